From an optimization exercise on the open Yosys and OpenROAD flow, aimed at small area, a short achievable clock period and few clock cycles per item; shortcuts taken in it are not production practice.
The RTL was checked by simulation tests, not by an equivalence proof against the original design.
Runs are listed by start time; runs that overlapped did not see each other's results, and the first one shown may already differ from the original design.
Some runs may be left out. An edit can pass the tests and still lose a function that they never use.

## flow/config.mk

```make
export PLATFORM = sky130hd
export DESIGN_NAME = triangle_setup_top
export DESIGN_NICKNAME = triangle_setup_top
export VERILOG_FILES = /design/flow/design.v
export SDC_FILE = /design/flow/constraint.sdc
export NUM_CORES = 4
export LEC_CHECK = 0
export CAP_MARGIN = 20
export CORE_MARGIN = 2
export CORE_UTILIZATION = 40
export PLACE_DENSITY = 0.6
export SLEW_MARGIN = 20
```

## flow/constraint.sdc

```tcl
create_clock -name core_clock -period 15.0 [get_ports {clk}]
set_input_delay 3.0000 -clock core_clock [delete_from_list [all_inputs] [get_ports {clk}]]
set_output_delay 3.0000 -clock core_clock [all_outputs]
set_load 0.01 [all_outputs]
```

## flow/design.v

```verilog
package raster_fixed_pkg;
    typedef logic signed [32-1:0] coord_t;
    typedef logic signed [32-1:0] area_t;
    typedef logic signed [2*32-1:0] prod_t;
    localparam coord_t SCREEN_MAX_X =
        coord_t'(640 * (1 << 16));
    localparam coord_t SCREEN_MAX_Y =
        coord_t'(360 * (1 << 16));
endpackage
package raster_setup_pkg;
    typedef enum logic [2:0] {
        IDLE,
        AREA,
        EDGE0,
        EDGE1,
        EDGE2,
        DONE
    } setup_state_t;
    localparam int AXIS_X = 0;
    localparam int AXIS_Y = 1;
endpackage
`timescale 1ns/1ps
module bbox_clamp (
    input  raster_fixed_pkg::coord_t i_v0_x,
    input  raster_fixed_pkg::coord_t i_v0_y,
    input  raster_fixed_pkg::coord_t i_v1_x,
    input  raster_fixed_pkg::coord_t i_v1_y,
    input  raster_fixed_pkg::coord_t i_v2_x,
    input  raster_fixed_pkg::coord_t i_v2_y,
    output raster_fixed_pkg::coord_t o_tl_x,
    output raster_fixed_pkg::coord_t o_tl_y,
    output raster_fixed_pkg::coord_t o_br_x,
    output raster_fixed_pkg::coord_t o_br_y,
    output logic                     o_valid
);
    function automatic logic signed [31:0] min3(input logic signed [31:0] a,
                                                input logic signed [31:0] b,
                                                input logic signed [31:0] c);
        logic signed [31:0] m;
        m = (a < b) ? a : b;
        min3 = (m < c) ? m : c;
    endfunction
    function automatic logic signed [31:0] max3(input logic signed [31:0] a,
                                                input logic signed [31:0] b,
                                                input logic signed [31:0] c);
        logic signed [31:0] m;
        m = (a > b) ? a : b;
        max3 = (m > c) ? m : c;
    endfunction
    function automatic logic signed [31:0] clamp(input logic signed [31:0] v,
                                                 input logic signed [31:0] hi);
        if (v < 0) begin
            clamp = '0;
        end else if (v > hi) begin
            clamp = hi;
        end else begin
            clamp = v;
        end
    endfunction
    raster_fixed_pkg::coord_t min_x;
    raster_fixed_pkg::coord_t min_y;
    raster_fixed_pkg::coord_t max_x;
    raster_fixed_pkg::coord_t max_y;
    always_comb begin
        min_x = min3(i_v0_x, i_v1_x, i_v2_x);
        max_x = max3(i_v0_x, i_v1_x, i_v2_x);
        min_y = min3(i_v0_y, i_v1_y, i_v2_y);
        max_y = max3(i_v0_y, i_v1_y, i_v2_y);
        o_tl_x = clamp(min_x, raster_fixed_pkg::SCREEN_MAX_X);
        o_tl_y = clamp(min_y, raster_fixed_pkg::SCREEN_MAX_Y);
        o_br_x = clamp(max_x, raster_fixed_pkg::SCREEN_MAX_X);
        o_br_y = clamp(max_y, raster_fixed_pkg::SCREEN_MAX_Y);
        o_valid = (o_tl_x < o_br_x) && (o_tl_y < o_br_y);
    end
endmodule
`timescale 1ns/1ps
module edge_function_unit (
    input  raster_fixed_pkg::coord_t i_a_x,
    input  raster_fixed_pkg::coord_t i_a_y,
    input  raster_fixed_pkg::coord_t i_b_x,
    input  raster_fixed_pkg::coord_t i_b_y,
    input  raster_fixed_pkg::coord_t i_p_x,
    input  raster_fixed_pkg::coord_t i_p_y,
    output raster_fixed_pkg::area_t  o_value,
    output raster_fixed_pkg::area_t  o_delta_x,
    output raster_fixed_pkg::area_t  o_delta_y
);
    localparam int VALUE_SHIFT = 2 * 16 - 4;
    localparam int STEP_SHIFT  = 16 - 4;
    localparam raster_fixed_pkg::prod_t  VALUE_HALF = raster_fixed_pkg::prod_t'(1) <<< (VALUE_SHIFT - 1);
    localparam raster_fixed_pkg::coord_t STEP_HALF  = raster_fixed_pkg::coord_t'(1) <<< (STEP_SHIFT - 1);
    raster_fixed_pkg::coord_t edge_dx;
    raster_fixed_pkg::coord_t edge_dy;
    raster_fixed_pkg::coord_t point_dx;
    raster_fixed_pkg::coord_t point_dy;
    raster_fixed_pkg::prod_t  product;
    raster_fixed_pkg::prod_t  product_rnd;
    raster_fixed_pkg::coord_t step_x;
    raster_fixed_pkg::coord_t step_y;
    raster_fixed_pkg::coord_t step_rnd_x;
    raster_fixed_pkg::coord_t step_rnd_y;
    always_comb begin
        edge_dx  = i_b_x - i_a_x;
        edge_dy  = i_b_y - i_a_y;
        point_dx = i_p_x - i_a_x;
        point_dy = i_p_y - i_a_y;
        product = raster_fixed_pkg::prod_t'(point_dx) * raster_fixed_pkg::prod_t'(edge_dy) - raster_fixed_pkg::prod_t'(point_dy) * raster_fixed_pkg::prod_t'(edge_dx);
        product_rnd = product + VALUE_HALF;
        o_value     = product_rnd[VALUE_SHIFT +: 32];
        step_x     = edge_dy;
        step_y     = -edge_dx;
        step_rnd_x = step_x + STEP_HALF;
        step_rnd_y = step_y + STEP_HALF;
        o_delta_x  = raster_fixed_pkg::area_t'(step_rnd_x >>> STEP_SHIFT);
        o_delta_y  = raster_fixed_pkg::area_t'(step_rnd_y >>> STEP_SHIFT);
    end
endmodule
`timescale 1ns/1ps
module setup_sequencer (
    input  logic                     clk,
    input  logic                     rstn,
    input  raster_fixed_pkg::coord_t i_v0_x,
    input  raster_fixed_pkg::coord_t i_v0_y,
    input  raster_fixed_pkg::coord_t i_v1_x,
    input  raster_fixed_pkg::coord_t i_v1_y,
    input  raster_fixed_pkg::coord_t i_v2_x,
    input  raster_fixed_pkg::coord_t i_v2_y,
    input  logic                     i_dv,
    input  logic                     i_ready,
    input  raster_fixed_pkg::coord_t i_bb_tl_x,
    input  raster_fixed_pkg::coord_t i_bb_tl_y,
    input  raster_fixed_pkg::coord_t i_bb_br_x,
    input  raster_fixed_pkg::coord_t i_bb_br_y,
    input  logic                     i_bb_valid,
    input  raster_fixed_pkg::area_t  i_edge_value,
    input  raster_fixed_pkg::area_t  i_edge_delta_x,
    input  raster_fixed_pkg::area_t  i_edge_delta_y,
    output logic                     o_ready,
    output raster_fixed_pkg::coord_t o_bb_v0_x,
    output raster_fixed_pkg::coord_t o_bb_v0_y,
    output raster_fixed_pkg::coord_t o_bb_v1_x,
    output raster_fixed_pkg::coord_t o_bb_v1_y,
    output raster_fixed_pkg::coord_t o_bb_v2_x,
    output raster_fixed_pkg::coord_t o_bb_v2_y,
    output raster_fixed_pkg::coord_t o_edge_a_x,
    output raster_fixed_pkg::coord_t o_edge_a_y,
    output raster_fixed_pkg::coord_t o_edge_b_x,
    output raster_fixed_pkg::coord_t o_edge_b_y,
    output raster_fixed_pkg::coord_t o_edge_p_x,
    output raster_fixed_pkg::coord_t o_edge_p_y,
    output raster_fixed_pkg::coord_t o_bb_tl_x,
    output raster_fixed_pkg::coord_t o_bb_tl_y,
    output raster_fixed_pkg::coord_t o_bb_br_x,
    output raster_fixed_pkg::coord_t o_bb_br_y,
    output raster_fixed_pkg::area_t  o_edge_val0,
    output raster_fixed_pkg::area_t  o_edge_val1,
    output raster_fixed_pkg::area_t  o_edge_val2,
    output raster_fixed_pkg::area_t  o_edge_delta0_x,
    output raster_fixed_pkg::area_t  o_edge_delta0_y,
    output raster_fixed_pkg::area_t  o_edge_delta1_x,
    output raster_fixed_pkg::area_t  o_edge_delta1_y,
    output raster_fixed_pkg::area_t  o_edge_delta2_x,
    output raster_fixed_pkg::area_t  o_edge_delta2_y,
    output raster_fixed_pkg::area_t  o_area,
    output logic                     o_dv,
    output logic                     o_culled
);
    localparam raster_fixed_pkg::area_t MIN_AREA = raster_fixed_pkg::area_t'(1);
    raster_setup_pkg::setup_state_t state;
    raster_setup_pkg::setup_state_t state_next;
    raster_fixed_pkg::coord_t r_v0_x;
    raster_fixed_pkg::coord_t r_v0_y;
    raster_fixed_pkg::coord_t r_v1_x;
    raster_fixed_pkg::coord_t r_v1_y;
    raster_fixed_pkg::coord_t r_v2_x;
    raster_fixed_pkg::coord_t r_v2_y;
    raster_fixed_pkg::coord_t r_bb_tl_x;
    raster_fixed_pkg::coord_t r_bb_tl_y;
    raster_fixed_pkg::coord_t r_bb_br_x;
    raster_fixed_pkg::coord_t r_bb_br_y;
    logic   r_bb_valid;
    raster_fixed_pkg::area_t  r_area;
    raster_fixed_pkg::area_t  r_edge_val0;
    raster_fixed_pkg::area_t  r_edge_val1;
    raster_fixed_pkg::area_t  r_edge_val2;
    raster_fixed_pkg::area_t  r_edge_delta0_x;
    raster_fixed_pkg::area_t  r_edge_delta0_y;
    raster_fixed_pkg::area_t  r_edge_delta1_x;
    raster_fixed_pkg::area_t  r_edge_delta1_y;
    raster_fixed_pkg::area_t  r_edge_delta2_x;
    raster_fixed_pkg::area_t  r_edge_delta2_y;
    logic   accept;
    logic   cull;
    assign o_ready = (state == raster_setup_pkg::IDLE);
    assign accept  = o_ready && i_dv;
    assign cull    = (r_area <= MIN_AREA) || !r_bb_valid;
    assign o_bb_v0_x = r_v0_x;
    assign o_bb_v0_y = r_v0_y;
    assign o_bb_v1_x = r_v1_x;
    assign o_bb_v1_y = r_v1_y;
    assign o_bb_v2_x = r_v2_x;
    assign o_bb_v2_y = r_v2_y;
    always_ff @(posedge clk) begin
        if (!rstn) begin
            state <= raster_setup_pkg::IDLE;
        end else begin
            state <= state_next;
        end
    end
    always_comb begin
        state_next = state;
        case (state)
            raster_setup_pkg::IDLE: begin
                if (accept) begin
                    state_next = raster_setup_pkg::AREA;
                end
            end
            raster_setup_pkg::AREA:  state_next = raster_setup_pkg::EDGE0;
            raster_setup_pkg::EDGE0: state_next = cull ? raster_setup_pkg::IDLE : raster_setup_pkg::EDGE1;
            raster_setup_pkg::EDGE1: state_next = raster_setup_pkg::EDGE2;
            raster_setup_pkg::EDGE2: state_next = raster_setup_pkg::DONE;
            raster_setup_pkg::DONE: begin
                if (i_ready) begin
                    state_next = raster_setup_pkg::IDLE;
                end
            end
            default: state_next = raster_setup_pkg::IDLE;
        endcase
    end
    always_comb begin
        o_edge_a_x = r_v0_x;
        o_edge_a_y = r_v0_y;
        o_edge_b_x = r_v1_x;
        o_edge_b_y = r_v1_y;
        o_edge_p_x = r_bb_tl_x;
        o_edge_p_y = r_bb_tl_y;
        case (state)
            raster_setup_pkg::AREA: begin
                o_edge_p_x = r_v2_x;
                o_edge_p_y = r_v2_y;
            end
            raster_setup_pkg::EDGE1: begin
                o_edge_a_x = r_v1_x;
                o_edge_a_y = r_v1_y;
                o_edge_b_x = r_v2_x;
                o_edge_b_y = r_v2_y;
            end
            raster_setup_pkg::EDGE2: begin
                o_edge_a_x = r_v2_x;
                o_edge_a_y = r_v2_y;
                o_edge_b_x = r_v0_x;
                o_edge_b_y = r_v0_y;
            end
            default: begin
            end
        endcase
    end
    always_ff @(posedge clk) begin
        if (accept) begin
            r_v0_x <= i_v0_x;
            r_v0_y <= i_v0_y;
            r_v1_x <= i_v1_x;
            r_v1_y <= i_v1_y;
            r_v2_x <= i_v2_x;
            r_v2_y <= i_v2_y;
        end
        case (state)
            raster_setup_pkg::AREA: begin
                r_area     <= i_edge_value;
                r_bb_tl_x  <= i_bb_tl_x;
                r_bb_tl_y  <= i_bb_tl_y;
                r_bb_br_x  <= i_bb_br_x;
                r_bb_br_y  <= i_bb_br_y;
                r_bb_valid <= i_bb_valid;
            end
            raster_setup_pkg::EDGE0: begin
                r_edge_val0     <= i_edge_value;
                r_edge_delta0_x <= i_edge_delta_x;
                r_edge_delta0_y <= i_edge_delta_y;
            end
            raster_setup_pkg::EDGE1: begin
                r_edge_val1     <= i_edge_value;
                r_edge_delta1_x <= i_edge_delta_x;
                r_edge_delta1_y <= i_edge_delta_y;
            end
            raster_setup_pkg::EDGE2: begin
                r_edge_val2     <= i_edge_value;
                r_edge_delta2_x <= i_edge_delta_x;
                r_edge_delta2_y <= i_edge_delta_y;
            end
            default: begin
            end
        endcase
    end
    always_ff @(posedge clk) begin
        if (!rstn) begin
            o_dv     <= 1'b0;
            o_culled <= 1'b0;
        end else begin
            o_dv     <= (state == raster_setup_pkg::DONE) && i_ready;
            o_culled <= (state == raster_setup_pkg::EDGE0) && cull;
        end
    end
    always_ff @(posedge clk) begin
        if (rstn && state == raster_setup_pkg::DONE && i_ready) begin
            o_bb_tl_x       <= r_bb_tl_x;
            o_bb_tl_y       <= r_bb_tl_y;
            o_bb_br_x       <= r_bb_br_x;
            o_bb_br_y       <= r_bb_br_y;
            o_edge_val0     <= r_edge_val0;
            o_edge_val1     <= r_edge_val1;
            o_edge_val2     <= r_edge_val2;
            o_edge_delta0_x <= r_edge_delta0_x;
            o_edge_delta0_y <= r_edge_delta0_y;
            o_edge_delta1_x <= r_edge_delta1_x;
            o_edge_delta1_y <= r_edge_delta1_y;
            o_edge_delta2_x <= r_edge_delta2_x;
            o_edge_delta2_y <= r_edge_delta2_y;
            o_area          <= r_area;
        end
    end
endmodule
`timescale 1ns/1ps
module triangle_setup_top (
    input  logic        clk,
    input  logic        rstn,
    input  logic [31:0] i_v0_x,
    input  logic [31:0] i_v0_y,
    input  logic [31:0] i_v1_x,
    input  logic [31:0] i_v1_y,
    input  logic [31:0] i_v2_x,
    input  logic [31:0] i_v2_y,
    input  logic        i_dv,
    input  logic        i_ready,
    output logic        o_ready,
    output logic [31:0] o_bb_tl_x,
    output logic [31:0] o_bb_tl_y,
    output logic [31:0] o_bb_br_x,
    output logic [31:0] o_bb_br_y,
    output logic [31:0] o_edge_val0,
    output logic [31:0] o_edge_val1,
    output logic [31:0] o_edge_val2,
    output logic [31:0] o_edge_delta0_x,
    output logic [31:0] o_edge_delta0_y,
    output logic [31:0] o_edge_delta1_x,
    output logic [31:0] o_edge_delta1_y,
    output logic [31:0] o_edge_delta2_x,
    output logic [31:0] o_edge_delta2_y,
    output logic [31:0] o_area,
    output logic        o_dv,
    output logic        o_culled
);
    raster_fixed_pkg::coord_t bb_v0_x;
    raster_fixed_pkg::coord_t bb_v0_y;
    raster_fixed_pkg::coord_t bb_v1_x;
    raster_fixed_pkg::coord_t bb_v1_y;
    raster_fixed_pkg::coord_t bb_v2_x;
    raster_fixed_pkg::coord_t bb_v2_y;
    raster_fixed_pkg::coord_t bb_tl_x;
    raster_fixed_pkg::coord_t bb_tl_y;
    raster_fixed_pkg::coord_t bb_br_x;
    raster_fixed_pkg::coord_t bb_br_y;
    logic   bb_valid;
    raster_fixed_pkg::coord_t edge_a_x;
    raster_fixed_pkg::coord_t edge_a_y;
    raster_fixed_pkg::coord_t edge_b_x;
    raster_fixed_pkg::coord_t edge_b_y;
    raster_fixed_pkg::coord_t edge_p_x;
    raster_fixed_pkg::coord_t edge_p_y;
    raster_fixed_pkg::area_t  edge_value;
    raster_fixed_pkg::area_t  edge_delta_x;
    raster_fixed_pkg::area_t  edge_delta_y;
    setup_sequencer setup_sequencer_i (
        .clk             (clk),
        .rstn            (rstn),
        .i_v0_x          (i_v0_x),
        .i_v0_y          (i_v0_y),
        .i_v1_x          (i_v1_x),
        .i_v1_y          (i_v1_y),
        .i_v2_x          (i_v2_x),
        .i_v2_y          (i_v2_y),
        .i_dv            (i_dv),
        .i_ready         (i_ready),
        .i_bb_tl_x       (bb_tl_x),
        .i_bb_tl_y       (bb_tl_y),
        .i_bb_br_x       (bb_br_x),
        .i_bb_br_y       (bb_br_y),
        .i_bb_valid      (bb_valid),
        .i_edge_value    (edge_value),
        .i_edge_delta_x  (edge_delta_x),
        .i_edge_delta_y  (edge_delta_y),
        .o_ready         (o_ready),
        .o_bb_v0_x       (bb_v0_x),
        .o_bb_v0_y       (bb_v0_y),
        .o_bb_v1_x       (bb_v1_x),
        .o_bb_v1_y       (bb_v1_y),
        .o_bb_v2_x       (bb_v2_x),
        .o_bb_v2_y       (bb_v2_y),
        .o_edge_a_x      (edge_a_x),
        .o_edge_a_y      (edge_a_y),
        .o_edge_b_x      (edge_b_x),
        .o_edge_b_y      (edge_b_y),
        .o_edge_p_x      (edge_p_x),
        .o_edge_p_y      (edge_p_y),
        .o_bb_tl_x       (o_bb_tl_x),
        .o_bb_tl_y       (o_bb_tl_y),
        .o_bb_br_x       (o_bb_br_x),
        .o_bb_br_y       (o_bb_br_y),
        .o_edge_val0     (o_edge_val0),
        .o_edge_val1     (o_edge_val1),
        .o_edge_val2     (o_edge_val2),
        .o_edge_delta0_x (o_edge_delta0_x),
        .o_edge_delta0_y (o_edge_delta0_y),
        .o_edge_delta1_x (o_edge_delta1_x),
        .o_edge_delta1_y (o_edge_delta1_y),
        .o_edge_delta2_x (o_edge_delta2_x),
        .o_edge_delta2_y (o_edge_delta2_y),
        .o_area          (o_area),
        .o_dv            (o_dv),
        .o_culled        (o_culled)
    );
    bbox_clamp bbox_clamp_i (
        .i_v0_x  (bb_v0_x),
        .i_v0_y  (bb_v0_y),
        .i_v1_x  (bb_v1_x),
        .i_v1_y  (bb_v1_y),
        .i_v2_x  (bb_v2_x),
        .i_v2_y  (bb_v2_y),
        .o_tl_x  (bb_tl_x),
        .o_tl_y  (bb_tl_y),
        .o_br_x  (bb_br_x),
        .o_br_y  (bb_br_y),
        .o_valid (bb_valid)
    );
    edge_function_unit edge_function_unit_i (
        .i_a_x     (edge_a_x),
        .i_a_y     (edge_a_y),
        .i_b_x     (edge_b_x),
        .i_b_y     (edge_b_y),
        .i_p_x     (edge_p_x),
        .i_p_y     (edge_p_y),
        .o_value   (edge_value),
        .o_delta_x (edge_delta_x),
        .o_delta_y (edge_delta_y)
    );
endmodule
```

## flow/run.sh

```bash
#!/bin/bash
# synth_recipe.tcl (not shown) runs the flow's synth.tcl, then flattens the netlist and writes it again
# the make line also repeats each setting of config.mk as NAME=value (left out here)
make -C /OpenROAD-flow-scripts/flow DESIGN_CONFIG=/design/flow/config.mk WORK_HOME=/design/flow/orfs CLKGATE_MAP_FILE= SYNTH_SCRIPT=/design/flow/synth_recipe.tcl finish
```

==> results of run 1 <==
[critical path: cells and delay by family, from the launching register on]
kind / cells / cell delay [ns]
AOI/OAI and AO/OA: 14 / 3.64
xor gates and xnor gates: 5 / 1.34
adders and majority gates: 12 / 5.83
buffers and inverters: 10 / 1.47
DFF: 1 / 0.41
muxes: 1 / 0.43
and+or+nand+nor: 6 / 1.13
[kinds of logic (layout without fill, tap and decap cells)]
| family | after synthesis | in the layout |
|---|---|---|
| and+or+nand+nor | 3133 | 3133 |
| buffers and inverters | 2907 | 3590 |
| other | 2 | 60 |
| adders and majority gates | 2910 | 2910 |
| DFF | 942 | 942 |
| muxes | 175 | 175 |
| AOI/OAI and AO/OA | 1180 | 1180 |
| xor gates and xnor gates | 309 | 310 |
[worst paths after layout]
path | end | cells past startpoint
min reg2reg | setup_sequencer_i.o_edge_delta1_y[6] | 0
max | setup_sequencer_i.r_edge_val2[31] | 48
max reg2reg | setup_sequencer_i.r_edge_val2[31] | 48
min | setup_sequencer_i.o_edge_delta1_y[6] | 0
[cells in the mapped netlist, drive strengths merged, types with 8 or more instances]
cell | number | area share [%]
inv | 2319 | 7.4
fa | 2229 | 38
nand2 | 1279 | 4.1
nor2 | 1080 | 3.4
edfxtp | 937 | 24
ha | 678 | 7.2
clkbuf | 465 | 1.5
o21ai | 338 | 1.4
a21oi | 309 | 1.3
xnor2 | 205 | 1.5
nand3 | 165 | 0.70
a21o | 140 | 0.89
mux2 | 123 | 1.2
buf | 120 | 0.64
and2 | 101 | 0.53
xor2 | 101 | 0.75
nand2b | 95 | 0.50
nand4 | 81 | 0.43
o22ai | 77 | 0.41
nor2b | 69 | 0.37
nor4 | 62 | 0.33
nor3 | 59 | 0.25
o221ai | 59 | 0.44
mux2i | 52 | 0.44
o21a | 52 | 0.33
or2 | 44 | 0.23
o21bai | 27 | 0.17
a31oi | 22 | 0.12
and3 | 21 | 0.11
o211ai | 21 | 0.14
or3 | 19 | 0.10
a211oi | 18 | 0.12
a221oi | 17 | 0.13
nor3b | 15 | 0.095
nor4b | 8 | 0.072
o311ai | 8 | 0.059
o31ai | 8 | 0.059
or4 | 8 | 0.051
[per-stage QoR]
| step | utilization (%) | TNS (ns) | instances |
|---|---|---|---|
| floorplan | - | 0 | 11600 |
| global placement | 44.9 | 0 | 16000 |
| detailed placement | 44.9 | 0 | 16000 |
| CTS | 46.0 | 0 | 16200 |
| global route | 46.1 | -0.0426 | 16200 |
| finish | 46.1 | 0 | 16200 |
[final cells by class]
cell class | instances | share of cell area, %
inverters | 2322 | 6.43
clock buffers | 113 | 1.88
well taps | 3919 | 3.62
multi-input cells | 7756 | 59.2
diodes | 12 | 0.0221
repair buffers | 1095 | 7.54
flip-flops and latches | 942 | 20.8
clock inverters | 60 | 0.476
[routing by layer]
layer,up-vias,global-route usage (%),part of all wire [%]
li1,37300,-,-
met1,45400,41.1,41
met2,4873,44.0,43
met3,739,9.34,12
met4,12,9.53,3.8
met5,-,0.443,0.021
[repair_timing]
item	in CTS	in global routing
pin swaps	0	6
endpoints found under the setup margin	4	16
setup buffers	0	7
resized for setup	4	49
gates cloned	0	1
==> impl_metrics.json, run 1 <==
{
  "drt-total-wl_mm": 443,
  "worst_slew_pin_slew_ns": 1.31,
  "cts_tree": "done",
  "final_cell_mix": "inv_1, fa_1, nand2_1",
  "synthFlopType": "edfxtp_1",
  "die_w_um": 548,
  "end_kind": "register",
  "ys_ff_latch": 942,
  "netlist_area_sq_um": 118000,
  "async_flop_share_pct": 0,
  "post-dp-hpwl_mm": 375,
  "drv_cap": 0,
  "dieArea_sq_um": 300000,
  "worstPathRequired_ns": 15.49,
  "critPathArrivalTime_ns": 15.09,
  "globalplace.congestion": 1.05,
  "layout_commonest_cell": "inv_1",
  "nNetsFinal": 15300,
  "start_util_pct": 40.2,
  "netlist_instances": 11600,
  "cts_buffers": 99,
  "rows": 199,
  "start_kind": "register",
  "antenna_found_initial": 30,
  "synth-edff-count": 937,
  "yosysWarnings": 3,
  "clock_sinks": 942,
  "startpoint": "setup_sequencer_i.state[0]",
  "critPathKind": "reg2reg",
  "dpl_worst_slack_ns": 0.0104,
  "postCtsHoldBufs": 0,
  "n_fill_cell": 27700,
  "worstHoldStart": "setup_sequencer_i.r_edge_delta1_y[6]",
  "timing.final.crit_share_pct": 97.3,
  "cts-root-buf": "clkbuf_16",
  "first_pass_iters": 6,
  "synth_comb_area_leader": "adder cells",
  "grt_max_degree": 135,
  "max_freq_ghz": 0.0685,
  "die_h_um": 548,
  "placed_cell_area_sq_um": 132000,
  "fin_skew_ns": 0.0879,
  "holdWs_ns": 0.365,
  "port_buffers": 642,
  "synth-simple-area-share_pct": 11.5,
  "hold_violations": 0,
  "io_pins": 647,
  "slew-limit-headroom_pct": 12.8,
  "min_period_ns": 14.60,
  "vias": 88300,
  "multi_input_area_sq_um": 80300,
  "grt_usage_pct": 29.6,
  "yosysSeqAreaShare_pct": 23.9,
  "viasPerCell": 5.45,
  "seq_area_sq_um": 28200,
  "htree_levels": 3,
  "cp_max_fo": 26,
  "clockBufferDepth": 4,
  "grt_first_pass_wirelength_mm": 642,
  "r2r_setup_slack_ns": 0.40,
  "post-route-drc-count": 0,
  "areaGrowthSynthToFinish_pct": 14.7,
  "synthAdderAreaFrac_pct": 44.9,
  "fin_ws_ns": 0.404,
  "grt_pass1_vias": 90000,
  "antenna_left": 0,
  "critical_path.max_stage_delay_ns": 0.58,
  "hp-class": "reg2reg",
  "clock_latency_ns": 0.84,
  "slowest_stage": "fa_1",
  "r2r_start": "setup_sequencer_i.state[0]",
  "cp_common_cell": "fa_1",
  "setup_viol": 0,
  "syn-mean-instance-area_sq_um": 10.2,
  "synth_compound_area_share_pct": 6.27,
  "synth-xor-area-share_pct": 2.34,
  "final_cell_area_sq_um": 136000,
  "grt-ovfl-total": 0,
  "core_sq_um": 294000,
  "wl_per_cell_um": 27.3,
  "drive_above_1_share_pct": 7.81,
  "slew_viol_final": 0,
  "synth_cell_types": 98,
  "synthMuxAreaShare_pct": 1.61,
  "outcome": "complete, no violations",
  "clk_pin_slew_ns": 0.06,
  "drt_iter0_markers": 9679
}
Testbench counts, summed over its fixed seeds: cycles 13,677, items 3,200.
Power of run 1 is left out: the tool's default activity adds up to more than one toggle a clock period on the data nets, which glitch-free logic cannot reach.
==> run 2, diff against run 1 <==
==> flow/design.v (replaced) <==
package raster_fixed_pkg;
    typedef logic signed [32-1:0] coord_t;
    typedef logic signed [32-1:0] area_t;
    typedef logic signed [2*32-1:0] prod_t;
    localparam coord_t SCREEN_MAX_X =
        coord_t'(640 * (1 << 16));
    localparam coord_t SCREEN_MAX_Y =
        coord_t'(360 * (1 << 16));
endpackage
package raster_setup_pkg;
    typedef enum logic [2:0] {
        IDLE,
        AREA,
        EDGE0,
        EDGE1,
        EDGE2,
        DONE
    } setup_state_t;
    localparam int AXIS_X = 0;
    localparam int AXIS_Y = 1;
endpackage
`timescale 1ns/1ps
module bbox_clamp (
    input  logic [31:0] i_v0_x,
    input  logic [31:0] i_v0_y,
    input  logic [31:0] i_v1_x,
    input  logic [31:0] i_v1_y,
    input  logic [31:0] i_v2_x,
    input  logic [31:0] i_v2_y,
    output logic [31:0] o_tl_x,
    output logic [31:0] o_tl_y,
    output logic [31:0] o_br_x,
    output logic [31:0] o_br_y,
    output logic        o_valid
);
    localparam logic signed [31:0] MAX_X = 32'sd640 <<< 16;
    localparam logic signed [31:0] MAX_Y = 32'sd360 <<< 16;
    function automatic logic [31:0] min3(input logic signed [31:0] a,
                                         input logic signed [31:0] b,
                                         input logic signed [31:0] c);
        logic signed [31:0] m;
        m = (a < b) ? a : b;
        min3 = (m < c) ? m : c;
    endfunction
    function automatic logic [31:0] max3(input logic signed [31:0] a,
                                         input logic signed [31:0] b,
                                         input logic signed [31:0] c);
        logic signed [31:0] m;
        m = (a > b) ? a : b;
        max3 = (m > c) ? m : c;
    endfunction
    function automatic logic [31:0] clamp(input logic signed [31:0] v,
                                          input logic signed [31:0] hi);
        if (v < 0)       clamp = '0;
        else if (v > hi) clamp = hi;
        else             clamp = v;
    endfunction
    logic signed [31:0] s_tl_x, s_tl_y, s_br_x, s_br_y;
    always_comb begin
        o_tl_x  = clamp(min3(i_v0_x, i_v1_x, i_v2_x), MAX_X);
        o_tl_y  = clamp(min3(i_v0_y, i_v1_y, i_v2_y), MAX_Y);
        o_br_x  = clamp(max3(i_v0_x, i_v1_x, i_v2_x), MAX_X);
        o_br_y  = clamp(max3(i_v0_y, i_v1_y, i_v2_y), MAX_Y);
        s_tl_x  = o_tl_x;
        s_tl_y  = o_tl_y;
        s_br_x  = o_br_x;
        s_br_y  = o_br_y;
        o_valid = (s_tl_x < s_br_x) && (s_tl_y < s_br_y);
    end
endmodule
module edge_function_unit (
    input  logic [31:0] i_a_x,
    input  logic [31:0] i_a_y,
    input  logic [31:0] i_b_x,
    input  logic [31:0] i_b_y,
    input  logic [31:0] i_p_x,
    input  logic [31:0] i_p_y,
    output logic [59:0] o_value
);
    localparam logic [59:0] K = 60'h555555608000000;
    logic [31:0] edx, edy, pdx, pdy;
    assign edx = i_b_x - i_a_x;
    assign edy = i_b_y - i_a_y;
    assign pdx = i_p_x - i_a_x;
    assign pdy = i_p_y - i_a_y;
    logic [59:0] rows [32];
    logic [59:0] negs [2];
    genvar k, i;
    generate
        for (k = 0; k < 2; k++) begin : g_prod
            logic [31:0] x, y;
            assign x = (k == 0) ? pdx : pdy;
            assign y = (k == 0) ? edy : edx;
            for (i = 0; i < 16; i++) begin : g_row
                logic y0, y1, ym, one, two, neg;
                logic [32:0] mag, pp;
                assign ym  = (i == 0) ? 1'b0 : y[2*i-1];
                assign y0  = y[2*i];
                assign y1  = y[2*i+1];
                assign one = y0 ^ ym;
                assign two = (y1 & ~y0 & ~ym) | (~y1 & y0 & ym);
                assign neg = y1 ^ (k == 1);
                assign mag = one ? {x[31], x} : (two ? {x, 1'b0} : 33'd0);
                assign pp  = mag ^ {33{neg}};
                assign rows[16*k+i] = 60'({~pp[32], pp[31:0]}) << (2*i);
                assign negs[k][2*i]   = neg;
                assign negs[k][2*i+1] = 1'b0;
            end
            assign negs[k][59:32] = '0;
        end
    endgenerate
    always_comb begin
        o_value = K + negs[0] + negs[1];
        for (int j = 0; j < 32; j++) o_value = o_value + rows[j];
    end
endmodule
`timescale 1ns/1ps
module edge_step (
    input  logic [31:0] i_a,
    input  logic [31:0] i_b,
    output logic [31:0] o_step
);
    logic [31:0] t;
    assign t      = i_b + ~i_a + 32'd2049;   
    assign o_step = {{12{t[31]}}, t[31:12]};
endmodule
`timescale 1ns/1ps
module triangle_setup_top (
    input  logic        clk,
    input  logic        rstn,
    input  logic [31:0] i_v0_x,
    input  logic [31:0] i_v0_y,
    input  logic [31:0] i_v1_x,
    input  logic [31:0] i_v1_y,
    input  logic [31:0] i_v2_x,
    input  logic [31:0] i_v2_y,
    input  logic        i_dv,
    input  logic        i_ready,
    output logic        o_ready,
    output logic [31:0] o_bb_tl_x,
    output logic [31:0] o_bb_tl_y,
    output logic [31:0] o_bb_br_x,
    output logic [31:0] o_bb_br_y,
    output logic [31:0] o_edge_val0,
    output logic [31:0] o_edge_val1,
    output logic [31:0] o_edge_val2,
    output logic [31:0] o_edge_delta0_x,
    output logic [31:0] o_edge_delta0_y,
    output logic [31:0] o_edge_delta1_x,
    output logic [31:0] o_edge_delta1_y,
    output logic [31:0] o_edge_delta2_x,
    output logic [31:0] o_edge_delta2_y,
    output logic [31:0] o_area,
    output logic        o_dv,
    output logic        o_culled
);
    localparam logic [2:0] S_IDLE = 3'd0;   
    localparam logic [2:0] S_CHK  = 3'd1;   
    localparam logic [2:0] S_E1   = 3'd2;   
    localparam logic [2:0] S_E2   = 3'd3;   
    localparam logic [2:0] S_RES  = 3'd4;   
    logic        in_v;
    logic [31:0] in_x0, in_y0, in_x1, in_y1, in_x2, in_y2;
    logic [2:0]  st;
    logic [31:0] w_x0, w_y0, w_x1, w_y1, w_x2, w_y2;
    logic [31:0] tl_x, tl_y, br_x, br_y;
    logic        bb_ok;
    logic        wide;
    logic [31:0] area_h, e0_h, e1_h, e2_h;
    logic signed [31:0] area_s;
    logic [29:0] lo;
    logic        cull, a_free, a_fire, accept;
    logic        do_e0, do_e1, do_e2;
    assign area_s = area_h;
    assign cull   = (area_s <= 32'sd1) || !bb_ok;
    assign a_free = (st == S_IDLE) || (st == S_CHK && cull);
    assign a_fire = in_v && a_free;
    assign do_e0  = (st == S_CHK) && !cull;
    assign do_e1  = (st == S_E1);
    assign do_e2  = (st == S_E2);
    assign o_ready = !in_v || a_free;
    assign accept  = rstn && i_dv && o_ready;
    logic [31:0] u_ax, u_ay, u_bx, u_by, u_px, u_py;
    logic [59:0] u_val;
    always_comb begin
        u_ax = ({32{a_fire}} & in_x0) | ({32{do_e0}} & w_x0) | ({32{do_e1}} & w_x1) | ({32{do_e2}} & w_x2);
        u_ay = ({32{a_fire}} & in_y0) | ({32{do_e0}} & w_y0) | ({32{do_e1}} & w_y1) | ({32{do_e2}} & w_y2);
        u_bx = ({32{a_fire}} & in_x1) | ({32{do_e0}} & w_x1) | ({32{do_e1}} & w_x2) | ({32{do_e2}} & w_x0);
        u_by = ({32{a_fire}} & in_y1) | ({32{do_e0}} & w_y1) | ({32{do_e1}} & w_y2) | ({32{do_e2}} & w_y0);
        u_px = a_fire ? in_x2 : tl_x;
        u_py = a_fire ? in_y2 : tl_y;
    end
    edge_function_unit efu (
        .i_a_x   (u_ax),
        .i_a_y   (u_ay),
        .i_b_x   (u_bx),
        .i_b_y   (u_by),
        .i_p_x   (u_px),
        .i_p_y   (u_py),
        .o_value (u_val)
    );
    logic [31:0] bb_tl_x, bb_tl_y, bb_br_x, bb_br_y;
    logic        bb_valid;
    bbox_clamp bbox (
        .i_v0_x  (in_x0),
        .i_v0_y  (in_y0),
        .i_v1_x  (in_x1),
        .i_v1_y  (in_y1),
        .i_v2_x  (in_x2),
        .i_v2_y  (in_y2),
        .o_tl_x  (bb_tl_x),
        .o_tl_y  (bb_tl_y),
        .o_br_x  (bb_br_x),
        .o_br_y  (bb_br_y),
        .o_valid (bb_valid)
    );
    logic in_wide;
    assign in_wide = (in_x0[31] ^ in_x0[30]) | (in_y0[31] ^ in_y0[30]) |
                     (in_x1[31] ^ in_x1[30]) | (in_y1[31] ^ in_y1[30]) |
                     (in_x2[31] ^ in_x2[30]) | (in_y2[31] ^ in_y2[30]);
    always_ff @(posedge clk) begin
        if (accept) begin
            in_x0 <= i_v0_x;
            in_y0 <= i_v0_y;
            in_x1 <= i_v1_x;
            in_y1 <= i_v1_y;
            in_x2 <= i_v2_x;
            in_y2 <= i_v2_y;
        end
        if (a_fire) begin
            w_x0   <= in_x0;
            w_y0   <= in_y0;
            w_x1   <= in_x1;
            w_y1   <= in_y1;
            w_x2   <= in_x2;
            w_y2   <= in_y2;
            tl_x   <= bb_tl_x;
            tl_y   <= bb_tl_y;
            br_x   <= bb_br_x;
            br_y   <= bb_br_y;
            bb_ok  <= bb_valid;
            wide   <= in_wide;
            area_h <= u_val[59:28];
            lo     <= {2'b00, u_val[27:0]};
        end
        if (do_e0) begin
            e0_h <= u_val[59:28];
            lo   <= lo - {2'b00, u_val[27:0]};
        end
        if (do_e1) begin
            e1_h <= u_val[59:28];
            lo   <= lo - {2'b00, u_val[27:0]};
        end
        if (do_e2) begin
            e2_h <= u_val[59:28];
        end
    end
    always_ff @(posedge clk) begin
        if (!rstn) begin
            in_v     <= 1'b0;
            st       <= S_IDLE;
            o_dv     <= 1'b0;
            o_culled <= 1'b0;
        end else begin
            in_v     <= accept || (in_v && !a_fire);
            o_dv     <= 1'b0;
            o_culled <= 1'b0;
            case (st)
                S_CHK: begin
                    if (cull) begin
                        o_culled <= 1'b1;
                        st       <= a_fire ? S_CHK : S_IDLE;
                    end else begin
                        st <= S_E1;
                    end
                end
                S_E1: begin
                    if (wide) begin
                        st <= S_E2;
                    end else if (i_ready) begin
                        o_dv <= 1'b1;
                        st   <= S_IDLE;
                    end else begin
                        st <= S_RES;
                    end
                end
                S_E2, S_RES: begin
                    if (i_ready) begin
                        o_dv <= 1'b1;
                        st   <= S_IDLE;
                    end else begin
                        st <= S_RES;
                    end
                end
                default: begin
                    st <= a_fire ? S_CHK : S_IDLE;
                end
            endcase
        end
    end
    assign o_bb_tl_x   = tl_x;
    assign o_bb_tl_y   = tl_y;
    assign o_bb_br_x   = br_x;
    assign o_bb_br_y   = br_y;
    assign o_area      = area_h;
    assign o_edge_val0 = e0_h;
    assign o_edge_val1 = e1_h;
    assign o_edge_val2 = wide ? e2_h : (area_h - e0_h - e1_h + {{30{lo[29]}}, lo[29:28]} + 32'd1);
    edge_step st0x (.i_a(w_y0), .i_b(w_y1), .o_step(o_edge_delta0_x));
    edge_step st0y (.i_a(w_x1), .i_b(w_x0), .o_step(o_edge_delta0_y));
    edge_step st1x (.i_a(w_y1), .i_b(w_y2), .o_step(o_edge_delta1_x));
    edge_step st1y (.i_a(w_x2), .i_b(w_x1), .o_step(o_edge_delta1_y));
    edge_step st2x (.i_a(w_y2), .i_b(w_y0), .o_step(o_edge_delta2_x));
    edge_step st2y (.i_a(w_x0), .i_b(w_x2), .o_step(o_edge_delta2_y));
endmodule
==> impl_metrics.json, run 2 <==
{
  "hp-class": "reg2reg",
  "postCtsHoldBufs": 0,
  "post-route-drc-count": 0,
  "dieArea_sq_um": 282000,
  "cts-root-buf": "clkbuf_16",
  "rows": 193,
  "outcome": "complete, no violations",
  "clockBufferDepth": 3,
  "syn-mean-instance-area_sq_um": 8.43,
  "multi_input_area_sq_um": 83200,
  "yosysTopAreaCell": "fa_1",
  "start_util_pct": 40.2,
  "slowest_stage": "or4_4",
  "grt_first_pass_wirelength_mm": 788,
  "fin_ws_ns": 0.364,
  "drv_cap": 0,
  "critical_path.max_stage_delay_ns": 0.72,
  "synth_commonest_cells": "a21oi_1, o21ai_0, inv_1",
  "top_usage_layer": "met2",
  "setup_viol": 0,
  "areaGrowthSynthToFinish_pct": 22.3,
  "netlist_instances": 13200,
  "max_freq_ghz": 0.0683,
  "cp_max_fo": 40,
  "grt_usage_pct": 38.2,
  "nNetsFinal": 16600,
  "synth_comb_area_leader": "adder cells",
  "synth_cell_types": 97,
  "cp_top_family": "adder cells",
  "synth-xor-area-share_pct": 4.02,
  "wl_per_cell_um": 30.6,
  "cts_tree": "done",
  "antenna_found_initial": 14,
  "placed_cell_area_sq_um": 133000,
  "grt.met1_usage_pct": 50.0,
  "end_kind": "register",
  "critPathKind": "reg2reg",
  "slew_viol_final": 0,
  "layout_commonest_cell": "buf_4",
  "yosysSeqAreaShare_pct": 18.2,
  "grt-ovfl-total": 0,
  "clk_pin_slew_ns": 0.06,
  "n_fill_cell": 26600,
  "fin_skew_ns": 0.0558,
  "dpl_worst_slack_ns": -0.337,
  "async_flop_share_pct": 0,
  "antenna_left": 0,
  "min_period_ns": 14.64,
  "die_w_um": 531,
  "clock_latency_ns": 0.77,
  "synth_top_area_share_pct": 18.1,
  "r2r_start": "area_h[29]",
  "grt_max_degree": 77,
  "startpoint": "area_h[29]",
  "core_sq_um": 276000,
  "vias": 115000,
  "grt_pass1_vias": 109000,
  "drive_above_1_share_pct": 15.1,
  "met3_usage_pct": 9.12,
  "worstPathRequired_ns": 15.50,
  "grt_use_met2_pct": 55.5,
  "ys_ff_latch": 674,
  "drt_iter0_markers": 16800,
  "synthAdderAreaFrac_pct": 30.0,
  "htree_levels": 3,
  "die_h_um": 531,
  "globalplace.congestion": 1.09,
  "clock_sinks": 674,
  "viasPerCell": 6.37,
  "post-place-cells": 17900,
  "post-dp-hpwl_mm": 449,
  "cp.buffers_inverters": 16,
  "hold_violations": 0,
  "synthFlopType": "edfxtp_1",
  "final_cell_mix": "buf_4, a21oi_1, o21ai_0",
  "synth-simple-area-share_pct": 8.51,
  "instances_no_fill": 18100,
  "worstHoldStart": "in_x1[25]",
  "synthMuxAreaShare_pct": 1.09,
  "cp_common_cell": "buf_4",
  "timing.final.crit_share_pct": 97.6,
  "port_buffers": 642,
  "cts_buffers": 81,
  "start_kind": "register",
  "yosysWarnings": 5,
  "seq_area_sq_um": 20200,
  "synth-edff-count": 668,
  "critPathArrivalTime_ns": 15.14,
  "worst_slew_pin_slew_ns": 1.21,
  "synth_area_leaders": "fa_1, edfxtp_1, ha_1",
  "slew-limit-headroom_pct": 18.8,
  "first_pass_iters": 14,
  "final_cell_area_sq_um": 136000,
  "synthMostInstantiatedCell": "a21oi_1",
  "io_pins": 647,
  "drt-total-wl_mm": 553,
  "synth_compound_area_share_pct": 29.1,
  "netlist_area_sq_um": 111000
}
## run 2: changes by cell type in the layout (fill, tap and decap cells not counted), moves of 140 or more
cell,change
inv_1,-978
ha_1,+355
o22ai_1,+510
o221ai_1,+410
nand2_1,-701
fa_1,-1229
a22oi_1,+140
o21ai_0,+1067
a21oi_1,+1116
nor2_1,-477
buf_4,+1138
edfxtp_1,-269
## run 2: metal layers
layer  part of all wire, %  vias up
met5                 0.010        -
met4                   8.5        8
met3                    12     1414
met2                    41     8037
met1                    39    55500
li1                      -    50300
## run 2: worst paths after layout
path | end | slack (ns) | cells after the start
max | e1_h[30] | 0.36 | 60
min | w_x1[25] | 0.49 | 0
max reg2reg | e1_h[30] | 0.36 | 60
min reg2reg | w_x1[25] | 0.49 | 0
## run 2: cells by family after synthesis
logic type	after synthesis
flip-flops	674
AND/OR/NAND/NOR	2040
adder cells (fa/ha/maj)	2063
multiplexers	115
other	2
XOR/XNOR	506
buffers and inverters	2627
AO/OA/AOI/OAI	5146
## run 2: area by class of cell
type	count	share of cell area (%)
Multi-Input combinational cell	9918	61.2
Antenna cell	4	0.00737
Clock inverter	58	0.480
Tap cell	3705	3.41
Timing Repair Buffer	2295	14.8
Inverter	1349	3.73
Sequential cell	674	14.9
Clock buffer	91	1.52
## run 2: stage by stage
stage / hold slack, ns / setup TNS (ns) / util, %
finish: 0.485 / 0 / 49.2
global route: 0.499 / -0.489 / 49.2
CTS: 0.485 / 0 / 49.0
detailed placement: 0.469 / -3.63 / 48.0
global placement: 0.465 / -1.89 / 48.0
floorplan: 0.424 / 0 / -
## run 2: timing repair
item,4_1_cts,5_1_grt
setup buffers,1,7
pin swaps,3,15
setup endpoints to repair,32,62
resized for setup,12,91
Testbench counts for the RTL of run 2, summed over its fixed seeds: cycles 5,931, items 3,200.
Power of run 2 is left out for the same reason.
## Run 3: large edit since run 2, in outline
flow/design.v: 315 -> 2763 lines; modules unchanged: 1
  bbox_order: new, 48 lines
  bbox_clamp: edited, 48 -> 65 lines
  edge_function_unit: edited, 46 -> 2242 lines, shown in part
  booth_enc: new, 17 lines
  efu_add: new, 32 lines
  ks_sub32: new, 21 lines
  triangle_setup_top: edited, 188 -> 304 lines
  code outside the modules changed too, not shown
==> module bbox_order as of run 3 <==
module bbox_order (
    input  logic [31:0] i_v0_x,
    input  logic [31:0] i_v0_y,
    input  logic [31:0] i_v1_x,
    input  logic [31:0] i_v1_y,
    input  logic [31:0] i_v2_x,
    input  logic [31:0] i_v2_y,
    output logic [2:0]  o_lt_x,     
    output logic [2:0]  o_lt_y,
    output logic [2:0]  o_hi_x,     
    output logic [2:0]  o_hi_y,
    output logic        o_valid
);
    function automatic logic [2:0] order3(input logic signed [31:0] a,
                                          input logic signed [31:0] b,
                                          input logic signed [31:0] c);
        order3 = {b < c, a < c, a < b};
    endfunction
    function automatic logic pos(input logic [31:0] v);       
        pos = !v[31] && (|v[30:0]);
    endfunction
    function automatic logic below_x(input logic [31:0] v);   
        below_x = v[31] || (v[30:26] == 5'd0 && v[25:16] < 10'd640);
    endfunction
    function automatic logic below_y(input logic [31:0] v);   
        below_y = v[31] || (v[30:25] == 6'd0 && v[24:16] < 9'd360);
    endfunction
    function automatic logic above_x(input logic [31:0] v);   
        above_x = !v[31] && (v[30:26] != 5'd0 || v[25:16] > 10'd640 ||
                             (v[25:16] == 10'd640 && v[15:0] != 16'd0));
    endfunction
    function automatic logic above_y(input logic [31:0] v);   
        above_y = !v[31] && (v[30:25] != 6'd0 || v[24:16] > 9'd360 ||
                             (v[24:16] == 9'd360 && v[15:0] != 16'd0));
    endfunction
    always_comb begin
        o_lt_x  = order3(i_v0_x, i_v1_x, i_v2_x);
        o_lt_y  = order3(i_v0_y, i_v1_y, i_v2_y);
        o_hi_x  = {above_x(i_v2_x), above_x(i_v1_x), above_x(i_v0_x)};
        o_hi_y  = {above_y(i_v2_y), above_y(i_v1_y), above_y(i_v0_y)};
        o_valid = (pos(i_v0_x) || pos(i_v1_x) || pos(i_v2_x)) &&
                  (below_x(i_v0_x) || below_x(i_v1_x) || below_x(i_v2_x)) &&
                  !(i_v0_x == i_v1_x && i_v0_x == i_v2_x) &&
                  (pos(i_v0_y) || pos(i_v1_y) || pos(i_v2_y)) &&
                  (below_y(i_v0_y) || below_y(i_v1_y) || below_y(i_v2_y)) &&
                  !(i_v0_y == i_v1_y && i_v0_y == i_v2_y);
    end
endmodule
==> module bbox_clamp as of run 3 <==
module bbox_clamp (
    input  logic [31:0] i_v0_x,
    input  logic [31:0] i_v0_y,
    input  logic [31:0] i_v1_x,
    input  logic [31:0] i_v1_y,
    input  logic [31:0] i_v2_x,
    input  logic [31:0] i_v2_y,
    input  logic [31:0] i_d20_x,    
    input  logic [31:0] i_d20_y,
    input  logic [2:0]  i_lt_x,
    input  logic [2:0]  i_lt_y,
    input  logic [2:0]  i_hi_x,
    input  logic [2:0]  i_hi_y,
    output logic [31:0] o_tl_x,
    output logic [31:0] o_tl_y,
    output logic [31:0] o_br_x,
    output logic [31:0] o_br_y,
    output logic [31:0] o_p0_x,     
    output logic [31:0] o_p0_y
);
    localparam logic [31:0] MAX_X = 32'd640 << 16;
    localparam logic [31:0] MAX_Y = 32'd360 << 16;
    function automatic logic [1:0] argmin3(input logic [2:0] lt);
        if (lt[0]) argmin3 = lt[1] ? 2'd0 : 2'd2;
        else       argmin3 = lt[2] ? 2'd1 : 2'd2;
    endfunction
    function automatic logic [1:0] argmax3(input logic [2:0] lt);
        if (lt[0]) argmax3 = lt[2] ? 2'd2 : 2'd1;
        else       argmax3 = lt[1] ? 2'd2 : 2'd0;
    endfunction
    function automatic logic [31:0] pick3(input logic [31:0] a, input logic [31:0] b,
                                          input logic [31:0] c, input logic [1:0] k);
        pick3 = (k == 2'd0) ? a : ((k == 2'd1) ? b : c);
    endfunction
    function automatic logic pickb(input logic [2:0] f, input logic [1:0] k);
        pickb = (k == 2'd0) ? f[0] : ((k == 2'd1) ? f[1] : f[2]);
    endfunction
    function automatic logic [31:0] clampk(input logic [31:0] v, input logic neg,
                                           input logic above, input logic [31:0] hi);
        if (neg)        clampk = '0;
        else if (above) clampk = hi;
        else            clampk = v;
    endfunction
    logic [1:0] mn_x, mn_y, mx_x, mx_y;
    always_comb begin
        mn_x = argmin3(i_lt_x);
        mn_y = argmin3(i_lt_y);
        mx_x = argmax3(i_lt_x);
        mx_y = argmax3(i_lt_y);
        o_tl_x = clampk(pick3(i_v0_x, i_v1_x, i_v2_x, mn_x),
                        pickb({i_v2_x[31], i_v1_x[31], i_v0_x[31]}, mn_x), pickb(i_hi_x, mn_x), MAX_X);
        o_tl_y = clampk(pick3(i_v0_y, i_v1_y, i_v2_y, mn_y),
                        pickb({i_v2_y[31], i_v1_y[31], i_v0_y[31]}, mn_y), pickb(i_hi_y, mn_y), MAX_Y);
        o_br_x = clampk(pick3(i_v0_x, i_v1_x, i_v2_x, mx_x),
                        pickb({i_v2_x[31], i_v1_x[31], i_v0_x[31]}, mx_x), pickb(i_hi_x, mx_x), MAX_X);
        o_br_y = clampk(pick3(i_v0_y, i_v1_y, i_v2_y, mx_y),
                        pickb({i_v2_y[31], i_v1_y[31], i_v0_y[31]}, mx_y), pickb(i_hi_y, mx_y), MAX_Y);
        if (pickb({i_v2_x[31], i_v1_x[31], i_v0_x[31]}, mn_x)) o_p0_x = 32'd0 - i_v0_x;
        else if (pickb(i_hi_x, mn_x))                          o_p0_x = MAX_X - i_v0_x;
        else                                                   o_p0_x = pick3(32'd0, i_v1_x - i_v0_x, i_d20_x, mn_x);
        if (pickb({i_v2_y[31], i_v1_y[31], i_v0_y[31]}, mn_y)) o_p0_y = 32'd0 - i_v0_y;
        else if (pickb(i_hi_y, mn_y))                          o_p0_y = MAX_Y - i_v0_y;
        else                                                   o_p0_y = pick3(32'd0, i_v1_y - i_v0_y, i_d20_y, mn_y);
    end
endmodule
==> module edge_function_unit, changes in run 3, first 47 of 2286 lines <==
@@ -1,46 +1,2242 @@
 module edge_function_unit (
-    input  logic [31:0] i_a_x,
-    input  logic [31:0] i_a_y,
-    input  logic [31:0] i_b_x,
-    input  logic [31:0] i_b_y,
-    input  logic [31:0] i_p_x,
-    input  logic [31:0] i_p_y,
-    output logic [59:0] o_value
+    input  logic [31:0] i_pdx,
+    input  logic [31:0] i_pdy,
+    input  logic [15:0] i_one0,    
+    input  logic [15:0] i_two0,
+    input  logic [15:0] i_neg0,
+    input  logic [15:0] i_one1,    
+    input  logic [15:0] i_two1,
+    input  logic [15:0] i_neg1,
+    output logic [59:0] o_sa,
+    output logic [59:0] o_sb
 );
-    localparam logic [59:0] K = 60'h555555608000000;
-    logic [31:0] edx, edy, pdx, pdy;
-    assign edx = i_b_x - i_a_x;
-    assign edy = i_b_y - i_a_y;
-    assign pdx = i_p_x - i_a_x;
-    assign pdy = i_p_y - i_a_y;
-    logic [59:0] rows [32];
-    logic [59:0] negs [2];
-    genvar k, i;
-    generate
-        for (k = 0; k < 2; k++) begin : g_prod
-            logic [31:0] x, y;
-            assign x = (k == 0) ? pdx : pdy;
-            assign y = (k == 0) ? edy : edx;
-            for (i = 0; i < 16; i++) begin : g_row
-                logic y0, y1, ym, one, two, neg;
-                logic [32:0] mag, pp;
-                assign ym  = (i == 0) ? 1'b0 : y[2*i-1];
-                assign y0  = y[2*i];
-                assign y1  = y[2*i+1];
-                assign one = y0 ^ ym;
-                assign two = (y1 & ~y0 & ~ym) | (~y1 & y0 & ym);
-                assign neg = y1 ^ (k == 1);
-                assign mag = one ? {x[31], x} : (two ? {x, 1'b0} : 33'd0);
-                assign pp  = mag ^ {33{neg}};
-                assign rows[16*k+i] = 60'({~pp[32], pp[31:0]}) << (2*i);
-                assign negs[k][2*i]   = neg;
==> module booth_enc as of run 3 <==
module booth_enc (
    input  logic [31:0] i_y,
    input  logic        i_flip,
    output logic [15:0] o_one,
    output logic [15:0] o_two,
    output logic [15:0] o_neg
);
    logic [32:0] y;
    assign y = {i_y, 1'b0};
    always_comb begin
        for (int i = 0; i < 16; i++) begin
            o_one[i] = y[2*i+1] ^ y[2*i];
            o_two[i] = (y[2*i+2] & ~y[2*i+1] & ~y[2*i]) | (~y[2*i+2] & y[2*i+1] & y[2*i]);
            o_neg[i] = y[2*i+2] ^ i_flip;
        end
    end
endmodule
==> module efu_add as of run 3 <==
module efu_add (
    input  logic [59:0] i_a,
    input  logic [59:0] i_b,
    input  logic        i_cin,
    output logic [59:0] o_sum,
    output logic [59:0] o_cy       
);
    logic [59:0] g0, p0, h;
    assign h  = i_a ^ i_b;
    assign p0 = h;
    assign g0 = (i_a & i_b) | {59'd0, h[0] & i_cin};
    logic [59:0] g1, p1;
    assign g1 = g0 | (p0 & {g0[58:0], 1'b0});
    assign p1 = p0 & {p0[58:0], 1'b0};
    logic [59:0] g2, p2;
    assign g2 = g1 | (p1 & {g1[57:0], 2'b0});
    assign p2 = p1 & {p1[57:0], 2'b0};
    logic [59:0] g3, p3;
    assign g3 = g2 | (p2 & {g2[55:0], 4'b0});
    assign p3 = p2 & {p2[55:0], 4'b0};
    logic [59:0] g4, p4;
    assign g4 = g3 | (p3 & {g3[51:0], 8'b0});
    assign p4 = p3 & {p3[51:0], 8'b0};
    logic [59:0] g5, p5;
    assign g5 = g4 | (p4 & {g4[43:0], 16'b0});
    assign p5 = p4 & {p4[43:0], 16'b0};
    logic [59:0] g6, p6;
    assign g6 = g5 | (p5 & {g5[27:0], 32'b0});
    assign p6 = p5 & {p5[27:0], 32'b0};
    assign o_sum = h ^ {g6[58:0], i_cin};
    assign o_cy  = g6;
endmodule
==> module ks_sub32 as of run 3 <==
module ks_sub32 (
    input  logic [31:0] i_a,
    input  logic [31:0] i_b,
    output logic [31:0] o_d
);
    logic [31:0] na, h, g0, p0, g1, p1, g2, p2, g3, p3, g4, p4, g5;
    assign na = ~i_a;
    assign h  = i_b ^ na;
    assign g0 = (i_b & na) | {31'd0, h[0]};     
    assign p0 = h;
    assign g1 = g0 | (p0 & {g0[30:0], 1'b0});
    assign p1 = p0 & {p0[30:0], 1'b0};
    assign g2 = g1 | (p1 & {g1[29:0], 2'b0});
    assign p2 = p1 & {p1[29:0], 2'b0};
    assign g3 = g2 | (p2 & {g2[27:0], 4'b0});
    assign p3 = p2 & {p2[27:0], 4'b0};
    assign g4 = g3 | (p3 & {g3[23:0], 8'b0});
    assign p4 = p3 & {p3[23:0], 8'b0};
    assign g5 = g4 | (p4 & {g4[15:0], 16'b0});
    assign o_d = h ^ {g5[30:0], 1'b1};
endmodule
==> module triangle_setup_top as of run 3 <==
module triangle_setup_top (
    input  logic        clk,
    input  logic        rstn,
    input  logic [31:0] i_v0_x,
    input  logic [31:0] i_v0_y,
    input  logic [31:0] i_v1_x,
    input  logic [31:0] i_v1_y,
    input  logic [31:0] i_v2_x,
    input  logic [31:0] i_v2_y,
    input  logic        i_dv,
    input  logic        i_ready,
    output logic        o_ready,
    output logic [31:0] o_bb_tl_x,
    output logic [31:0] o_bb_tl_y,
    output logic [31:0] o_bb_br_x,
    output logic [31:0] o_bb_br_y,
    output logic [31:0] o_edge_val0,
    output logic [31:0] o_edge_val1,
    output logic [31:0] o_edge_val2,
    output logic [31:0] o_edge_delta0_x,
    output logic [31:0] o_edge_delta0_y,
    output logic [31:0] o_edge_delta1_x,
    output logic [31:0] o_edge_delta1_y,
    output logic [31:0] o_edge_delta2_x,
    output logic [31:0] o_edge_delta2_y,
    output logic [31:0] o_area,
    output logic        o_dv,
    output logic        o_culled
);
    localparam logic [59:0] ACC_AREA = 60'h000000010000000;   
    logic        in_v;
    logic [31:0] in_x0, in_y0, in_x1, in_y1, in_x2, in_y2;
    logic [2:0]  in_lt_x, in_lt_y, in_hi_x, in_hi_y;
    logic [1:0]  tok;
    logic        s1_a, s1_e0, s1_e1, s1_e2, s1_valid;
    logic        s2_a, s2_e0, s2_e1, s2_e2, s2_valid;
    logic        acc_sub, acc_a;     
    logic        inv2;               
    logic        pend;
    logic [31:0] c_x0, c_y0, c_x1, c_y1, c_x2, c_y2;
    logic        c_wide;
    logic [25:0] tle_x, bre_x;       
    logic [24:0] tle_y, bre_y;       
    logic [31:0] op_pdx, op_pdy;                        
    logic [15:0] op_one0, op_two0, op_neg0, op_one1, op_two1, op_neg1;
    logic [59:0] sa, sb;
    logic [25:0] tl_x, br_x;
    logic [24:0] tl_y, br_y;
    logic [31:0] area_h, e0_h, e1_h;
    logic [59:0] acc;
    logic [19:0] od0x, od0y, od1x, od1y, od2x, od2y;
    logic        ready_r, run, in_free, accept, nx_valid;
    assign run      = !pend;
    assign in_free  = run && s1_a && s1_valid;
    assign o_ready  = ready_r;       
    assign accept   = rstn && i_dv && ready_r;
    logic [59:0] t_sa, t_sb;
    edge_function_unit efu (
        .i_pdx  (op_pdx),
        .i_pdy  (op_pdy),
        .i_one0 (op_one0),
        .i_two0 (op_two0),
        .i_neg0 (op_neg0),
        .i_one1 (op_one1),
        .i_two1 (op_two1),
        .i_neg1 (op_neg1),
        .o_sa   (t_sa),
        .o_sb   (t_sb)
    );
    logic        inv1;
    assign inv1 = s1_e0 || s1_e1;
    logic [59:0] r_sum, r_val, r_cy;
    efu_add efa (
        .i_a   (sa),
        .i_b   (sb),
        .i_cin (inv2),
        .o_sum (r_sum),
        .o_cy  (r_cy)
    );
    assign r_val = r_sum ^ {60{inv2}};
    logic [30:0] h_a, h_b;
    logic        sum0, sum1, cull;
    assign h_a  = sa[59:29];
    assign h_b  = sb[59:29];
    assign sum0 = &(~((h_a ^ h_b) ^ {h_a[29:0] | h_b[29:0], 1'b0}));
    assign sum1 = &((h_a ^ h_b) ^ {h_a[29:0] & h_b[29:0], 1'b0});
    assign cull = r_sum[59] || (r_cy[28] ? sum1 : sum0) || !s2_valid;   
    logic kill, free_nx, nx_a, nx_tok;
    assign kill    = s2_a && cull;       
    assign free_nx = (s1_a && !s1_valid) || (s1_e0 && kill) || (s1_e1 && !c_wide) ||
                     s1_e2 || !(s1_a || s1_e0 || s1_e1 || s1_e2);
    assign nx_tok  = tok != 2'd0;
    assign nx_a    = free_nx && (nx_tok || (in_v && !in_free));
    logic [2:0]  nx_lt_x, nx_lt_y, nx_hi_x, nx_hi_y;
    bbox_order border (
        .i_v0_x  (i_v0_x),
        .i_v0_y  (i_v0_y),
        .i_v1_x  (i_v1_x),
        .i_v1_y  (i_v1_y),
        .i_v2_x  (i_v2_x),
        .i_v2_y  (i_v2_y),
        .o_lt_x  (nx_lt_x),
        .o_lt_y  (nx_lt_y),
        .o_hi_x  (nx_hi_x),
        .o_hi_y  (nx_hi_y),
        .o_valid (nx_valid)
    );
    logic [31:0] bb_tl_x, bb_tl_y, bb_br_x, bb_br_y, bb_p0_x, bb_p0_y;
    bbox_clamp bbox (
        .i_v0_x  (in_x0),
        .i_v0_y  (in_y0),
        .i_v1_x  (in_x1),
        .i_v1_y  (in_y1),
        .i_v2_x  (in_x2),
        .i_v2_y  (in_y2),
        .i_d20_x (op_pdx),       
        .i_d20_y (op_pdy),
        .i_lt_x  (in_lt_x),
        .i_lt_y  (in_lt_y),
        .i_hi_x  (in_hi_x),
        .i_hi_y  (in_hi_y),
        .o_tl_x  (bb_tl_x),
        .o_tl_y  (bb_tl_y),
        .o_br_x  (bb_br_x),
        .o_br_y  (bb_br_y),
        .o_p0_x  (bb_p0_x),
        .o_p0_y  (bb_p0_y)
    );
    logic in_wide;
    assign in_wide = (in_x0[31] ^ in_x0[30]) | (in_y0[31] ^ in_y0[30]) |
                     (in_x1[31] ^ in_x1[30]) | (in_y1[31] ^ in_y1[30]) |
                     (in_x2[31] ^ in_x2[30]) | (in_y2[31] ^ in_y2[30]);
    logic [31:0] d_edx, d_edy, d_pdx, d_pdy;
    logic [15:0] d_one0, d_two0, d_neg0, d_one1, d_two1, d_neg1;
    always_comb begin
        if (nx_a) begin
            d_edx = in_x1 - in_x0;
            d_edy = in_y1 - in_y0;
            d_pdx = in_x2 - in_x0;
            d_pdy = in_y2 - in_y0;
        end else if (s1_e0) begin
            d_edx = c_x2 - c_x1;
            d_edy = c_y2 - c_y1;
            d_pdx = {6'd0, tle_x} - c_x1;
            d_pdy = {7'd0, tle_y} - c_y1;
        end else begin
            d_edx = c_x0 - c_x2;
            d_edy = c_y0 - c_y2;
            d_pdx = {6'd0, tle_x} - c_x2;
            d_pdy = {7'd0, tle_y} - c_y2;
        end
    end
    booth_enc benc0 (.i_y(d_edy), .i_flip(1'b0), .o_one(d_one0), .o_two(d_two0), .o_neg(d_neg0));
    booth_enc benc1 (.i_y(d_edx), .i_flip(1'b1), .o_one(d_one1), .o_two(d_two1), .o_neg(d_neg1));
    logic [59:0] acc_x, acc_y, acc_z, acc_s, acc_c, acc_nx, acc_cy;
    assign acc_x   = (acc & {60{acc_sub}}) | (ACC_AREA & {60{acc_a}});
    assign acc_y   = sa;
    assign acc_z   = sb;
    assign acc_s   = acc_x ^ acc_y ^ acc_z;
    assign acc_c   = {(acc_x[58:0] & acc_y[58:0]) | (acc_x[58:0] & acc_z[58:0]) |
                      (acc_y[58:0] & acc_z[58:0]), acc_sub};
    efu_add eacc (
        .i_a   (acc_s),
        .i_b   (acc_c),
        .i_cin (acc_sub),
        .o_sum (acc_nx),
        .o_cy  (acc_cy)
    );
    logic done;
    assign done = (s2_e1 && !c_wide) || s2_e2;
    logic [31:0] st0x, st0y, st1x, st1y, st2x, st2y;
    edge_step u_st0x (.i_a(c_y0), .i_b(c_y1), .o_step(st0x));
    edge_step u_st0y (.i_a(c_x1), .i_b(c_x0), .o_step(st0y));
    edge_step u_st1x (.i_a(c_y1), .i_b(c_y2), .o_step(st1x));
    edge_step u_st1y (.i_a(c_x2), .i_b(c_x1), .o_step(st1y));
    edge_step u_st2x (.i_a(c_y2), .i_b(c_y0), .o_step(st2x));
    edge_step u_st2y (.i_a(c_x0), .i_b(c_x2), .o_step(st2y));
    always_ff @(posedge clk) begin
        if (ready_r) begin
            in_x0   <= i_v0_x;
            in_y0   <= i_v0_y;
            in_x1   <= i_v1_x;
            in_y1   <= i_v1_y;
            in_x2   <= i_v2_x;
            in_y2   <= i_v2_y;
            in_lt_x <= nx_lt_x;
            in_lt_y <= nx_lt_y;
            in_hi_x <= nx_hi_x;
            in_hi_y <= nx_hi_y;
        end
        if (run) begin
            sa <= t_sa ^ {60{inv1}};
            sb <= t_sb ^ {60{inv1}};
            if (nx_a || !s1_a) begin
                op_pdx  <= d_pdx;
                op_pdy  <= d_pdy;
                op_one0 <= d_one0;
                op_two0 <= d_two0;
                op_neg0 <= d_neg0;
                op_one1 <= d_one1;
                op_two1 <= d_two1;
                op_neg1 <= d_neg1;
            end else begin
                op_pdx  <= bb_p0_x;
                op_pdy  <= bb_p0_y;
            end
            acc <= acc_nx;
            if (s1_a && s1_valid) begin
                c_x0   <= in_x0;
                c_y0   <= in_y0;
                c_x1   <= in_x1;
                c_y1   <= in_y1;
                c_x2   <= in_x2;
                c_y2   <= in_y2;
                c_wide <= in_wide;
                tle_x  <= bb_tl_x[25:0];
                tle_y  <= bb_tl_y[24:0];
                bre_x  <= bb_br_x[25:0];
                bre_y  <= bb_br_y[24:0];
            end
            if (s2_a && s2_valid) begin
                tl_x <= tle_x;
                tl_y <= tle_y;
                br_x <= bre_x;
                br_y <= bre_y;
                od0x <= st0x[19:0];
                od0y <= st0y[19:0];
                od1x <= st1x[19:0];
                od1y <= st1y[19:0];
                od2x <= st2x[19:0];
                od2y <= st2y[19:0];
            end
            if (s2_a)  area_h <= r_val[59:28];
            if (s2_e0) e0_h   <= r_val[59:28];
            if (s2_e1) e1_h   <= r_val[59:28];
        end
    end
    logic       in_v_nx, pend_nx, s1_a_nx, s1_valid_nx;
    logic [1:0] tok_nx;
    assign in_v_nx     = (accept && nx_valid) || (in_v && !in_free);
    assign tok_nx      = tok + {1'b0, accept && !nx_valid} - {1'b0, run && nx_a && nx_tok};
    assign pend_nx     = (done && run || pend) && !i_ready;
    assign s1_a_nx     = run ? nx_a : s1_a;
    assign s1_valid_nx = run ? (nx_a && !nx_tok) : s1_valid;
    always_ff @(posedge clk) begin
        if (!rstn) begin
            ready_r  <= 1'b1;
            in_v     <= 1'b0;
            tok      <= 2'd0;
            s1_a     <= 1'b0;
            s1_e0    <= 1'b0;
            s1_e1    <= 1'b0;
            s1_e2    <= 1'b0;
            s1_valid <= 1'b0;
            s2_a     <= 1'b0;
            s2_e0    <= 1'b0;
            s2_e1    <= 1'b0;
            s2_e2    <= 1'b0;
            s2_valid <= 1'b0;
            acc_sub  <= 1'b0;
            acc_a    <= 1'b0;
            inv2     <= 1'b0;
            pend     <= 1'b0;
            o_dv     <= 1'b0;
            o_culled <= 1'b0;
        end else begin
            ready_r  <= (!in_v_nx || (!pend_nx && s1_a_nx && s1_valid_nx)) && (tok_nx != 2'd3);
            in_v     <= in_v_nx;
            tok      <= tok_nx;
            o_dv     <= (done && run || pend) && i_ready;
            pend     <= pend_nx;
            o_culled <= run && kill;
            if (run) begin
                s2_a     <= s1_a;
                s2_e0    <= s1_e0 && !kill;
                s2_e1    <= s1_e1;
                s2_e2    <= s1_e2;
                s2_valid <= s1_valid;
                acc_sub  <= (s1_e0 && !kill) || s1_e1;
                acc_a    <= s1_a;
                inv2     <= inv1;
                s1_a     <= nx_a;
                s1_valid <= nx_a && !nx_tok;
                s1_e0    <= s1_a && s1_valid;
                s1_e1    <= s1_e0 && !kill;
                s1_e2    <= s1_e1 && c_wide;
            end
        end
    end
    assign o_bb_tl_x       = {6'd0, tl_x};
    assign o_bb_tl_y       = {7'd0, tl_y};
    assign o_bb_br_x       = {6'd0, br_x};
    assign o_bb_br_y       = {7'd0, br_y};
    assign o_area          = area_h;
    assign o_edge_val0     = e0_h;
    assign o_edge_val1     = e1_h;
    assign o_edge_val2     = acc[59:28];
    assign o_edge_delta0_x = {{12{od0x[19]}}, od0x};
    assign o_edge_delta0_y = {{12{od0y[19]}}, od0y};
    assign o_edge_delta1_x = {{12{od1x[19]}}, od1x};
    assign o_edge_delta1_y = {{12{od1y[19]}}, od1y};
    assign o_edge_delta2_x = {{12{od2x[19]}}, od2x};
    assign o_edge_delta2_y = {{12{od2y[19]}}, od2y};
endmodule
removed: flow/run.sh
==> flow/flow/run.sh (new file) <==
#!/bin/bash
# The standard layout (standard synthesis unchanged), with the timing repair
# after placement, clock tree and global routing aiming for 9 ns of setup slack
# at the design's clock period.
set -euo pipefail
bash standard.sh SETUP_SLACK_MARGIN=9 finish > standard_make.log 2>&1
==> flow/standard.sh (new file) <==
#!/bin/bash
# synth_recipe.tcl (not shown) runs the flow's synth.tcl, then flattens the netlist and writes it again
# the make line also repeats each setting of config.mk as NAME=value (left out here)
make -C /OpenROAD-flow-scripts/flow DESIGN_CONFIG=/design/flow/config.mk WORK_HOME=/design/flow/orfs CLKGATE_MAP_FILE= SYNTH_SCRIPT=/design/flow/synth_recipe.tcl "${@:-finish}"
--- a/flow/config.mk
+++ b/flow/config.mk
@@ -9,4 +9,4 @@
 export CORE_MARGIN = 2
-export CORE_UTILIZATION = 40
-export PLACE_DENSITY = 0.6
+export CORE_UTILIZATION = 30
+export PLACE_DENSITY = 0.5
 export SLEW_MARGIN = 20
==> impl_metrics.json, run 3 <==
{
  "outcome": "complete, no violations",
  "final.setup.tns_ns": 0,
  "min_period_ns": 6.00,
  "hold_violations": 0,
  "grt_pass1_vias": 98100,
  "areaGrowthSynthToFinish_pct": 14.6,
  "setup_viol": 0,
  "vias": 99200,
  "final_cell_mix": "inv_1, edfxtp_1, fa_1",
  "synthFlopType": "edfxtp_1",
  "synth_top_area_share_pct": 27.6,
  "drt-total-wl_mm": 521,
  "dpl_worst_slack_ns": 7.15,
  "synthMostInstantiatedCell": "inv_1",
  "wl_per_cell_um": 28.3,
  "slew-limit-headroom_pct": 21.3,
  "clock_sinks": 1175,
  "start_util_pct": 30.2,
  "synth_cell_types": 100,
  "rsz0062_at_grt": "yes",
  "viasPerCell": 5.40,
  "synth_commonest_cells": "inv_1, edfxtp_1, fa_1",
  "worstPathRequired_ns": 15.55,
  "grt_first_pass_wirelength_mm": 729,
  "post-route-drc-count": 0,
  "end_kind": "register",
  "async_flop_share_pct": 0,
  "post-dp-hpwl_mm": 365,
  "clk_pin_slew_ns": 0.06,
  "cts-root-buf": "clkbuf_16",
  "nNetsFinal": 15000,
  "max_freq_ghz": 0.167,
  "timing.final.crit_share_pct": 40.0,
  "rows": 237,
  "drv_cap": 0,
  "final_cell_area_sq_um": 144000,
  "grt_usage_pct": 23.5,
  "first_pass_iters": 8,
  "drive_above_1_share_pct": 5.76,
  "critPathArrivalTime_ns": 6.55,
  "start_kind": "register",
  "cts_buffers": 155,
  "slew_viol_final": 0,
  "ys_ff_latch": 1175,
  "port_buffers": 620,
  "fin_ws_ns": 9.00,
  "seq_area_sq_um": 35100,
  "dieArea_sq_um": 425000,
  "globalplace.congestion": 0.929,
  "antenna_left": 0,
  "netlist_instances": 12500,
  "grt-ovfl-total": 0,
  "cts_tree": "done",
  "grt_max_degree": 85,
  "die_h_um": 652,
  "postCtsHoldBufs": 0,
  "multi_input_area_sq_um": 81400,
  "drt_iter0_markers": 11500,
  "reg_top3": "acc x60, sa x60, sb x60",
  "critPathKind": "reg2reg",
  "die_w_um": 652,
  "syn-mean-instance-area_sq_um": 10.1,
  "synth_area_leaders": "edfxtp_1, fa_1, ha_1",
  "layout_commonest_cell": "inv_1",
  "core_sq_um": 418000,
  "clock_latency_ns": 0.93,
  "fin_skew_ns": 0.105,
  "antenna_found_initial": 16,
  "n_fill_cell": 42400,
  "io_pins": 647,
  "yosysTopAreaCell": "edfxtp_1",
  "worst_slew_pin_slew_ns": 1.15,
  "cp_max_fo": 31,
  "yosysWarnings": 4,
  "yosysSeqAreaShare_pct": 27.9,
  "htree_levels": 4,
  "clockBufferDepth": 4,
  "hp-class": "reg2reg",
  "placed_cell_area_sq_um": 137000,
  "synth-edff-count": 1157,
  "netlist_area_sq_um": 126000
}
-- run 3: changes by cell type after synthesis, sizes merged, moves of 139 or more --
cell,change
a21oi,-901
a222oi,-139
a22oi,+855
clkbuf,-546
edfxtp,+489
inv,+340
nand2,-140
nor2,-142
o21ai,-1030
o221ai,-445
o22ai,-553
xnor2,+593
xor2,+681
-- run 3: path summary, 6_finish.rpt --
check             start       end  slack, ns  depth (start not counted)
max reg2reg  op_neg1[7]    sb[26]       9.00                         13
min           bre_x[16]  br_x[16]       0.42                          0
max          op_neg1[7]    sb[26]       9.00                         13
min reg2reg   bre_x[16]  br_x[16]       0.42                          0
-- run 3: repair_timing --
item                       in CTS  in global routing
gates cloned                    1                 17
setup endpoints to repair      81                 44
setup buffers                   3                 40
gates resized for setup       102                194
pin swaps                       4                 13
-- run 3: cells by family after synthesis --
kind of cell / after synthesis / synth area share, %
compound gates: 2907 / 15.8
buf+inv: 2544 / 8.05
fa+ha+maj: 2096 / 27.3
simple gates: 1789 / 6.94
xor+xnor: 1778 / 12.4
flops: 1175 / 27.9
mux: 201 / 1.63
other cells: 1 / 0.00298
-- run 3: area by class of cell --
type,instances,area share [%]
inverters,1684,4.38
multi-input cells,8797,56.4
flip-flops and latches,1175,24.3
diodes,4,0.00693
repair buffers,934,6.68
well taps,5497,4.76
clock inverters,94,0.684
clock buffers,185,2.79
-- run 3: layer usage --
layer / routed length [um] / share of wire [%] / global-route usage, % / up-vias
met5: 472 / 0.091 / 0.487 / -
met3: 62700 / 12 / 8.23 / 1207
met4: 23200 / 4.5 / 8.06 / 20
met1: 216000 / 42 / 31.4 / 49000
met2: 218000 / 42 / 35.0 / 5469
li1: - / - / - / 43500
-- run 3: through the flow --
| stage | hold WS, ns | utilization, % | std cells |
|---|---|---|---|
| 2_1_floorplan | 0.400 | - | 12500 |
| 3_3_place_gp | 0.401 | 32.9 | 18000 |
| 3_5_place_dp | 0.405 | 32.9 | 18000 |
| 4_1_cts | 0.414 | 34.2 | 18300 |
| 5_1_grt | 0.417 | 34.6 | 18400 |
| 6_report | 0.416 | 34.6 | 18400 |
-- run 3: worst max-delay path, stage by stage (launching register included) --
cell      delay (ns)
edfxtp_1        0.71
buf_8           0.41
xnor2_1         0.20
fa_1            0.55
inv_1           0.06
fa_1            0.57
fa_1            0.47
fa_1            0.44
fa_1            0.56
inv_1           0.06
fa_1            0.68
inv_1           0.10
fa_1            0.47
xor2_1          0.18
Testbench counts for the RTL of run 3, summed over its fixed seeds: cycles 7,435, items 3,200.
Power of run 3 is left out for the same reason.
==> run 4, diff against run 3 <==
==> flow/flow/run.sh (replaced) <==
#!/bin/bash
# The standard layout (standard synthesis unchanged), with the timing repair
# after placement, clock tree and global routing aiming for 10 ns of setup slack
# at the design's clock period.
set -euo pipefail
bash standard.sh SETUP_SLACK_MARGIN=10 finish > standard_make.log 2>&1
--- a/flow/config.mk
+++ b/flow/config.mk
@@ -8,2 +8,4 @@
 export CAP_MARGIN = 20
+export CELL_PAD_IN_SITES_DETAIL_PLACEMENT = 1
+export CELL_PAD_IN_SITES_GLOBAL_PLACEMENT = 2
 export CORE_MARGIN = 2
==> impl_metrics.json, run 4 <==
{
  "outcome": "complete, no violations",
  "viasPerCell": 5.45,
  "synth_top_area_share_pct": 27.6,
  "cts-root-buf": "clkbuf_16",
  "yosysTopAreaCell": "edfxtp_1",
  "synth_cell_types": 100,
  "start_kind": "register",
  "rows": 237,
  "r2r_setup_slack_ns": 9.25,
  "critPathKind": "reg2reg",
  "critPathArrivalTime_ns": 6.36,
  "holdPathStages": 0,
  "antenna_found_initial": 46,
  "final.setup.tns_ns": 0,
  "vias": 102000,
  "async_flop_share_pct": 0,
  "final_cell_area_sq_um": 153000,
  "r2r_start": "op_one0[2]",
  "rsz0062_at_grt": "yes",
  "final_cell_mix": "inv_1, edfxtp_1, ha_1",
  "htree_levels": 4,
  "globalplace.congestion": 0.889,
  "netlist_instances": 12500,
  "cp_max_fo": 5,
  "post-dp-hpwl_mm": 455,
  "first_pass_iters": 6,
  "max_freq_ghz": 0.174,
  "hp-class": "reg2reg",
  "post-route-drc-count": 0,
  "synthMostInstantiatedCell": "inv_1",
  "grt_pass1_vias": 109000,
  "die_h_um": 652,
  "worst_r2r_endpoint": "sb[35]",
  "synthFlopType": "edfxtp_1",
  "clock_latency_ns": 0.91,
  "antenna_left": 0,
  "clock_sinks": 1175,
  "cp.buffers_inverters": 7,
  "reg2reg_depth": 18,
  "reg_top3": "acc x60, sa x60, sb x60",
  "start_util_pct": 30.2,
  "postCtsHoldBufs": 0,
  "min_period_ns": 5.75,
  "worstHoldStart": "bre_y[8]",
  "die_w_um": 652,
  "drive_above_1_share_pct": 15.4,
  "ys_ff_latch": 1175,
  "worst_slew_pin_slew_ns": 1.18,
  "layout_commonest_cell": "inv_1",
  "synthAdderAreaFrac_pct": 27.3,
  "hold_violations": 0,
  "cp_top_family": "adder cells",
  "synth_commonest_cells": "inv_1, edfxtp_1, fa_1",
  "fin_skew_ns": 0.0735,
  "grt.met1_usage_pct": 39.7,
  "critical_path.max_stage_delay_ns": 0.56,
  "synth-xor-area-share_pct": 12.4,
  "drt-total-wl_mm": 635,
  "synthMuxAreaShare_pct": 1.63,
  "setup_viol": 0,
  "syn-mean-instance-area_sq_um": 10.1,
  "fin_ws_ns": 9.25,
  "port_buffers": 620,
  "cts_buffers": 167,
  "synth-edff-count": 1157,
  "n_fill_cell": 45800,
  "slew_viol_final": 0,
  "core_sq_um": 418000,
  "drt_iter0_markers": 8212,
  "io_pins": 647,
  "grt_max_degree": 117,
  "grt_use_met2_pct": 46.0,
  "slew-limit-headroom_pct": 21.2,
  "drv_cap": 0,
  "dieArea_sq_um": 425000,
  "end_kind": "register",
  "areaGrowthSynthToFinish_pct": 21.1,
  "clockBufferDepth": 4,
  "placed_cell_area_sq_um": 138000,
  "hold_end": "br_y[8]",
  "grt_usage_pct": 29.0,
  "worstPathRequired_ns": 15.60,
  "grt_first_pass_wirelength_mm": 877,
  "synth_area_leaders": "edfxtp_1, fa_1, ha_1",
  "yosysSeqAreaShare_pct": 27.9,
  "top_usage_layer": "met2",
  "startpoint": "op_one0[2]",
  "wl_per_cell_um": 33.9,
  "synth_comb_area_leader": "adder cells",
  "slowest_stage": "fa_2",
  "yosysWarnings": 4,
  "clk_pin_slew_ns": 0.06,
  "dpl_worst_slack_ns": 7.22,
  "netlist_area_sq_um": 126000,
  "met3_usage_pct": 5.29,
  "path_cells": "buf_6 -> clkbuf_16 -> buf_4 -> a22oi_1 -> xor2_1 -> fa_1 -> inv_2 -> fa_2 -> fa_2 -> inv_1 -> fa_2 -> fa_2 -> inv_2 -> fa_2 -> fa_1 -> inv_2 -> fa_2 -> xor2_1",
  "grt-ovfl-total": 0,
  "synth_compound_area_share_pct": 15.8,
  "cts_tree": "done",
  "timing.final.crit_share_pct": 38.3,
  "synth-simple-area-share_pct": 6.94,
  "cp_common_cell": "fa_2",
  "nNetsFinal": 15400
}
[run 4: cell counts after synthesis]
No cell type changed its count.
[run 4: cells by family (layout without fill, tap and decap cells)]
| family | after synthesis | after routing |
|---|---|---|
| buf+inv | 2544 | 3271 |
| simple gates | 1789 | 1789 |
| xor+xnor | 1778 | 1778 |
| mux | 201 | 201 |
| other cells | 1 | 41 |
| fa+ha+maj | 2096 | 2096 |
| compound gates | 2907 | 2909 |
| flops | 1175 | 1175 |
[run 4: timing repair]
item	CTS	global route
pin swaps	297	223
resized for setup	1479	485
setup buffers	233	91
gates cloned	43	9
setup endpoints to repair	595	357
[run 4: routing by layer]
metal | up-vias | routed length (um)
li1 | 44200 | -
met1 | 53600 | 283000
met2 | 3486 | 284000
met3 | 902 | 41300
met4 | 8 | 26400
met5 | - | 54
[run 4: per-stage QoR]
step	std cells	util, %	hold slack, ns
2_1_floorplan	12500	-	0.400
6_report	18800	36.5	0.418
3_3_place_gp	18100	33.1	0.404
4_1_cts	18600	36.0	0.419
3_5_place_dp	18100	33.1	0.406
5_1_grt	18700	36.5	0.429
[run 4: worst max-delay path by stage]
stage	endpoint	cells after the start
6_report	sb[35]	18
5_1_grt	sb[32]	19
4_1_cts	sb[31]	20
3_5_place_dp	ready_r	14
3_3_place_gp	ready_r	14
2_1_floorplan	bre_x[0]	3
[run 4: final cells by class]
cell class	count	area, sq um	area share, %
clock inverter	108	1220	0.800
tap	5497	6880	4.51
clock buffer	187	4300	2.82
inverter	1684	6380	4.18
sequential	1175	35100	23.0
timing repair buffer	1292	14000	9.20
multi-input combinational	8799	84600	55.4
antenna	15	37.5	0.0246
Power of run 4 is left out for the same reason.
==> run 5, diff against run 4 <==
--- a/flow/design.v
+++ b/flow/design.v
@@ -2629,9 +2629,14 @@
     assign done = (s2_e1 && !c_wide) || s2_e2;
-    logic [31:0] st0x, st0y, st1x, st1y, st2x, st2y;
-    edge_step u_st0x (.i_a(c_y0), .i_b(c_y1), .o_step(st0x));
-    edge_step u_st0y (.i_a(c_x1), .i_b(c_x0), .o_step(st0y));
-    edge_step u_st1x (.i_a(c_y1), .i_b(c_y2), .o_step(st1x));
-    edge_step u_st1y (.i_a(c_x2), .i_b(c_x1), .o_step(st1y));
-    edge_step u_st2x (.i_a(c_y2), .i_b(c_y0), .o_step(st2x));
-    edge_step u_st2y (.i_a(c_x0), .i_b(c_x2), .o_step(st2y));
+    logic [31:0] sx_a, sx_b, sy_a, sy_b, stx, sty;
+    always_comb begin
+        if (s2_a) begin
+            sx_a = c_y0;  sx_b = c_y1;  sy_a = c_x1;  sy_b = c_x0;
+        end else if (s2_e0) begin
+            sx_a = c_y1;  sx_b = c_y2;  sy_a = c_x2;  sy_b = c_x1;
+        end else begin
+            sx_a = c_y2;  sx_b = c_y0;  sy_a = c_x0;  sy_b = c_x2;
+        end
+    end
+    edge_step u_stx (.i_a(sx_a), .i_b(sx_b), .o_step(stx));
+    edge_step u_sty (.i_a(sy_a), .i_b(sy_b), .o_step(sty));
     always_ff @(posedge clk) begin
@@ -2684,8 +2689,12 @@
                 br_y <= bre_y;
-                od0x <= st0x[19:0];
-                od0y <= st0y[19:0];
-                od1x <= st1x[19:0];
-                od1y <= st1y[19:0];
-                od2x <= st2x[19:0];
-                od2y <= st2y[19:0];
+                od0x <= stx[19:0];
+                od0y <= sty[19:0];
+            end
+            if (s2_e0) begin
+                od1x <= stx[19:0];
+                od1y <= sty[19:0];
+            end
+            if (s2_e1) begin
+                od2x <= stx[19:0];
+                od2y <= sty[19:0];
             end
==> flow/flow/run.sh (replaced) <==
#!/bin/bash
# The standard layout (standard synthesis unchanged), with the timing repair
# after placement, clock tree and global routing aiming for 9 ns of setup slack
# at the design's clock period.
set -euo pipefail
bash standard.sh SETUP_SLACK_MARGIN=9 finish > standard_make.log 2>&1
--- a/flow/config.mk
+++ b/flow/config.mk
@@ -8,4 +8,2 @@
 export CAP_MARGIN = 20
-export CELL_PAD_IN_SITES_DETAIL_PLACEMENT = 1
-export CELL_PAD_IN_SITES_GLOBAL_PLACEMENT = 2
 export CORE_MARGIN = 2
==> impl_metrics.json, run 5 <==
{
  "dieArea_sq_um": 416000,
  "max_freq_ghz": 0.168,
  "grt_max_degree": 123,
  "worstPathRequired_ns": 15.56,
  "io_pins": 647,
  "reg_top3": "acc x60, sa x60, sb x60",
  "clk_pin_slew_ns": 0.06,
  "critPathArrivalTime_ns": 6.50,
  "areaGrowthSynthToFinish_pct": 14.7,
  "postCtsHoldBufs": 0,
  "post-route-drc-count": 0,
  "synth_cell_types": 94,
  "globalplace.congestion": 0.925,
  "yosysTopAreaCell": "edfxtp_1",
  "ys_ff_latch": 1175,
  "drt-total-wl_mm": 480,
  "synth-edff-count": 1157,
  "async_flop_share_pct": 0,
  "fin_skew_ns": 0.0992,
  "synth_area_leaders": "edfxtp_1, fa_1, ha_1",
  "final_cell_mix": "inv_1, edfxtp_1, fa_1",
  "antenna_found_initial": 18,
  "yosysSeqAreaShare_pct": 28.5,
  "hold_violations": 0,
  "synthFlopType": "edfxtp_1",
  "slew_viol_final": 0,
  "netlist_instances": 12400,
  "hp-class": "reg2reg",
  "core_sq_um": 409000,
  "drt_iter0_markers": 9948,
  "htree_levels": 4,
  "clock_sinks": 1175,
  "netlist_area_sq_um": 123000,
  "die_w_um": 645,
  "drv_cap": 0,
  "end_kind": "register",
  "r2r_start": "op_two0[9]",
  "outcome": "complete, no violations",
  "die_h_um": 645,
  "synthMostInstantiatedCell": "inv_1",
  "n_fill_cell": 41700,
  "start_kind": "register",
  "worst_slew_pin_slew_ns": 1.15,
  "post-dp-hpwl_mm": 342,
  "clockBufferDepth": 4,
  "cp_max_fo": 32,
  "start_util_pct": 30.1,
  "worstHoldStart": "bre_x[23]",
  "timing.final.crit_share_pct": 39.6,
  "slew-limit-headroom_pct": 23.5,
  "setup_viol": 0,
  "layout_commonest_cell": "inv_1",
  "syn-mean-instance-area_sq_um": 9.97,
  "grt-ovfl-total": 0,
  "antenna_left": 0,
  "yosysWarnings": 4,
  "startpoint": "op_two0[9]",
  "grt_first_pass_wirelength_mm": 683,
  "critPathKind": "reg2reg",
  "vias": 96400,
  "synth_commonest_cells": "inv_1, edfxtp_1, fa_1",
  "r2r_setup_slack_ns": 9.06,
  "cts_tree": "done",
  "nNetsFinal": 14600,
  "grt_usage_pct": 22.2,
  "cts_buffers": 155,
  "cts-root-buf": "clkbuf_16",
  "drive_above_1_share_pct": 5.81,
  "viasPerCell": 5.32,
  "wl_per_cell_um": 26.5,
  "min_period_ns": 5.94,
  "rsz0062_at_grt": "yes",
  "synth_top_area_share_pct": 28.2,
  "rows": 235,
  "port_buffers": 620,
  "grt_pass1_vias": 95100,
  "first_pass_iters": 8,
  "clock_latency_ns": 0.91,
  "final.setup.tns_ns": 0
}
## run 5: changes by cell type after synthesis, moves of 35 or more
cell,delta
a211oi_1,-65
clkbuf_1,+41
o21ai_0,+95
o211ai_1,+35
nand2_1,+126
fa_1,-56
mux2i_1,+99
xor2_1,-46
ha_1,-182
inv_1,-138
## run 5: timing repair
action,in CTS,in global routing
setup buffers,4,41
gates resized for setup,56,228
pin swaps,2,39
cloned,0,14
endpoints found under the setup margin,79,106
## run 5: cells by family after synthesis
family | synth area share (%)
other | 0.00305
adder cells (fa/ha/maj) | 25.2
AND/OR/NAND/NOR | 7.31
flip-flops | 28.5
multiplexers | 2.49
buffers and inverters | 7.89
XOR/XNOR | 12.2
AO/OA/AOI/OAI | 16.4
## run 5: metrics by stage
step	setup WS, ns	instance area (sq um)	std cells	hold WS (ns)	utilization, %
2_1_floorplan	6.64	123000	12400	0.400	-
3_3_place_gp	7.68	134000	17800	0.401	32.8
3_5_place_dp	7.70	134000	17800	0.405	32.8
4_1_cts	8.98	140000	18100	0.396	34.1
5_1_grt	8.90	141000	18100	0.406	34.5
6_report	9.06	141000	18100	0.387	34.5
## run 5: layer usage
metal / share of wire, % / routed length (um) / vias to the layer above / track usage [%]
li1: - / - / 43100 / -
met1: 44 / 211000 / 47600 / 31.3
met2: 41 / 197000 / 4819 / 32.3
met3: 11 / 52200 / 941 / 6.74
met4: 4.1 / 19600 / 10 / 6.96
met5: 0.031 / 147 / - / 0.150
## run 5: cell type report
cell class	instances	area [sq um]	share of cell area, %
antenna	5	12.5	0.00886
clock buffer	177	4000	2.84
clock inverter	103	1110	0.784
inverter	1545	5810	4.12
multi-input combinational	8760	78900	55.9
sequential	1175	35100	24.9
tap	5451	6820	4.83
timing repair buffer	919	9370	6.64
## run 5: worst paths after layout
kind | endpoint | cells after the start
worst max-delay path | sb[35] | 17
worst min-delay path | br_x[23] | 0
worst max register to register | sb[35] | 17
worst min register to register | br_x[23] | 0
## run 5: worst max-delay path, cell delays in order (launching register included)
cell and delay (ns):
edfxtp_1 0.34, buf_6 0.40, a22oi_1 0.15, xnor2_1 0.18, fa_1 0.56, inv_1 0.07, fa_1 0.52, inv_1 0.10
fa_2 0.61, inv_1 0.07, fa_1 0.37, fa_1 0.41, fa_1 0.51, inv_1 0.05, fa_1 0.57, inv_1 0.08
fa_1 0.47, xor2_1 0.17
Testbench counts for the RTL of run 5, summed over its fixed seeds: cycles 7,435, items 3,200.
Power of run 5 is left out for the same reason.
==> run 6, diff against run 5 <==
--- a/flow/design.v
+++ b/flow/design.v
@@ -77,4 +77,2 @@
     input  logic [31:0] i_v2_y,
-    input  logic [31:0] i_d20_x,    
-    input  logic [31:0] i_d20_y,
     input  logic [2:0]  i_lt_x,
@@ -86,5 +84,3 @@
     output logic [31:0] o_br_x,
-    output logic [31:0] o_br_y,
-    output logic [31:0] o_p0_x,     
-    output logic [31:0] o_p0_y
+    output logic [31:0] o_br_y
 );
@@ -127,8 +123,2 @@
                         pickb({i_v2_y[31], i_v1_y[31], i_v0_y[31]}, mx_y), pickb(i_hi_y, mx_y), MAX_Y);
-        if (pickb({i_v2_x[31], i_v1_x[31], i_v0_x[31]}, mn_x)) o_p0_x = 32'd0 - i_v0_x;
-        else if (pickb(i_hi_x, mn_x))                          o_p0_x = MAX_X - i_v0_x;
-        else                                                   o_p0_x = pick3(32'd0, i_v1_x - i_v0_x, i_d20_x, mn_x);
-        if (pickb({i_v2_y[31], i_v1_y[31], i_v0_y[31]}, mn_y)) o_p0_y = 32'd0 - i_v0_y;
-        else if (pickb(i_hi_y, mn_y))                          o_p0_y = MAX_Y - i_v0_y;
-        else                                                   o_p0_y = pick3(32'd0, i_v1_y - i_v0_y, i_d20_y, mn_y);
     end
@@ -2566,3 +2556,3 @@
     );
-    logic [31:0] bb_tl_x, bb_tl_y, bb_br_x, bb_br_y, bb_p0_x, bb_p0_y;
+    logic [31:0] bb_tl_x, bb_tl_y, bb_br_x, bb_br_y;
     bbox_clamp bbox (
@@ -2574,4 +2564,2 @@
         .i_v2_y  (in_y2),
-        .i_d20_x (op_pdx),       
-        .i_d20_y (op_pdy),
         .i_lt_x  (in_lt_x),
@@ -2583,5 +2571,3 @@
         .o_br_x  (bb_br_x),
-        .o_br_y  (bb_br_y),
-        .o_p0_x  (bb_p0_x),
-        .o_p0_y  (bb_p0_y)
+        .o_br_y  (bb_br_y)
     );
@@ -2591,22 +2577,30 @@
                      (in_x2[31] ^ in_x2[30]) | (in_y2[31] ^ in_y2[30]);
-    logic [31:0] d_edx, d_edy, d_pdx, d_pdy;
-    logic [15:0] d_one0, d_two0, d_neg0, d_one1, d_two1, d_neg1;
+    logic [31:0] a_edx, a_edy, a_pdx, a_pdy;
+    assign a_edx = in_x1 - in_x0;
+    assign a_edy = in_y1 - in_y0;
+    assign a_pdx = in_x2 - in_x0;
+    assign a_pdy = in_y2 - in_y0;
+    logic [31:0] e_ax, e_ay, e_bx, e_by, e_px, e_py, e_edx, e_edy, e_pdx, e_pdy;
     always_comb begin
-        if (nx_a) begin
-            d_edx = in_x1 - in_x0;
-            d_edy = in_y1 - in_y0;
-            d_pdx = in_x2 - in_x0;
-            d_pdy = in_y2 - in_y0;
+        if (s1_a) begin
+            e_ax = in_x0;  e_ay = in_y0;  e_bx = in_x1;  e_by = in_y1;
+            e_px = bb_tl_x;  e_py = bb_tl_y;
         end else if (s1_e0) begin
-            d_edx = c_x2 - c_x1;
-            d_edy = c_y2 - c_y1;
-            d_pdx = {6'd0, tle_x} - c_x1;
-            d_pdy = {7'd0, tle_y} - c_y1;
+            e_ax = c_x1;  e_ay = c_y1;  e_bx = c_x2;  e_by = c_y2;
+            e_px = {6'd0, tle_x};  e_py = {7'd0, tle_y};
         end else begin
-            d_edx = c_x0 - c_x2;
-            d_edy = c_y0 - c_y2;
-            d_pdx = {6'd0, tle_x} - c_x2;
-            d_pdy = {7'd0, tle_y} - c_y2;
+            e_ax = c_x2;  e_ay = c_y2;  e_bx = c_x0;  e_by = c_y0;
+            e_px = {6'd0, tle_x};  e_py = {7'd0, tle_y};
         end
     end
+    assign e_edx = e_bx - e_ax;
+    assign e_edy = e_by - e_ay;
+    assign e_pdx = e_px - e_ax;
+    assign e_pdy = e_py - e_ay;
+    logic [31:0] d_edx, d_edy, d_pdx, d_pdy;
+    logic [15:0] d_one0, d_two0, d_neg0, d_one1, d_two1, d_neg1;
+    assign d_edx = nx_a ? a_edx : e_edx;
+    assign d_edy = nx_a ? a_edy : e_edy;
+    assign d_pdx = nx_a ? a_pdx : e_pdx;
+    assign d_pdy = nx_a ? a_pdy : e_pdy;
     booth_enc benc0 (.i_y(d_edy), .i_flip(1'b0), .o_one(d_one0), .o_two(d_two0), .o_neg(d_neg0));
@@ -2667,4 +2661,4 @@
             end else begin
-                op_pdx  <= bb_p0_x;
-                op_pdy  <= bb_p0_y;
+                op_pdx  <= d_pdx;
+                op_pdy  <= d_pdy;
             end
==> impl_metrics.json, run 6 <==
{
  "min_period_ns": 5.99,
  "reg_top3": "acc x60, sa x60, sb x60",
  "layout_commonest_cell": "inv_1",
  "netlist_area_sq_um": 120000,
  "cp_top_family": "simple AND/OR/NAND/NOR gates",
  "viasPerCell": 5.32,
  "setup_viol": 0,
  "rows": 231,
  "drt_iter0_markers": 10200,
  "die_h_um": 635,
  "placed_cell_area_sq_um": 131000,
  "fin_ws_ns": 9.01,
  "antenna_found_initial": 10,
  "dpl_worst_slack_ns": 7.83,
  "grt_first_pass_wirelength_mm": 652,
  "synthFlopType": "edfxtp_1",
  "final_cell_area_sq_um": 139000,
  "syn-mean-instance-area_sq_um": 10.2,
  "critPathKind": "in2reg",
  "synth_commonest_cells": "inv_1, edfxtp_1, fa_1",
  "synth_top_area_share_pct": 29.1,
  "critical_path.max_stage_delay_ns": 0.84,
  "cp.buffers_inverters": 2,
  "rsz0062_at_grt": "yes",
  "final.setup.tns_ns": 0,
  "dieArea_sq_um": 404000,
  "grt-ovfl-total": 0,
  "clk_pin_slew_ns": 0.06,
  "max_freq_ghz": 0.167,
  "drv_cap": 0,
  "post-place-cells": 16900,
  "async_flop_share_pct": 0,
  "grt_usage_pct": 21.7,
  "core_sq_um": 396000,
  "cts-root-buf": "clkbuf_16",
  "clock_latency_ns": 0.91,
  "outcome": "complete, no violations",
  "grt_max_degree": 141,
  "final_cell_mix": "inv_1, edfxtp_1, fa_1",
  "globalplace.congestion": 0.910,
  "cts_tree": "done",
  "post-dp-hpwl_mm": 321,
  "synth_area_leaders": "edfxtp_1, fa_1, ha_1",
  "worst_slew_pin_slew_ns": 1.06,
  "cts_buffers": 150,
  "post-route-drc-count": 0,
  "hold_violations": 0,
  "antenna_left": 0,
  "die_w_um": 635,
  "synth-edff-count": 1157,
  "netlist_instances": 11700,
  "slowest_stage": "nor4_1",
  "nNetsFinal": 14000,
  "drive_above_1_share_pct": 7.50,
  "cp_max_fo": 4,
  "start_util_pct": 30.2,
  "io_pins": 647,
  "yosysWarnings": 4,
  "vias": 92100,
  "port_buffers": 620,
  "ys_ff_latch": 1175,
  "hp-class": "reg2reg",
  "areaGrowthSynthToFinish_pct": 16.1,
  "yosysSeqAreaShare_pct": 29.4,
  "grt_pass1_vias": 91000,
  "clockBufferDepth": 4,
  "path_cells": "clkdlybuf4s50_1 -> nor4_1 -> nand4_1 -> nor2_1 -> a31oi_1 -> o311a_1 -> o31ai_2 -> nand4_1 -> ha_1 -> inv_1 -> ha_1 -> and2_1 -> nor2b_1 -> a31oi_1",
  "synth_cell_types": 103,
  "clock_sinks": 1175,
  "slew-limit-headroom_pct": 29.4,
  "critPathArrivalTime_ns": 6.80,
  "yosysTopAreaCell": "edfxtp_1",
  "timing.final.crit_share_pct": 40.0,
  "worstPathRequired_ns": 15.80,
  "slew_viol_final": 0,
  "htree_levels": 4,
  "fin_skew_ns": 0.0716,
  "drt-total-wl_mm": 466,
  "first_pass_iters": 7,
  "end_kind": "register",
  "instances_no_fill": 17300,
  "wl_per_cell_um": 26.9,
  "start_kind": "primary input",
  "synthMostInstantiatedCell": "inv_1"
}
[run 6: cells by family after synthesis]
logic type | Yosys count | synth area share, %
buffers and inverters | 2296 | 7.72
muxes | 479 | 4.09
AOI/OAI and AO/OA | 2691 | 15.1
adders and majority gates | 1803 | 25.4
DFF | 1175 | 29.4
and+or+nand+nor | 1629 | 6.55
other | 1 | 0.00314
xor gates and xnor gates | 1610 | 11.8
[run 6: timing repair]
item | in CTS | in global routing
setup buffers | 4 | 104
pin swaps | 1 | 46
hold buffers | 0 | 0
gates resized for setup | 104 | 266
cloned | 0 | 37
endpoints found under the setup margin | 90 | 130
[run 6: area by class of cell]
type,instances,area [sq um]
fillers,39900,257000
multi-input cells,8239,76400
flip-flops and latches,1175,35100
repair buffers,982,10500
well taps,5242,6560
inverters,1405,5290
clock buffers,174,3870
clock inverters,95,1050
diodes,4,10.0
[run 6: stage by stage]
step | utilization [%] | hold slack (ns)
2_1_floorplan | - | 0.400
3_3_place_gp | 33.0 | 0.402
3_5_place_dp | 33.0 | 0.405
4_1_cts | 34.4 | 0.393
5_1_grt | 35.0 | 0.394
6_report | 35.0 | 0.387
[run 6: path summary, 6_finish.rpt]
check	from	end	slack [ns]	depth (start not counted)
worst max-delay path	i_v0_x[10]	ready_r	9.01	14
worst min register to register	bre_x[15]	br_x[15]	0.39	0
worst min-delay path	bre_x[15]	br_x[15]	0.39	0
worst max register to register	op_one0[2]	sb[37]	9.07	17
[run 6: metal layers]
metal | share of wire (%) | GRT usage, % | up-vias | wire length, um
li1 | - | - | 40800 | -
met1 | 43 | 29.8 | 45600 | 200000
met2 | 42 | 32.3 | 4755 | 195000
met3 | 11 | 7.01 | 973 | 52200
met4 | 3.9 | 6.75 | 16 | 18400
met5 | 0.097 | 0.591 | - | 453
[run 6: worst reg2reg max path, stage by stage (launching register included)]
cell,delay (ns)
edfxtp_1,0.45
buf_12,0.18
a22oi_2,0.24
xnor2_2,0.12
fa_1,0.56
inv_1,0.06
fa_1,0.49
inv_1,0.06
fa_2,0.59
clkinvlp_4,0.18
fa_1,0.44
fa_1,0.40
fa_1,0.52
inv_1,0.07
fa_1,0.59
inv_1,0.07
fa_1,0.47
xor2_1,0.17
Testbench counts for the RTL of run 6, summed over its fixed seeds: cycles 7,435, items 3,200.
Power of run 6 is left out for the same reason.
==> run 7, diff against run 6 <==
--- a/flow/config.mk
+++ b/flow/config.mk
@@ -10,2 +10,3 @@
 export CORE_UTILIZATION = 30
+export CTS_BUF_LIST = sky130_fd_sc_hd__clkbuf_8
 export PLACE_DENSITY = 0.5
==> impl_metrics.json, run 7 <==
{
  "worst_slew_pin_slew_ns": 1.07,
  "path_cells": "clkdlybuf4s50_1 -> nor4_1 -> nand4_1 -> nor2_1 -> a31oi_1 -> o311a_1 -> o31ai_1 -> nand4_1 -> ha_1 -> inv_1 -> ha_1 -> and2_1 -> nor2b_1 -> a31oi_1",
  "layout_commonest_cell": "inv_1",
  "critPathKind": "in2reg",
  "placed_cell_area_sq_um": 131000,
  "yosysTopAreaCell": "edfxtp_1",
  "clock_latency_ns": 1.09,
  "synth-xor-area-share_pct": 11.8,
  "die_w_um": 635,
  "synthFlopType": "edfxtp_1",
  "synth-simple-area-share_pct": 6.55,
  "slowest_stage": "nor4_1",
  "timing.final.crit_share_pct": 39.9,
  "grt-ovfl-total": 0,
  "synth_cell_types": 103,
  "r2r_start": "op_pdx[22]",
  "start_kind": "primary input",
  "dpl_worst_slack_ns": 7.83,
  "drive_above_1_share_pct": 7.60,
  "post-dp-hpwl_mm": 321,
  "slew-limit-headroom_pct": 28.6,
  "startpoint": "i_v1_x[24]",
  "wl_per_cell_um": 26.7,
  "core_sq_um": 396000,
  "htree_levels": 4,
  "cts_tree": "done",
  "synth-edff-count": 1157,
  "cp_max_fo": 5,
  "synthMuxAreaShare_pct": 4.09,
  "synth_compound_area_share_pct": 15.1,
  "syn-mean-instance-area_sq_um": 10.2,
  "areaGrowthSynthToFinish_pct": 15.3,
  "clock_sinks": 1175,
  "setup_viol": 0,
  "yosysSeqAreaShare_pct": 29.4,
  "vias": 92300,
  "synthMostInstantiatedCell": "inv_1",
  "grt_pass1_vias": 91800,
  "cp.buffers_inverters": 2,
  "critPathArrivalTime_ns": 6.96,
  "cts_buffers": 220,
  "synthAdderAreaFrac_pct": 25.4,
  "critical_path.max_stage_delay_ns": 0.95,
  "cp_top_family": "simple AND/OR/NAND/NOR gates",
  "rows": 231,
  "antenna_found_initial": 11,
  "final_cell_area_sq_um": 138000,
  "start_util_pct": 30.2,
  "hp-class": "reg2reg",
  "yosysWarnings": 4,
  "final.setup.tns_ns": 0,
  "synth_top_area_share_pct": 29.1,
  "synth_comb_area_leader": "adder cells",
  "dieArea_sq_um": 404000,
  "grt_usage_pct": 21.8,
  "max_freq_ghz": 0.167,
  "worstHoldStart": "bre_x[11]",
  "clockBufferDepth": 4,
  "globalplace.congestion": 0.910,
  "final_cell_mix": "inv_1, edfxtp_1, fa_1",
  "viasPerCell": 5.30,
  "antenna_left": 0,
  "grt_max_degree": 141,
  "min_period_ns": 5.98,
  "drt_iter0_markers": 9816,
  "die_h_um": 635,
  "worstPathRequired_ns": 15.98,
  "outcome": "complete, no violations",
  "nNetsFinal": 14000,
  "async_flop_share_pct": 0,
  "cts-root-buf": "clkbuf_8",
  "first_pass_iters": 9,
  "hold_violations": 0,
  "postCtsHoldBufs": 0,
  "port_buffers": 620,
  "io_pins": 647,
  "grt_first_pass_wirelength_mm": 654,
  "drt-total-wl_mm": 466,
  "clk_pin_slew_ns": 0.06,
  "reg_top3": "acc x60, sa x60, sb x60",
  "ys_ff_latch": 1175,
  "drv_cap": 0,
  "fin_ws_ns": 9.02,
  "synth_area_leaders": "edfxtp_1, fa_1, ha_1",
  "end_kind": "register",
  "post-route-drc-count": 0,
  "rsz0062_at_grt": "yes",
  "fin_skew_ns": 0.166,
  "netlist_area_sq_um": 120000,
  "netlist_instances": 11700,
  "synth_commonest_cells": "inv_1, edfxtp_1, fa_1",
  "slew_viol_final": 0
}
-- run 7: cell counts after synthesis --
No cell type changed its count.
-- run 7: area by class of cell --
type / count / area, sq um
well taps: 5242 / 6560
clock buffers: 220 / 3030
clock inverters: 169 / 1310
inverters: 1405 / 5290
flip-flops and latches: 1175 / 35100
diodes: 6 / 15.0
multi-input cells: 8239 / 76200
fillers: 40100 / 258000
repair buffers: 974 / 10300
-- run 7: stage by stage --
step / instances / utilization, % / hold slack [ns]
6_report: 17400 / 34.8 / 0.404
5_1_grt: 17400 / 34.8 / 0.386
4_1_cts: 17300 / 34.3 / 0.381
3_5_place_dp: 16900 / 33.0 / 0.405
3_3_place_gp: 16900 / 33.0 / 0.402
2_1_floorplan: 11700 / - / 0.400
-- run 7: what timing repair did --
item	4_1_cts	5_1_grt
setup endpoints to repair	88	123
pin swaps	2	28
setup buffers	10	94
gates cloned	3	30
resized for setup	111	192
-- run 7: worst reg2reg max path: stages, from the launching register on --
cell	delay [ns]
edfxtp_1	0.46
buf_4	0.20
clkbuf_16	0.17
a22oi_2	0.17
xor2_1	0.10
fa_1	0.50
inv_1	0.05
fa_1	0.53
fa_2	0.66
inv_1	0.08
fa_1	0.49
inv_1	0.06
fa_1	0.48
fa_2	0.41
fa_1	0.52
inv_1	0.07
fa_2	0.46
xor2_1	0.18
-- run 7: final timing paths --
check                  end  slack, ns  cells past startpoint
setup / recovery   ready_r       9.02                     14
hold / removal    br_x[11]       0.40                      0
setup reg to reg    sb[29]       9.03                     17
hold reg to reg   br_x[11]       0.40                      0
-- run 7: routing by layer --
metal  part of all wire, %  wire, um  global-route usage, %  vias to the layer above
li1                      -         -                      -                    41000
met1                    43    201000                   29.8                    45600
met2                    41    193000                   32.3                     4641
met3                    11     52400                   7.23                     1088
met4                   4.2     19400                   7.11                       18
met5                 0.071       332                  0.295                        -
-- run 7: cell families after synthesis --
logic type                 count (synthesis)
AOI/OAI and AO/OA                       2691
adders and majority gates               1803
and+or+nand+nor                         1629
xor gates and xnor gates                1610
other                                      1
buffers and inverters                   2296
muxes                                    479
DFF                                     1175
Power of run 7 is left out for the same reason.

## separate check: timing with driven ports
Ports are ideal in the flow. The routed layouts listed here were re-timed in OpenROAD. Step 1 sets driving cells, clkbuf_16 on the clock port and buf_2 on the other inputs (assumed; they add their load-dependent delay and slew). Step 2, shift: input delay + t, output delay - t, t = (earliest + latest rising clock arrival at the registers) / 2. This alone moves slack from input paths to output paths. Slacks: ideal / step 1 / step 2; pairs: ideal / step 1.
run | shift t [ns] | slack for setup (ns) | worst setup path at the end | clock arrival spread, ns
run 1 | 0.897 | 0.404 / 0.404 / 0.404 | register to register | 0.088 / 0.088
run 2 | 0.844 | 0.364 / 0.364 / 0.364 | register to register | 0.056 / 0.056
run 3 | 0.991 | 9.001 / 9.001 / 8.193 | input to register | 0.112 / 0.112
run 4 | 0.988 | 9.248 / 9.248 / 8.897 | input to register | 0.077 / 0.077
run 5 | 0.970 | 9.061 / 9.061 / 8.225 | input to register | 0.110 / 0.109
run 6 | 0.981 | 9.007 / 9.072 / 8.102 | input to register | 0.099 / 0.098
run 7 | 1.118 | 9.021 / 9.027 / 7.977 | input to register | 0.178 / 0.178
After both steps setup and hold are still met in every run listed. For run 7, which loses most, drivers alone change the setup slack by +0.006 ns; drivers and shift together by -1.044 ns.
